What follows belongs to an exercise in optimizing a design on an open flow for small area; a production flow would make more cautious choices. The RTL was checked by simulation tests, not by an equivalence proof against the original design. Runs are listed by start time; runs that overlapped did not see each other's results, and the first one shown may already differ from the original design. Not every run is shown, and edits may drop behaviour that the tests do not exercise. Power and IR drop assume default switching activity.

==> flow/design.v <==
module register_file_sb #(
    parameter  int DATA_WIDTH   = 32,
    parameter  int NUM_REGISTER = 32,
    parameter  int NUM_READ     = 2,
    localparam int AW           = $clog2(NUM_REGISTER)
) (
    input  logic                           clk_i,
    input  logic                           rst_n_i,
    input  logic                           we_i,
    input  logic [AW-1:0]                  rd_addr_i,
    input  logic [DATA_WIDTH-1:0]          rd_i,
    input  logic                           issue_i,
    input  logic [AW-1:0]                  issue_addr_i,
    input  logic                           flush_i,
    input  logic [NUM_READ*AW-1:0]         rs_addr_i,
    output logic [NUM_READ*DATA_WIDTH-1:0] rs_data_o,
    output logic [NUM_READ-1:0]            hazard_o,
    output logic [AW:0]                    busy_cnt_o
);
    localparam int CW = AW + 1;
    logic [DATA_WIDTH-1:0]   regs_q [NUM_REGISTER];
    logic [NUM_REGISTER-1:0] busy_q, busy_d;
    logic [CW-1:0]           busy_cnt_q, busy_cnt_d;
    always_ff @(posedge clk_i or negedge rst_n_i) begin
        if (!rst_n_i) begin
            for (int i = 0; i < NUM_REGISTER; i++) regs_q[i] <= '0;
        end else begin
            for (int i = 1; i < NUM_REGISTER; i++) begin
                if (we_i && rd_addr_i == AW'(i)) regs_q[i] <= rd_i;
            end
        end
    end
    always_comb begin
        busy_d = busy_q;
        if (flush_i) begin
            busy_d = '0;
        end else begin
            if (we_i)    busy_d[rd_addr_i]    = 1'b0;
            if (issue_i) busy_d[issue_addr_i] = 1'b1;
        end
        busy_d[0] = 1'b0;
    end
    always_comb begin
        busy_cnt_d = '0;
        for (int i = 0; i < NUM_REGISTER; i++) busy_cnt_d = busy_cnt_d + CW'(busy_d[i]);
    end
    always_ff @(posedge clk_i or negedge rst_n_i) begin
        if (!rst_n_i) begin
            busy_q     <= '0;
            busy_cnt_q <= '0;
        end else begin
            busy_q     <= busy_d;
            busy_cnt_q <= busy_cnt_d;
        end
    end
    assign busy_cnt_o = busy_cnt_q;
    for (genvar p = 0; p < NUM_READ; p++) begin : g_read
        logic [AW-1:0]         addr;
        logic [DATA_WIDTH-1:0] data;
        logic                  haz;
        assign addr = rs_addr_i[p*AW +: AW];
        always_comb begin
            data = (addr == '0) ? '0 : regs_q[addr];
            haz  = busy_q[addr];
        end
        assign rs_data_o[p*DATA_WIDTH +: DATA_WIDTH] = data;
        assign hazard_o[p]                           = haz;
    end
endmodule
==> flow/run.sh <==
#!/bin/bash
# synth_recipe.tcl (not shown) runs the flow's synth.tcl, then flattens the netlist and writes it again
# the make line also repeats each setting of config.mk as NAME=value (left out here)
make -C /OpenROAD-flow-scripts/flow DESIGN_CONFIG=/design/flow/config.mk WORK_HOME=/design/flow/orfs CLKGATE_MAP_FILE= SYNTH_SCRIPT=/design/flow/synth_recipe.tcl finish
==> flow/config.mk <==
export PLATFORM = sky130hd
export DESIGN_NAME = register_file_sb
export DESIGN_NICKNAME = register_file_sb
export VERILOG_FILES = /design/flow/design.v
export SDC_FILE = /design/flow/constraint.sdc
export NUM_CORES = 4
export LEC_CHECK = 0
export CAP_MARGIN = 20
export CORE_MARGIN = 2
export CORE_UTILIZATION = 40
export SLEW_MARGIN = 20
==> flow/constraint.sdc <==
create_clock -name core_clock -period 7.0 [get_ports {clk_i}]
set_input_delay 1.4000 -clock core_clock [delete_from_list [all_inputs] [get_ports {clk_i}]]
set_output_delay 1.4000 -clock core_clock [all_outputs]
set_load 0.01 [all_outputs]
==> metrics.cfg, run 1 <==
[placed_design]
portBuffers=128
gp_routability_congestion=0.963
hpwlAfterDp_mm=152
place_inst=6236

[timing]
fin_skew_ns=0.0125
fin_crit_sh_pct=98.3
worst_slew_pin_slew_ns=1.27
finalSetupViolCount=0
final.setup.tns_ns=0
hold_viol=0
slew_headroom_pct=15.0
drv_slew=0
rsz0062_at_grt=false
max_freq_mhz=145
min_period_ns=6.88

[floorplan]
die_w_microns=365
die_area_sq_mm=0.133
initial_utilization_pct=40.3
die_h_microns=365
ioPinCount=129
num_rows=132
core_area_sq_mm=0.129

[worst_setup_path]
timing.critical_path.buf_inv=2
r2r-start=busy_q[2]
cp_max_fo=15
cp.required_ns=5.60
r2r_cells=19
cp-start-kind=input port
critPathLaunch=rs_addr_i[7]
critical_path_cell_count=8
crit_top_cell=clkdlybuf4s50_1
crit_path_end_kind=output port
crit_arrival_ns=5.48
rrSetupSlack_ns=1.72
slowest_stage=nor2_4
crit_chain=clkdlybuf4s50_1, or3b_1, nor2_4, a22oi_1, o221ai_1, nor3_1, a21oi_1, clkdlybuf4s50_1
critPathCapture=rs_data_o[50]
slowest_delay_ns=1.02
crit_family=simple AND/OR/NAND/NOR gates
crit_type=input port to output port
r2r-end=busy_cnt_q[4]

[synth]
yosys.area_share.simple_pct=6.66
synth_ff_type=dfrtp_1
synth_cell_types=58
ys_seq_elements=1029
synth-async-reset-ratio_pct=100
netlist_instances=4464
synthAdderAreaFrac_pct=1.24
post_synth.cell_area_avg_sq_um=11.7
synthMuxAreaShare_pct=22.3
ys_seq_area_share_pct=49.4
synth_edf_count=0
syn_area_sq_mm=0.0521
synth_comb_area_leader=multiplexers
synth_xor_area_share_pct=0.151
synth_compound_area_share_pct=16.3
yosysWarnings=2
syn_nets=4559

[drt]
vias=46300
drt_iter0_drc=9583
routed_via_density=7.17
wl_per_cell_microns=38.8
ant_nets=0
routed_wl_mm=251
drt_first_pass_iters=10
drcViolationCount=0

[clock_network]
ctsLongestPathBuffers=3
htree_levels=3
clk_pin_slew_worst_paths_ns=0.07
cts-root-buf=clkbuf_16
cts_sinks=1029
numCtsBuffers=113
cts_tree=built
clk_latency_ns=0.72

[global_route]
grt_pass1_vias=43900
antenna_found_initial=11
grt_util_all_layers_pct=36.9
gr-total-overflow=0
grt_max_degree=159
grt_pass1_wl_mm=346

[flow_run]
drv_cap=0

[layout]
finalNonFillerCells=6459
nNetsFinal=4707
final_common_cell=dfrtp_1
drive_above_1_share_pct=35.0
final_cell_mix=dfrtp_1 (1029), mux2_2 (963), a22oi_1 (827)
area_growth_pct=18.0
fillers=11600

[pwr]
leakagePower_nw=26.3
p_per_area_mw_per_mm2=275
vdd_drop_max_uv=189

[run_status]
status=no timing/DRC/antenna violations

[worst_hold_path]
worstHoldPathType=flip-flop to flip-flop

Yosys cell counts, types with 23 or more instances:
cell / instances / area (sq um)
a21oi_1: 205 / 1030
a222oi_1: 55 / 551
a22oi_1: 827 / 6210
buf_2: 207 / 1040
clkbuf_1: 206 / 773
dfrtp_1: 1029 / 25700
fa_1: 23 / 460
inv_1: 38 / 143
mux2_1: 32 / 360
mux2_2: 963 / 10800
nand2_1: 187 / 702
nand3_1: 74 / 370
nand4_1: 125 / 782
nor2_1: 156 / 586
nor3_1: 67 / 335
o21ai_0: 59 / 295
worst min path at each step:
stage	startpoint	to	slack (ns)	depth (start not counted)
after floorplan	regs_q[21][30]	regs_q[21][30]	0.48	1
after global placement	regs_q[9][9]	regs_q[9][9]	0.50	1
after detailed placement	regs_q[9][9]	regs_q[9][9]	0.50	1
after CTS	regs_q[9][9]	regs_q[9][9]	0.52	1
after global routing	regs_q[9][9]	regs_q[9][9]	0.53	1
final	regs_q[9][9]	regs_q[9][9]	0.52	1
power by group:
group          total, W  internal (W)  leakage (nW)  switching [W]
combinational   0.00243       0.00126          11.2        0.00117
sequential      0.00817       0.00708          13.2        0.00108
clock           0.00635       0.00369          1.92        0.00266
through the flow:
stage                     setup slack, ns  area (sq um)  hold slack (ns)  total power (W)  util (%)
after global placement             -0.632         57300            0.498           0.0105      44.3
after floorplan                    0.0499         52100            0.480          0.00930         -
after detailed placement           -0.702         57400            0.504           0.0105      44.4
after global routing               0.0126         61500            0.526           0.0174      47.5
after CTS                          0.0520         61400            0.518           0.0168      47.4
final                               0.116         61500            0.524           0.0169      47.5
flip-flops by register name (all words and copies together) (netlist names):
| register | flops |
|---|---|
| busy_q | 31 |
| regs_q | 992 |
| busy_cnt_q | 6 |
routing by layer:
layer  GRT usage [%]  routed length, microns  up-vias
met5               0                      58        -
li1                -                       -    17300
met3            14.9                   39200     1318
met1            48.1                   91500    23100
met2            51.0                  100000     4570
met4            21.8                   19500       10
cells by family (layout without fill, tap and decap cells):
logic type                 Yosys count  after routing
other                                0              9
xor gates and xnor gates             9              9
DFF                               1029           1029
muxes                             1015           1015
buffers and inverters              471            715
AOI/OAI and AO/OA                 1195           1195
and+or+nand+nor                    707            707
adders and majority gates           38             38
cell type report:
type                            instances  area (sq um)  area share (%)
Antenna cell                            9          22.5          0.0366
Inverter                               38           143           0.232
Timing Repair Buffer                  466          4400            7.15
Clock buffer                          165          3360            5.46
Sequential cell                      1029         25700            41.9
Tap cell                             1742          2180            3.54
Clock inverter                         46           552           0.897
Multi-Input combinational cell       2964         25100            40.8
timing repair:
item | in CTS | in global routing
endpoints found under the setup margin | 0 | 3
hold buffers | 0 | 0
setup buffers | 0 | 3
gates resized for setup | 0 | 45
==> run 2, diff against run 1 <==
--- a/flow/design.v
+++ b/flow/design.v
@@ -18,16 +18,31 @@
     output logic [AW:0]                    busy_cnt_o
 );
     localparam int CW = AW + 1;
-    logic [DATA_WIDTH-1:0]   regs_q [NUM_REGISTER];
+    logic [DATA_WIDTH-1:0]   regs_q [1:NUM_REGISTER-1];
+    logic [NUM_REGISTER-1:0] valid_q;
     logic [NUM_REGISTER-1:0] busy_q, busy_d;
     logic [CW-1:0]           busy_cnt_q, busy_cnt_d;
+    logic [NUM_REGISTER-1:0] wsel;
+    always_comb begin
+        for (int i = 0; i < NUM_REGISTER; i++) wsel[i] = we_i && (rd_addr_i == AW'(i));
+        wsel[0] = 1'b0;
+    end
+    logic [NUM_REGISTER-1:0] wsel_n;
+    assign wsel_n = ~wsel;
+    logic [DATA_WIDTH-1:0] regs_d [1:NUM_REGISTER-1];
+    for (genvar i = 1; i < NUM_REGISTER; i++) begin : g_word
+        rf_hold #(.W(DATA_WIDTH)) u_hold (
+            .s_i(wsel[i]), .s_n_i(wsel_n[i]), .d_i(rd_i), .q_i(regs_q[i]), .y_o(regs_d[i])
+        );
+    end
+    for (genvar i = 1; i < NUM_REGISTER; i++) begin : g_store
+        always_ff @(posedge clk_i) regs_q[i] <= regs_d[i];
+    end
     always_ff @(posedge clk_i or negedge rst_n_i) begin
         if (!rst_n_i) begin
-            for (int i = 0; i < NUM_REGISTER; i++) regs_q[i] <= '0;
+            valid_q <= '0;
         end else begin
-            for (int i = 1; i < NUM_REGISTER; i++) begin
-                if (we_i && rd_addr_i == AW'(i)) regs_q[i] <= rd_i;
-            end
+            valid_q <= valid_q | wsel;
         end
     end
     always_comb begin
@@ -40,9 +55,15 @@
         end
         busy_d[0] = 1'b0;
     end
+    logic cnt_dec, cnt_inc;
+    assign cnt_dec = we_i && (rd_addr_i != '0) && busy_q[rd_addr_i];
+    assign cnt_inc = issue_i && (issue_addr_i != '0) &&
+                     (!busy_q[issue_addr_i] || (we_i && rd_addr_i == issue_addr_i));
     always_comb begin
-        busy_cnt_d = '0;
-        for (int i = 0; i < NUM_REGISTER; i++) busy_cnt_d = busy_cnt_d + CW'(busy_d[i]);
+        if (flush_i)                busy_cnt_d = '0;
+        else if (cnt_inc && !cnt_dec) busy_cnt_d = busy_cnt_q + CW'(1);
+        else if (cnt_dec && !cnt_inc) busy_cnt_d = busy_cnt_q - CW'(1);
+        else                        busy_cnt_d = busy_cnt_q;
     end
     always_ff @(posedge clk_i or negedge rst_n_i) begin
         if (!rst_n_i) begin
@@ -54,16 +75,61 @@
         end
     end
     assign busy_cnt_o = busy_cnt_q;
+    localparam int NG = (NUM_REGISTER - 1 + 2) / 3;
     for (genvar p = 0; p < NUM_READ; p++) begin : g_read
-        logic [AW-1:0]         addr;
-        logic [DATA_WIDTH-1:0] data;
-        logic                  haz;
+        logic [AW-1:0]           addr;
+        logic [NUM_REGISTER-1:0] dsel;
+        logic [NUM_REGISTER-1:0] vsel;
+        logic                    haz;
         assign addr = rs_addr_i[p*AW +: AW];
         always_comb begin
-            data = (addr == '0) ? '0 : regs_q[addr];
-            haz  = busy_q[addr];
+            for (int i = 0; i < NUM_REGISTER; i++) dsel[i] = (addr == AW'(i));
+            vsel = dsel & valid_q;
+            vsel[0] = 1'b0;
+            haz  = 1'b0;
+            for (int i = 1; i < NUM_REGISTER; i++) haz = haz | (dsel[i] & busy_q[i]);
         end
-        assign rs_data_o[p*DATA_WIDTH +: DATA_WIDTH] = data;
-        assign hazard_o[p]                           = haz;
+        for (genvar b = 0; b < DATA_WIDTH; b++) begin : g_bit
+            logic [NG-1:0] grp_n;
+            for (genvar g = 0; g < NG; g++) begin : g_grp
+                localparam int I0 = 1 + 3 * g;
+                if (I0 + 2 < NUM_REGISTER) begin : g_3
+                    rf_aoi3 u_aoi (
+                        .a0_i(vsel[I0]),   .b0_i(regs_q[I0][b]),
+                        .a1_i(vsel[I0+1]), .b1_i(regs_q[I0+1][b]),
+                        .a2_i(vsel[I0+2]), .b2_i(regs_q[I0+2][b]),
+                        .y_n_o(grp_n[g])
+                    );
+                end else if (I0 + 1 < NUM_REGISTER) begin : g_2
+                    assign grp_n[g] = ~((vsel[I0] & regs_q[I0][b]) | (vsel[I0+1] & regs_q[I0+1][b]));
+                end else begin : g_1
+                    assign grp_n[g] = ~(vsel[I0] & regs_q[I0][b]);
+                end
+            end
+            assign rs_data_o[p*DATA_WIDTH + b] = ~&grp_n;
+        end
+        assign hazard_o[p] = haz;
     end
 endmodule
+module rf_hold #(
+    parameter int W = 32
+) (
+    input  logic         s_i,
+    input  logic         s_n_i,
+    input  logic [W-1:0] d_i,
+    input  logic [W-1:0] q_i,
+    output logic [W-1:0] y_o
+);
+    assign y_o = ({W{s_i}} & d_i) | ({W{s_n_i}} & q_i);
+endmodule
+module rf_aoi3 (
+    input  logic a0_i,
+    input  logic b0_i,
+    input  logic a1_i,
+    input  logic b1_i,
+    input  logic a2_i,
+    input  logic b2_i,
+    output logic y_n_o
+);
+    assign y_n_o = ~((a0_i & b0_i) | (a1_i & b1_i) | (a2_i & b2_i));
+endmodule
==> flow/flow/run.sh (new file) <==
#!/bin/bash
# Own layout flow: the standard synthesis unchanged, then the standard ORFS
# steps with two settings changed:
#   - every port still gets a buffer, but a plain sky130_fd_sc_hd__buf_1 rather
#     than the clock-delay cell that buffer_ports picks by default (repair may
#     resize it later);
#   - clock tree synthesis uses one clock buffer type, larger sink clusters and
#     no dummy loads.
# Each step's full output goes to its own log file in this folder (ORFS also
# keeps its per-step logs under orfs/logs/).
set -euo pipefail
bash standard.sh synth > synth.log 2>&1
bash standard.sh \
  "BUFFER_PORTS_ARGS=-buffer_cell sky130_fd_sc_hd__buf_1" \
  "CTS_ARGS=-sink_clustering_enable -repair_clock_nets -dont_use_dummy_load -buf_list sky130_fd_sc_hd__clkbuf_8 -sink_clustering_size 16 -sink_clustering_max_diameter 60" \
  finish > layout.log 2>&1
==> flow/standard.sh (new file) <==
#!/bin/bash
# synth_recipe.tcl (not shown) runs the flow's synth.tcl, then flattens the netlist and writes it again
# the make line also repeats each setting of config.mk as NAME=value (left out here)
make -C /OpenROAD-flow-scripts/flow DESIGN_CONFIG=/design/flow/config.mk WORK_HOME=/design/flow/orfs CLKGATE_MAP_FILE= SYNTH_SCRIPT=/design/flow/synth_recipe.tcl "${@:-finish}"
--- a/flow/config.mk
+++ b/flow/config.mk
@@ -7,5 +7,6 @@
 export LEC_CHECK = 0
 export CAP_MARGIN = 20
 export CORE_MARGIN = 2
-export CORE_UTILIZATION = 40
+export CORE_UTILIZATION = 50
 export SLEW_MARGIN = 20
+export SYNTH_HIERARCHICAL = 1
removed: flow/run.sh
==> run 2 against run 1 <==
- largest power group unchanged
- clock skew grew 0.068 ns
- global-route usage increased by 4.9 points
- worst hold slack lost 0.042 ns
- highest routed layer unchanged
- critical path type unchanged
- die area is 32% lower
- flip-flop and latch count grew 31
==> metrics.cfg, run 2 <==
[run_status]
status=no timing/DRC/antenna violations

[drt]
ant_nets=0  ; unchanged
drt_iter0_drc=9805  ; +2.3%
routed_wl_mm=199  ; -20%
vias=42400  ; -8.4%
drcViolationCount=0  ; unchanged
routed_via_density=8.44  ; +18%
drt_first_pass_iters=14  ; +4
wl_per_cell_microns=39.7  ; +2.4%

[timing]
drv_slew=0  ; unchanged
max_freq_mhz=153  ; +5.6%
finalSetupViolCount=0  ; unchanged
rsz0062_at_grt=false
fin_crit_sh_pct=93.1  ; -5.2 points
hold_slack_ns=0.482  ; -0.0424 ns
min_period_ns=6.52  ; -0.365 ns
worst_slew_pin_slew_ns=1.25  ; -0.0250 ns
hold_viol=0  ; unchanged
slew_headroom_pct=16.9  ; +1.9 points
fin_skew_ns=0.0804  ; +0.0679 ns
final.setup.tns_ns=0  ; unchanged

[worst_setup_path]
r2r_cells=13  ; -6
r2r-end=busy_cnt_q[5]
r2r-start=busy_q[13]
crit_type=input port to output port
rrSetupSlack_ns=2.75  ; +1.03 ns
crit_path_end_kind=output port
crit_arrival_ns=5.12  ; -0.36 ns
cp-start-kind=input port
cp_max_fo=20  ; +5
cp.required_ns=5.60  ; about the same

[floorplan]
core_area_sq_mm=0.0881  ; -32%
num_rows=109  ; -17%
die_h_microns=301  ; -17%
ioPinCount=129  ; unchanged
initial_utilization_pct=50.2  ; +9.9 points
die_w_microns=301  ; -17%
die_area_sq_mm=0.0909  ; -32%

[synth]
ys_seq_elements=1060  ; +3.0%
yosysWarnings=10  ; +8
synth_edf_count=0  ; unchanged
synth_common_cells=dfxtp_1 (992), a22o_1 (932), a222oi_1 (641)
yosys.area.top_type=dfxtp_1
synth.most_common_cell=dfxtp_1
synthMuxAreaShare_pct=1.34  ; -21 points
synth_comb_area_leader=compound AO/OA/AOI/OAI gates
syn_nets=3783  ; -17%
synth_compound_area_share_pct=37.7  ; +21 points
netlist_top_cells_area=dfxtp_1 (45%), a22o_1 (18%), a222oi_1 (15%)
syn_area_sq_mm=0.0442  ; -15%
ys_seq_area_share_pct=48.7  ; -0.70 points
synth_top_area_share_pct=44.9  ; -4.5 points
yosys.area_share.simple_pct=5.81  ; -0.84 points
synth-async-reset-ratio_pct=6.42  ; -94 points
post_synth.cell_area_avg_sq_um=11.9  ; +2.2%
synthAdderAreaFrac_pct=0.469  ; -0.77 points
synth_xor_area_share_pct=0.317  ; +0.17 points
synth_ff_type=dfxtp_1
synth_cell_types=64  ; +10%
netlist_instances=3710  ; -17%

[layout]
regMostFlops=regs_q
area_growth_pct=4.73
fillers=7803  ; -33%
reg_top3=regs_q: 992 flops, busy_q: 31 flops, valid_q: 31 flops
final_cell_mix=dfxtp_1 (992), a22o_1 (932), a222oi_1 (641)
nNetsFinal=3924  ; -17%
drive_above_1_share_pct=10.1  ; -25 points
final_common_cell=dfxtp_1
multi_input_area_sq_mm=0.0202  ; -19%
largest_reg_flops=992  ; unchanged
regArea_sq_mm=0.0216  ; -16%

[placed_design]
gp_routability_congestion=0.950  ; -1.4%
portBuffers=128  ; unchanged
hpwlAfterDp_mm=117  ; -23%

[clock_network]
cts_resized=0  ; unchanged
cts_sinks=1060  ; +3.0%
clk_latency_ns=0.76  ; +0.04 ns
numCtsBuffers=90  ; -20%
cts_hold_buffers=0  ; unchanged
clk_pin_slew_worst_paths_ns=0.06  ; about the same
ctsLongestPathBuffers=3  ; unchanged
cts_tree=built
htree_levels=3  ; unchanged
cts-root-buf=clkbuf_8
post_cts_buffers=0  ; unchanged

[global_route]
grt_util_all_layers_pct=41.8  ; +4.9 points
grt_pass1_vias=40400  ; -7.9%
grt_pass1_wl_mm=282  ; -18%
gr-total-overflow=0  ; unchanged
antenna_found_initial=16  ; +5
grt_max_degree=69  ; -57%

[pwr]
leakagePower_nw=19.3  ; -27%
vdd_drop_max_uv=182  ; -3.5%
p_per_area_mw_per_mm2=288  ; +4.5%

[worst_hold_path]
hold-path-endpoint=valid_q[4]
min_path_cells=1  ; unchanged
worstHoldPathType=flip-flop to flip-flop
min_from=valid_q[4]

[flow_run]
drv_cap=0  ; unchanged

run 2: changes by cell type in the layout (fill, tap and decap cells not counted), sizes merged, moves of 69 or more:
cell and delta:
nor2 -134, a21oi -159, buf -80, a222oi +586
a22oi -824, mux2 -986, clkdlybuf4s50 -117, dfrtp -961
and3 +69, a22o +989, dfxtp +992
run 2: report_power, final:
| group | leakage, nW | switching, W | internal, W |
|---|---|---|---|
| clock | 0.647 | 0.00205 | 0.00115 |
| sequential | 9.12 | 0.000968 | 0.00721 |
| combinational | 9.50 | 0.000974 | 0.000987 |
| total | 19.3 | 0.00400 | 0.00935 |
run 2: cell families after synthesis:
family,after synthesis
buffers and inverters,278
AO/OA/AOI/OAI,1823
multiplexers,35
AND/OR/NAND/NOR,482
flip-flops,1060
XOR/XNOR,16
adder cells (fa/ha/maj),16
run 2: critical path: stages:
cell and delay [ns]:
buf_1 0.53, nor2b_1 0.34, and2_1 0.31, and3_1 0.58, buf_4 0.42, a222oi_1 0.41
nand4_1 0.43, a2111o_1 0.51, buf_1 0.17
run 2: stage by stage:
step | cells | util [%] | area (sq um) | worst slack [ns] | power, W
2_1_floorplan | 3710 | - | 44200 | 2.09 | 0.00928
3_3_place_gp | 4924 | 51.2 | 45100 | 0.879 | 0.00997
3_5_place_dp | 4924 | 51.2 | 45100 | 0.710 | 0.0101
4_1_cts | 5014 | 52.6 | 46300 | 0.714 | 0.0132
5_1_grt | 5016 | 52.6 | 46300 | 0.426 | 0.0138
6_report | 5020 | 52.6 | 46300 | 0.480 | 0.0133
run 2: modules after synthesis (local to each module, per instance), excerpt:
module	flip-flops and latches	copies in the design	area, sq um	cells
register_file_sb	1060	1	27000	1892
rf_aoi3	0	640	10.0	1
run 2: how the worst max path moves through the flow:
stage	startpoint	end	slack [ns]	cells after the start
final	rs_addr_i[6]	rs_data_o[51]	0.48	9
after global routing	rs_addr_i[6]	rs_data_o[51]	0.43	9
after CTS	rs_addr_i[2]	rs_data_o[31]	0.71	8
after detailed placement	rs_addr_i[2]	rs_data_o[31]	0.71	8
after global placement	rs_addr_i[2]	rs_data_o[19]	0.88	8
after floorplan	rs_addr_i[9]	rs_data_o[32]	2.09	7
run 2: layout make-up:
type / count / area share [%]
antenna: 6 / 0.0324
clock buffer: 90 / 2.67
inverter: 50 / 0.405
multi-input combinational: 2372 / 43.7
sequential: 1060 / 46.5
tap: 1165 / 3.15
timing repair buffer: 277 / 3.51
run 2: layer usage:
metal | vias to the layer above | GRT usage, % | share of wire (%)
met5 | - | 0.0529 | 0.083
met4 | 24 | 21.0 | 5.6
met3 | 867 | 16.1 | 17
met2 | 4199 | 60.2 | 41
met1 | 20700 | 54.4 | 36
li1 | 16600 | - | -
==> run 3, diff against run 2 <==
--- a/flow/flow/run.sh
+++ b/flow/flow/run.sh
@@ -12,5 +12,5 @@
 bash standard.sh synth > synth.log 2>&1
 bash standard.sh \
   "BUFFER_PORTS_ARGS=-buffer_cell sky130_fd_sc_hd__buf_1" \
-  "CTS_ARGS=-sink_clustering_enable -repair_clock_nets -dont_use_dummy_load -buf_list sky130_fd_sc_hd__clkbuf_8 -sink_clustering_size 16 -sink_clustering_max_diameter 60" \
+  "CTS_ARGS=-sink_clustering_enable -repair_clock_nets -dont_use_dummy_load -buf_list sky130_fd_sc_hd__clkbuf_16 -sink_clustering_size 24 -sink_clustering_max_diameter 80" \
   finish > layout.log 2>&1
==> run 3 against run 2 <==
- still clean
- critical path depth unchanged
- power up 1.3%
- die area unchanged
- clock skew down 0.057 ns
- critical path type unchanged
==> metrics.cfg, run 3 <==
[run_status]
status=no timing/DRC/antenna violations

[timing]
min_period_ns=6.60  ; +0.0833 ns
slew_headroom_pct=19.5  ; +2.6 points
fin_skew_ns=0.0231  ; -0.0573 ns
drv_slew=0  ; unchanged
finalSetupViolCount=0  ; unchanged
hold_viol=0  ; unchanged
final.setup.tns_ns=0  ; unchanged
rsz0062_at_grt=false
hold_slack_ns=0.483  ; +0.00163 ns
fin_crit_sh_pct=94.3  ; +1.2 points
worst_slew_pin_slew_ns=1.21  ; -0.0395 ns
max_freq_mhz=151  ; -1.3%

[clock_network]
post_cts_buffers=0  ; unchanged
htree_levels=2  ; -1
numCtsBuffers=53  ; -41%
cts_sinks=1060  ; unchanged
cts_hold_buffers=0  ; unchanged
clk_latency_ns=0.66  ; -0.10 ns
cts_resized=0  ; unchanged
ctsLongestPathBuffers=3  ; unchanged
cts-root-buf=clkbuf_16
cts_tree=built
clk_pin_slew_worst_paths_ns=0.09  ; +0.03 ns

[worst_hold_path]
worstHoldPathType=flip-flop to flip-flop

[synth]
yosysWarnings=10  ; unchanged
synth_top_area_share_pct=44.9  ; unchanged
syn_area_sq_mm=0.0442  ; unchanged
post_synth.cell_area_avg_sq_um=11.9  ; unchanged
synth_edf_count=0  ; unchanged
synth.most_common_cell=dfxtp_1
synth_ff_type=dfxtp_1
netlist_instances=3710  ; unchanged
syn_nets=3783  ; unchanged
synth_common_cells=dfxtp_1 (992), a22o_1 (932), a222oi_1 (641)
ys_seq_area_share_pct=48.7  ; unchanged
synth_cell_types=64  ; unchanged
synth-async-reset-ratio_pct=6.42  ; unchanged
yosys.area.top_type=dfxtp_1
ys_seq_elements=1060  ; unchanged
netlist_top_cells_area=dfxtp_1 (45%), a22o_1 (18%), a222oi_1 (15%)

[layout]
fillers=7774  ; -0.37%
reg_top3=regs_q: 992 flops, busy_q: 31 flops, valid_q: 31 flops
regMostFlops=regs_q
nNetsFinal=3887  ; -0.94%
drive_above_1_share_pct=9.18  ; -0.87 points
finalNonFillerCells=4981  ; -0.78%
final_cell_mix=dfxtp_1 (992), a22o_1 (932), a222oi_1 (641)
largest_reg_flops=992  ; unchanged
area_growth_pct=4.91
regArea_sq_mm=0.0216  ; unchanged
multi_input_area_sq_mm=0.0202  ; unchanged
final_common_cell=dfxtp_1

[drt]
drcViolationCount=0  ; unchanged
vias=42100  ; -0.62%
ant_nets=0  ; unchanged
drt_iter0_drc=9837  ; +0.33%
routed_wl_mm=199  ; -0.33%
wl_per_cell_microns=39.9  ; +0.45%
routed_via_density=8.45  ; +0.16%
drt_first_pass_iters=13  ; -1

[floorplan]
num_rows=109  ; unchanged
die_h_microns=301  ; unchanged
initial_utilization_pct=50.2  ; unchanged
die_w_microns=301  ; unchanged
core_area_sq_mm=0.0881  ; unchanged
ioPinCount=129  ; unchanged
die_area_sq_mm=0.0909  ; unchanged

[global_route]
gr-total-overflow=0  ; unchanged
grt_pass1_vias=40100  ; -0.89%
grt_pass1_wl_mm=281  ; -0.38%
antenna_found_initial=14  ; -2
grt_max_degree=69  ; unchanged
grt_util_all_layers_pct=41.6  ; -0.22 points

[pwr]
vdd_drop_max_uv=253  ; +39%
leakagePower_nw=19.3  ; about the same
power_w=0.0135  ; +1.3%
p_per_area_mw_per_mm2=291  ; +1.1%

[placed_design]
portBuffers=128  ; unchanged
place_inst=4924  ; unchanged
hpwlAfterDp_mm=117  ; unchanged
gp_routability_congestion=0.950  ; unchanged

[worst_setup_path]
cp.required_ns=5.60  ; about the same
crit_path_end_kind=output port
crit_type=input port to output port
cp_max_fo=20  ; unchanged
crit_arrival_ns=5.20  ; +0.08 ns
cp-start-kind=input port

[flow_run]
drv_cap=0  ; unchanged

run 3: logic make-up after synthesis:
logic type	share of synthesized area, %
DFF	48.7
muxes	1.34
AOI/OAI and AO/OA	37.7
xor gates and xnor gates	0.317
adders and majority gates	0.469
buffers and inverters	5.66
and+or+nand+nor	5.81
run 3: where the power goes:
part           switching (W)  internal (W)  leakage [nW]
Combinational       0.000975      0.000987          9.50
Clock                0.00202       0.00135         0.653
Sequential          0.000967       0.00721          9.12
run 3: critical path: stages:
cell and delay (ns):
buf_1 0.54, nor2b_1 0.36, and2_1 0.31, and3_1 0.56, buf_4 0.41, a222oi_1 0.42, nand4_1 0.46, a2111o_1 0.54
buf_1 0.17
run 3: worst paths after layout:
check | startpoint | end | slack (ns) | cells past startpoint
min in group asynchronous | rst_n_i | busy_q[8] | 0.98 | 2
worst max-delay path | rs_addr_i[6] | rs_data_o[51] | 0.40 | 9
worst min-delay path | valid_q[30] | valid_q[30] | 0.48 | 1
worst min register to register | valid_q[30] | valid_q[30] | 0.48 | 1
max in group asynchronous | rst_n_i | valid_q[14] | 5.35 | 2
worst max register to register | busy_q[13] | busy_cnt_q[5] | 2.81 | 13
run 3: cell type report:
cell class	count	area share, %
flip-flops and latches	1060	46.5
diodes	4	0.0216
clock buffers	53	2.86
multi-input cells	2372	43.6
repair buffers	277	3.50
inverters	50	0.404
well taps	1165	3.14
run 3: metal layers:
| metal | share of wire (%) | track usage (%) | vias up | wire length [microns] |
|---|---|---|---|---|
| met5 | 0.11 | 0.317 | - | 210 |
| li1 | - | - | 16500 | - |
| met2 | 42 | 60.6 | 4033 | 83200 |
| met3 | 16 | 15.3 | 786 | 31300 |
| met1 | 37 | 54.3 | 20700 | 73800 |
| met4 | 5.2 | 20.1 | 26 | 10300 |
run 3: metrics by stage:
| step | util [%] | setup slack, ns | instance area [sq um] |
|---|---|---|---|
| 2_1_floorplan | - | 2.09 | 44200 |
| 3_5_place_dp | 51.2 | 0.710 | 45100 |
| 5_1_grt | 52.7 | 0.427 | 46400 |
| 4_1_cts | 52.7 | 0.712 | 46400 |
| 6_report | 52.7 | 0.397 | 46400 |
| 3_3_place_gp | 51.2 | 0.879 | 45100 |
run 3: Yosys stat by module (local to each module, per instance), a selection:
module / flops+latches / times used / cell area [sq um]
register_file_sb: 1060 / 1 / 27000
rf_aoi3: 0 / 640 / 10.0
==> run 4, diff against run 3 <==
--- a/flow/design.v
+++ b/flow/design.v
@@ -31,9 +31,12 @@
     assign wsel_n = ~wsel;
     logic [DATA_WIDTH-1:0] regs_d [1:NUM_REGISTER-1];
     for (genvar i = 1; i < NUM_REGISTER; i++) begin : g_word
-        rf_hold #(.W(DATA_WIDTH)) u_hold (
-            .s_i(wsel[i]), .s_n_i(wsel_n[i]), .d_i(rd_i), .q_i(regs_q[i]), .y_o(regs_d[i])
-        );
+        for (genvar b = 0; b < DATA_WIDTH; b++) begin : g_bit
+            rf_hold u_hold (
+                .s_i(wsel[i]), .s_n_i(wsel_n[i]), .d_i(rd_i[b]), .q_i(regs_q[i][b]),
+                .y_o(regs_d[i][b])
+            );
+        end
     end
     for (genvar i = 1; i < NUM_REGISTER; i++) begin : g_store
         always_ff @(posedge clk_i) regs_q[i] <= regs_d[i];
@@ -111,16 +114,14 @@
         assign hazard_o[p] = haz;
     end
 endmodule
-module rf_hold #(
-    parameter int W = 32
-) (
-    input  logic         s_i,
-    input  logic         s_n_i,
-    input  logic [W-1:0] d_i,
-    input  logic [W-1:0] q_i,
-    output logic [W-1:0] y_o
+module rf_hold (
+    input  logic s_i,
+    input  logic s_n_i,
+    input  logic d_i,
+    input  logic q_i,
+    output logic y_o
 );
-    assign y_o = ({W{s_i}} & d_i) | ({W{s_n_i}} & q_i);
+    assign y_o = (s_i & d_i) | (s_n_i & q_i);
 endmodule
 module rf_aoi3 (
     input  logic a0_i,
==> run 4 against run 3 <==
- count of clock-buffer cells in the layout did not move
- sequential power barely moved
- worst hold slack got worse by 0.0063 ns
- synthesized cell count fell by 5.0%
- final cell count fell by 1.6%
- worst setup slack improved by 0.38 ns
- first-iteration DRC count rose by 1.3%
- clock power barely moved
==> metrics.cfg, run 4 <==
[synth]
synth_edf_count=0  ; unchanged
yosys.area.top_type=dfxtp_1
synth.most_common_cell=a22o_1
synth_top_area_share_pct=47.2  ; +2.3 points
synth_cell_types=60  ; -6.3%
yosysWarnings=10  ; unchanged
synth_common_cells=a22o_1 (998), dfxtp_1 (992), a222oi_1 (641)
syn_area_sq_mm=0.0421  ; -5.0%
ys_seq_area_share_pct=51.3  ; +2.5 points
netlist_instances=3525  ; -5.0%
post_synth.cell_area_avg_sq_um=11.9  ; about the same
syn_nets=3598  ; -4.9%
netlist_top_cells_area=dfxtp_1 (47%), a22o_1 (21%), a222oi_1 (15%)
synth_ff_type=dfxtp_1
synth-async-reset-ratio_pct=6.42  ; unchanged
ys_seq_elements=1060  ; unchanged

[global_route]
antenna_found_initial=20  ; +6
grt_pass1_vias=41600  ; +3.8%
grt_max_degree=69  ; unchanged
grt_pass1_wl_mm=299  ; +6.1%
grt_util_all_layers_pct=47.2  ; +5.7 points
gr-total-overflow=0  ; unchanged

[clock_network]
cts_resized=0  ; unchanged
post_cts_buffers=0  ; unchanged
cts_hold_buffers=0  ; unchanged
numCtsBuffers=53  ; unchanged
cts-root-buf=clkbuf_16
clk_latency_ns=0.65  ; about the same
ctsLongestPathBuffers=3  ; unchanged
htree_levels=2  ; unchanged
cts_tree=built
cts_sinks=1060  ; unchanged
clk_pin_slew_worst_paths_ns=0.07  ; -0.02 ns

[worst_setup_path]
cp-start-kind=input port
crit_top_cell=buf_1
crit_path_end_kind=output port
r2r-end=busy_cnt_q[5]
crit_arrival_ns=4.82  ; -0.38 ns
cp_max_fo=22  ; +10%
r2r-start=busy_q[21]
crit_chain=buf_1, nand2b_1, nor2_1, and3_1, buf_4, a222oi_1, nand4_1, a2111o_1, buf_1
slowest_delay_ns=0.78  ; +0.22 ns
cp.required_ns=5.60  ; about the same
rrSetupSlack_ns=3.04  ; +0.23 ns
timing.critical_path.buf_inv=3  ; unchanged
crit_type=input port to output port
r2r_cells=13  ; unchanged
slowest_stage=and3_1
crit_family=simple AND/OR/NAND/NOR gates

[floorplan]
die_w_microns=294  ; -2.5%
initial_utilization_pct=50.4  ; +0.19 points
core_area_sq_mm=0.0834  ; -5.3%
die_h_microns=294  ; -2.5%
ioPinCount=129  ; unchanged
num_rows=106  ; -2.8%
die_area_sq_mm=0.0864  ; -4.9%

[layout]
regMostFlops=regs_q
design_area_sq_mm=0.0464  ; about the same
reg_top3=regs_q: 992 flops, busy_q: 31 flops, valid_q: 31 flops
final_common_cell=a22o_1
largest_reg_flops=992  ; unchanged
area_growth_pct=10.4
final_cell_mix=a22o_1 (998), dfxtp_1 (992), a222oi_1 (641)
drive_above_1_share_pct=7.60  ; -1.6 points
nNetsFinal=3889  ; +0.051%

[worst_hold_path]
min_path_cells=1  ; unchanged
hold-path-endpoint=valid_q[17]
worstHoldPathType=flip-flop to flip-flop
min_from=valid_q[17]

[timing]
hold_slack_ns=0.477  ; -0.00627 ns
hold_viol=0  ; unchanged
final.setup.tns_ns=0  ; unchanged
worst_slew_pin_slew_ns=1.26  ; +0.0487 ns
fin_crit_sh_pct=88.9  ; -5.5 points
fin_skew_ns=0.0495  ; +0.0263 ns
min_period_ns=6.22  ; -0.383 ns
finalSetupViolCount=0  ; unchanged
slew_headroom_pct=16.2  ; -3.2 points
max_freq_mhz=161  ; +6.2%
fin_ws_ns=0.780  ; +0.383 ns
drv_slew=0  ; unchanged
rsz0062_at_grt=false

[pwr]
p_per_area_mw_per_mm2=291  ; about the same
vdd_drop_max_uv=244  ; -3.4%
power_w=0.0135  ; about the same
leakagePower_nw=19.3  ; about the same

[drt]
routed_wl_mm=214  ; +7.4%
drt_first_pass_iters=15  ; +2
routed_via_density=8.75  ; +3.5%
ant_nets=0  ; unchanged
vias=42900  ; +1.8%
wl_per_cell_microns=43.6  ; +9.1%
drcViolationCount=0  ; unchanged
drt_iter0_drc=9969  ; +1.3%

[placed_design]
place_area_sq_mm=0.0451  ; about the same
pre_cts_ws_ns=0.967  ; +0.257 ns
gp_routability_congestion=0.934  ; -1.6%
portBuffers=128  ; unchanged
hpwlAfterDp_mm=121  ; +3.6%

[flow_run]
drv_cap=0  ; unchanged

[run_status]
status=no timing/DRC/antenna violations

## run 4: cell types whose count changed after synthesis, sizes merged, moves of 6 or more
cell / previous run / this run
nor3b: 4 / 10
and3: 75 / 67
nor2b: 12 / 18
xnor2: 12 / 6
nand3: 13 / 38
clkbuf: 29 / 39
buf: 198 / 13
nand2: 153 / 121
## run 4: worst max-delay path by stage
stage                 start             to  slack [ns]  cells past startpoint
3_3_place_gp   rs_addr_i[1]  rs_data_o[21]         1.0                      9
3_5_place_dp   rs_addr_i[1]  rs_data_o[21]        0.97                      9
4_1_cts        rs_addr_i[1]  rs_data_o[21]        0.96                      9
2_1_floorplan  rs_addr_i[5]  rs_data_o[32]        2.10                      7
6_report       rs_addr_i[4]  rs_data_o[18]        0.78                      9
5_1_grt        rs_addr_i[1]  rs_data_o[21]        0.72                      9
## run 4: power by group
group | total [W] | internal (W) | switching, W
sequential | 0.00818 | 0.00721 | 0.000965
combinational | 0.00197 | 0.000976 | 0.000992
clock | 0.00337 | 0.00135 | 0.00202
total | 0.0135 | 0.00954 | 0.00397
## run 4: layout make-up
cell class / instances / area (sq um)
diodes: 8 / 20.0
flip-flops and latches: 1060 / 21600
clock buffers: 53 / 1330
multi-input cells: 2368 / 20200
inverters: 45 / 171
well taps: 1080 / 1350
fillers: 7154 / 37000
repair buffers: 288 / 1750
## run 4: kinds of logic (layout without fill, tap and decap cells)
| group | after synthesis | in the layout | share of synthesized area, % |
|---|---|---|---|
| xor gates and xnor gates | 15 | 15 | 0.312 |
| AOI/OAI and AO/OA | 1823 | 1823 | 39.4 |
| and+or+nand+nor | 479 | 479 | 6.17 |
| adders and majority gates | 16 | 16 | 0.494 |
| DFF | 1060 | 1060 | 51.3 |
| buffers and inverters | 97 | 386 | 0.970 |
| other | 0 | 8 | 0 |
| muxes | 35 | 35 | 1.36 |
## run 4: Yosys stat by module, one instance, submodules excluded
module	area, sq um	copies in the design	cells inside
register_file_sb	27000	1	1893
rf_hold	8.76	992	1
rf_aoi3	10.0	640	1
## run 4: metrics by stage
step | instances | util [%]
final | 4902 | 55.7
after global placement | 4838 | 54.0
after floorplan | 3525 | -
after global routing | 4896 | 55.6
after detailed placement | 4841 | 54.0
after CTS | 4894 | 55.6
## run 4: routing by layer
metal,routed length [microns],global-route usage (%)
met5,236,1.08
met4,16300,29.7
met3,36500,21.0
met2,86700,67.2
met1,73800,58.0
## run 4: worst reg2reg max path: stages (launching register included)
cell      delay, ns
dfrtp_1        0.61
mux4_1         0.32
mux2i_1        0.08
or2_2          0.32
and4_1         0.22
o21ai_0        0.59
ha_1           0.37
a21o_1         0.19
a21oi_1        0.24
o21bai_1       0.09
a21o_1         0.21
nor4_1         0.27
o21ai_0        0.15
nor3b_1        0.15
==> run 5, diff against run 4 <==
--- a/flow/flow/run.sh
+++ b/flow/flow/run.sh
@@ -12,5 +12,5 @@
 bash standard.sh synth > synth.log 2>&1
 bash standard.sh \
   "BUFFER_PORTS_ARGS=-buffer_cell sky130_fd_sc_hd__buf_1" \
-  "CTS_ARGS=-sink_clustering_enable -repair_clock_nets -dont_use_dummy_load -buf_list sky130_fd_sc_hd__clkbuf_16 -sink_clustering_size 24 -sink_clustering_max_diameter 80" \
+  "CTS_ARGS=-sink_clustering_enable -repair_clock_nets -dont_use_dummy_load -buf_list sky130_fd_sc_hd__clkbuf_16 -sink_clustering_size 28 -sink_clustering_max_diameter 100" \
   finish > layout.log 2>&1
--- a/flow/config.mk
+++ b/flow/config.mk
@@ -5,8 +5,8 @@
 export SDC_FILE = /design/flow/constraint.sdc
 export NUM_CORES = 4
 export LEC_CHECK = 0
-export CAP_MARGIN = 20
+export CAP_MARGIN = 10
 export CORE_MARGIN = 2
-export CORE_UTILIZATION = 50
-export SLEW_MARGIN = 20
+export CORE_UTILIZATION = 60
+export SLEW_MARGIN = 10
 export SYNTH_HIERARCHICAL = 1
==> run 5 against run 4 <==
- synthesized cell count unchanged
- worst setup slack lost 0.12 ns
- combinational power hardly changed
- flip-flop and latch count is the same
- highest routed layer unchanged
- wire length shrank 9.6%
- critical path type unchanged
- final cell count is 3.1% lower
- power decreased by 2.9%
- utilization rose by 10 points
- first-iteration DRC count increased by 7.8%
- clock skew fell by 0.040 ns
==> metrics.cfg, run 5 <==
[timing]
hold_viol=0  ; unchanged
max_freq_mhz=158  ; -2.0%
fin_skew_ns=0.00910  ; -0.0404 ns
min_period_ns=6.34  ; +0.124 ns
fin_crit_sh_pct=90.6  ; +1.8 points
worst_slew_pin_slew_ns=1.25  ; -0.00611 ns
slew_headroom_pct=16.6  ; +0.41 points
rsz0062_at_grt=false
final.setup.tns_ns=0  ; unchanged
drv_slew=0  ; unchanged
finalSetupViolCount=0  ; unchanged

[drt]
wl_per_cell_microns=40.6  ; -6.7%
top_layer=met5
drcViolationCount=0  ; unchanged
route.layer.met1.wl_mm=63.5  ; -14%
vias=42200  ; -1.6%
wl_met3_mm=33.5  ; -8.2%
routed_via_density=8.88  ; +1.5%
wl_met2_mm=77.2  ; -11%
ant_nets=0  ; unchanged
routed_wl_mm=193  ; -9.6%
drt_first_pass_iters=13  ; -2
drt_iter0_drc=10700  ; +7.8%

[synth]
synth_comb_area_leader=compound AO/OA/AOI/OAI gates
yosys.area_share.simple_pct=6.17  ; unchanged
synth_edf_count=0  ; unchanged
ys_seq_elements=1060  ; unchanged
synth_xor_area_share_pct=0.312  ; unchanged
yosysWarnings=10  ; unchanged
syn_nets=3598  ; unchanged
post_synth.cell_area_avg_sq_um=11.9  ; unchanged
yosys.area.top_type=dfxtp_1
netlist_instances=3525  ; unchanged
synth_compound_area_share_pct=39.4  ; unchanged
synth_cell_types=60  ; unchanged
synth_common_cells=a22o_1 (998), dfxtp_1 (992), a222oi_1 (641)
ys_seq_area_share_pct=51.3  ; unchanged
synth-async-reset-ratio_pct=6.42  ; unchanged
netlist_top_cells_area=dfxtp_1 (47%), a22o_1 (21%), a222oi_1 (15%)
synth_ff_type=dfxtp_1
synth_top_area_share_pct=47.2  ; unchanged
synthMuxAreaShare_pct=1.36  ; unchanged
synth.most_common_cell=a22o_1
synthAdderAreaFrac_pct=0.494  ; unchanged
syn_area_sq_mm=0.0421  ; unchanged

[placed_design]
portBuffers=128  ; unchanged
hpwlAfterDp_mm=111  ; -8.0%
place_area_sq_mm=0.0449  ; -0.39%
gp_routability_congestion=0.951  ; +1.8%

[layout]
reg_top3=regs_q: 992 flops, busy_q: 31 flops, valid_q: 31 flops
final_common_cell=a22o_1
final_cell_mix=a22o_1 (998), dfxtp_1 (992), a222oi_1 (641)
area_growth_pct=9.38
drive_above_1_share_pct=7.28  ; -0.33 points
design_area_sq_mm=0.0460  ; -0.94%
regMostFlops=regs_q
largest_reg_flops=992  ; unchanged
fillers=5426  ; -24%
nNetsFinal=3882  ; -0.18%

[floorplan]
initial_utilization_pct=60.4  ; +10 points
core_area_sq_mm=0.0697  ; -16%
die_w_microns=269  ; -8.6%
ioPinCount=129  ; unchanged
num_rows=97  ; -8.5%
die_h_microns=269  ; -8.6%
die_area_sq_mm=0.0722  ; -16%

[clock_network]
numCtsBuffers=43  ; -19%
cts_tree=built
cts-root-buf=clkbuf_16
ctsLongestPathBuffers=3  ; unchanged
clk_latency_ns=0.61  ; -0.04 ns
cts_resized=0  ; unchanged
clk_pin_slew_worst_paths_ns=0.10  ; +0.03 ns
cts_sinks=1060  ; unchanged
post_cts_buffers=0  ; unchanged
htree_levels=2  ; unchanged
cts_hold_buffers=0  ; unchanged

[worst_setup_path]
cp-start-kind=input port
crit_arrival_ns=4.94  ; +0.12 ns
cp_max_fo=16  ; -27%
crit_path_end_kind=output port
crit_type=input port to output port
cp.required_ns=5.60  ; about the same

[global_route]
grt_pass1_wl_mm=274  ; -8.1%
gr-total-overflow=0  ; unchanged
grt_pass1_vias=40900  ; -1.8%
grt_max_degree=69  ; unchanged
grt_util_all_layers_pct=51.3  ; +4.0 points
antenna_found_initial=7  ; -65%

[pwr]
leakagePower_nw=19.2  ; -0.54%
switching_share_pct=29.1  ; -0.30 points
power.share.sequential_pct=62.2  ; +1.7 points
p_sw_w=0.00382  ; -3.9%
p_per_area_mw_per_mm2=285  ; -2.0%
intPower_w=0.00930  ; -2.5%
power_frac_comb_pct=14.9  ; +0.3 points
clkPwrFrac_pct=22.9  ; -2.0 points
vdd_drop_max_uv=207  ; -15%

[flow_run]
drv_cap=0  ; unchanged

[worst_hold_path]
worstHoldPathType=flip-flop to flip-flop

[run_status]
status=no timing/DRC/antenna violations

run 5: cell counts after synthesis:
Identical to the previous run, type by type.
run 5: cell families after synthesis:
kind of cell	after synthesis
buf+inv	97
flops	1060
mux	35
fa+ha+maj	16
simple gates	479
xor+xnor	15
compound gates	1823
run 5: power by group through the flow:
| stage | Clock [W] | Sequential (W) | Combinational [W] |
|---|---|---|---|
| finish | 0.00300 | 0.00816 | 0.00196 |
| global route | 0.00318 | 0.00827 | 0.00204 |
| CTS | 0.00298 | 0.00809 | 0.00187 |
| detailed placement | 0 | 0.00822 | 0.00186 |
| global placement | 0 | 0.00812 | 0.00178 |
| floorplan | 0 | 0.00797 | 0.00126 |
run 5: final cells by class:
| type | count | area [sq um] | area share [%] |
|---|---|---|---|
| multi-input cells | 2368 | 20200 | 44.0 |
| well taps | 940 | 1180 | 2.56 |
| diodes | 5 | 12.5 | 0.0272 |
| clock buffers | 43 | 1080 | 2.34 |
| flip-flops and latches | 1060 | 21600 | 46.9 |
| repair buffers | 291 | 1750 | 3.81 |
| inverters | 45 | 169 | 0.367 |
run 5: worst max-delay path, stage by stage:
cell and delay [ns]:
buf_1 0.51, nor3b_1 0.73, and3_1 0.96, buf_4 0.36, buf_4 0.25, a222oi_1 0.12, nand4_1 0.23, a2111o_1 0.17
buf_1 0.18
run 5: through the flow:
step / util [%] / hold slack, ns / std cells / setup slack, ns / total power (W)
finish: 66.0 / 0.488 / 4752 / 0.655 / 0.0131
global route: 66.0 / 0.510 / 4751 / 0.649 / 0.0135
CTS: 66.0 / 0.487 / 4747 / 0.924 / 0.0129
detailed placement: 64.5 / 0.457 / 4704 / 0.928 / 0.0101
global placement: 64.5 / 0.455 / 4704 / 1.02 / 0.00990
floorplan: - / 0.440 / 3525 / 2.10 / 0.00923
run 5: layer usage:
layer	GRT usage, %	vias to the layer above
met2	71.9	4352
met1	61.6	20200
met5	0.811	-
li1	-	16500
met3	20.8	1141
met4	42.0	8
run 5: worst paths after layout:
| check | from | slack [ns] | cells past startpoint | endpoint |
|---|---|---|---|---|
| worst max-delay path | rs_addr_i[0] | 0.66 | 9 | rs_data_o[18] |
| worst min-delay path | valid_q[2] | 0.49 | 1 | valid_q[2] |
| worst max register to register | busy_q[22] | 3.27 | 13 | busy_cnt_q[5] |
| worst min register to register | valid_q[2] | 0.49 | 1 | valid_q[2] |
| max in group asynchronous | rst_n_i | 5.41 | 2 | valid_q[19] |
| min in group asynchronous | rst_n_i | 0.98 | 2 | busy_cnt_q[0] |
run 5: modules after synthesis (local to each module, per instance):
module / copies in the design / cells inside
rf_hold: 992 / 1
rf_aoi3: 640 / 1
register_file_sb: 1 / 1893
==> run 6, diff against run 5 <==
--- a/flow/design.v
+++ b/flow/design.v
@@ -31,12 +31,9 @@
     assign wsel_n = ~wsel;
     logic [DATA_WIDTH-1:0] regs_d [1:NUM_REGISTER-1];
     for (genvar i = 1; i < NUM_REGISTER; i++) begin : g_word
-        for (genvar b = 0; b < DATA_WIDTH; b++) begin : g_bit
-            rf_hold u_hold (
-                .s_i(wsel[i]), .s_n_i(wsel_n[i]), .d_i(rd_i[b]), .q_i(regs_q[i][b]),
-                .y_o(regs_d[i][b])
-            );
-        end
+        rf_hold #(.W(DATA_WIDTH)) u_hold (
+            .s_i(wsel[i]), .s_n_i(wsel_n[i]), .d_i(rd_i), .q_i(regs_q[i]), .y_o(regs_d[i])
+        );
     end
     for (genvar i = 1; i < NUM_REGISTER; i++) begin : g_store
         always_ff @(posedge clk_i) regs_q[i] <= regs_d[i];
@@ -114,14 +111,16 @@
         assign hazard_o[p] = haz;
     end
 endmodule
-module rf_hold (
-    input  logic s_i,
-    input  logic s_n_i,
-    input  logic d_i,
-    input  logic q_i,
-    output logic y_o
+module rf_hold #(
+    parameter int W = 32
+) (
+    input  logic         s_i,
+    input  logic         s_n_i,
+    input  logic [W-1:0] d_i,
+    input  logic [W-1:0] q_i,
+    output logic [W-1:0] y_o
 );
-    assign y_o = (s_i & d_i) | (s_n_i & q_i);
+    assign y_o = ({W{s_i}} & d_i) | ({W{s_n_i}} & q_i);
 endmodule
 module rf_aoi3 (
     input  logic a0_i,
--- a/flow/config.mk
+++ b/flow/config.mk
@@ -7,6 +7,6 @@
 export LEC_CHECK = 0
 export CAP_MARGIN = 10
 export CORE_MARGIN = 2
-export CORE_UTILIZATION = 60
+export CORE_UTILIZATION = 50
 export SLEW_MARGIN = 10
 export SYNTH_HIERARCHICAL = 1
==> run 6 against run 5 <==
- global-route usage down 9.8 points
- sequential share of layout area down 0.22 points
- worst hold slack better by 0.0023 ns
- worst setup slack worse by 0.22 ns
- clock skew up 0.041 ns
- utilization down 14 points
- non-clock buffer count down 14
- critical endpoint is now rs_data_o[31]
- largest power group unchanged
- highest routed layer unchanged
==> metrics.cfg, run 6 <==
[run_status]
status=no timing/DRC/antenna violations

[timing]
worst_slew_pin_slew_ns=1.24  ; -0.0143 ns
rsz0062_at_grt=false
drv_slew=0  ; unchanged
min_period_ns=6.56  ; +0.217 ns
max_freq_mhz=152  ; -3.3%
fin_crit_sh_pct=93.7  ; +3.1 points
finalSetupViolCount=0  ; unchanged
final.setup.tns_ns=0  ; unchanged
fin_skew_ns=0.0498  ; +0.0407 ns
hold_viol=0  ; unchanged
slew_headroom_pct=17.6  ; +0.95 points

[clock_network]
cts_resized=0  ; unchanged
clk_pin_slew_worst_paths_ns=0.10  ; about the same
cts_sinks=1060  ; unchanged
cts_tree=built
ctsLongestPathBuffers=3  ; unchanged
cts-root-buf=clkbuf_16
clk_latency_ns=0.64  ; +0.03 ns
numCtsBuffers=45  ; +4.7%
cts_hold_buffers=0  ; unchanged
post_cts_buffers=0  ; unchanged
htree_levels=2  ; unchanged

[layout]
fillers=7783  ; +43%
final_common_cell=dfxtp_1
utilization_pct=52.4  ; -14 points
regMostFlops=regs_q
reg_top3=regs_q: 992 flops, busy_q: 31 flops, valid_q: 31 flops
nNetsFinal=3879  ; -0.077%
area_growth_pct=4.45
final_cell_mix=dfxtp_1 (992), a22o_1 (932), a222oi_1 (641)
largest_reg_flops=992  ; unchanged
drive_above_1_share_pct=8.99  ; +1.7 points

[synth]
syn_nets=3783  ; +5.1%
synth_compound_area_share_pct=37.7  ; -1.8 points
synth_common_cells=dfxtp_1 (992), a22o_1 (932), a222oi_1 (641)
synth_edf_count=0  ; unchanged
yosys.area.top_type=dfxtp_1
synth_xor_area_share_pct=0.317  ; +0.0043 points
yosys.area_share.simple_pct=5.81  ; -0.35 points
post_synth.cell_area_avg_sq_um=11.9  ; about the same
syn_area_sq_mm=0.0442  ; +5.2%
synth_ff_type=dfxtp_1
netlist_instances=3710  ; +5.2%
synth_top_area_share_pct=44.9  ; -2.3 points
netlist_top_cells_area=dfxtp_1 (45%), a22o_1 (18%), a222oi_1 (15%)
synth_comb_area_leader=compound AO/OA/AOI/OAI gates
synthAdderAreaFrac_pct=0.469  ; -0.024 points
yosysWarnings=10  ; unchanged
synth-async-reset-ratio_pct=6.42  ; unchanged
ys_seq_area_share_pct=48.7  ; -2.5 points
synth.most_common_cell=dfxtp_1
ys_seq_elements=1060  ; unchanged
synth_cell_types=64  ; +6.7%
synthMuxAreaShare_pct=1.34  ; -0.022 points

[worst_hold_path]
worstHoldPathType=flip-flop to flip-flop
hold-path-endpoint=valid_q[10]
min_from=valid_q[10]
min_path_cells=1  ; unchanged

[worst_setup_path]
r2r_cells=13  ; unchanged
cp-start-kind=input port
crit_path_end_kind=output port
rrSetupSlack_ns=2.86  ; -0.41 ns
crit_top_cell=buf_1
crit_arrival_ns=5.16  ; +0.22 ns
cp.required_ns=5.60  ; about the same
r2r-end=busy_cnt_q[5]
r2r-start=busy_q[13]
crit_family=simple AND/OR/NAND/NOR gates
crit_chain=buf_1, nor2b_1, and3_1, buf_4, a222oi_1, nand4_1, a2111o_1, buf_1
timing.critical_path.buf_inv=3  ; -1
cp_max_fo=17  ; +1
crit_type=input port to output port
slowest_stage=and3_1
slowest_delay_ns=1.12  ; +0.16 ns

[floorplan]
die_area_sq_mm=0.0909  ; +26%
die_w_microns=301  ; +12%
ioPinCount=129  ; unchanged
core_area_sq_mm=0.0881  ; +26%
die_h_microns=301  ; +12%
num_rows=109  ; +12%
initial_utilization_pct=50.2  ; -10 points

[pwr]
power_w=0.0133  ; +1.1%
leakagePower_nw=19.2  ; about the same
p_per_area_mw_per_mm2=287  ; +0.61%
vdd_drop_max_uv=242  ; +17%

[placed_design]
hpwlAfterDp_mm=117  ; +5.0%
gp_routability_congestion=0.950  ; about the same
portBuffers=128  ; unchanged

[drt]
vias=41800  ; -0.84%
wl_per_cell_microns=39.9  ; -1.8%
drcViolationCount=0  ; unchanged
ant_nets=0  ; unchanged
wl_met2_mm=83.5  ; +8.1%
drt_iter0_drc=10000  ; -6.6%
route.layer.met1.wl_mm=72.9  ; +15%
routed_wl_mm=198  ; +2.7%
wl_met3_mm=31.6  ; -5.6%
drt_first_pass_iters=14  ; +1
routed_via_density=8.42  ; -5.2%
top_layer=met5

[global_route]
antenna_found_initial=16  ; +9
grt_pass1_vias=40000  ; -2.1%
grt_pass1_wl_mm=281  ; +2.3%
grt_util_all_layers_pct=41.5  ; -9.8 points
gr-total-overflow=0  ; unchanged
grt_max_degree=69  ; unchanged

[flow_run]
drv_cap=0  ; unchanged

run 6: worst max-delay path by stage:
stage                                to  slack, ns         start  cells after the start
after global routing      rs_data_o[19]       0.44  rs_addr_i[2]                      8
after floorplan           rs_data_o[32]       2.09  rs_addr_i[9]                      7
final                     rs_data_o[31]       0.44  rs_addr_i[2]                      8
after CTS                 rs_data_o[19]       0.74  rs_addr_i[2]                      8
after detailed placement  rs_data_o[51]       0.75  rs_addr_i[6]                      9
after global placement    rs_data_o[19]       0.88  rs_addr_i[2]                      8
run 6: kinds of logic after synthesis:
group                    after synthesis
AO/OA/AOI/OAI                       1823
XOR/XNOR                              16
adder cells (fa/ha/maj)               16
buffers and inverters                278
flip-flops                          1060
multiplexers                          35
AND/OR/NAND/NOR                      482
run 6: final cells by class:
class                      count  area [sq um]  share of cell area (%)
antenna                        2          5.00                  0.0108
clock buffer                  45          1130                    2.44
inverter                      50           188                   0.406
multi-input combinational   2372         20200                    43.8
sequential                  1060         21600                    46.7
tap                         1165          1460                    3.15
timing repair buffer         277          1630                    3.52
run 6: report_power, final:
group / switching, W / total [W] / internal, W
Combinational: 0.000971 / 0.00196 / 0.000987
Sequential: 0.000964 / 0.00817 / 0.00721
Clock: 0.00197 / 0.00313 / 0.00116
Total: 0.00390 / 0.0133 / 0.00936
run 6: stage by stage:
step	cell area (sq um)	hold WS, ns	setup WS, ns	cells
detailed placement	45100	0.458	0.748	4924
global route	46200	0.493	0.441	4970
CTS	46200	0.484	0.735	4969
finish	46200	0.490	0.439	4971
global placement	45100	0.457	0.879	4924
floorplan	44200	0.440	2.09	3710
run 6: Yosys stat by module (local to each module, per instance), excerpt:
module | area, sq um | flip-flops and latches | copies in the design
register_file_sb | 27000 | 1060 | 1
rf_aoi3 | 10.0 | 0 | 640
run 6: routing by layer:
layer	global-route usage [%]	up-vias
met3	14.5	838
met4	19.0	24
met2	61.4	4017
li1	-	16500
met1	54.3	20500
met5	0	-
run 6: worst register-to-register path: stages (launching register included):
cell and delay [ns]:
dfrtp_1 0.50, mux4_2 0.50, mux2i_1 0.19, mux2i_1 0.10, o211ai_1 0.50, o21ai_0 0.45, ha_1 0.40, a21o_1 0.18
a21oi_1 0.21, o21bai_1 0.10, a21oi_1 0.20, nor2b_1 0.18, o2bb2ai_1 0.14, mux2_2 0.35
==> run 7, diff against run 6 <==
--- a/flow/design.v
+++ b/flow/design.v
@@ -31,9 +31,12 @@
     assign wsel_n = ~wsel;
     logic [DATA_WIDTH-1:0] regs_d [1:NUM_REGISTER-1];
     for (genvar i = 1; i < NUM_REGISTER; i++) begin : g_word
-        rf_hold #(.W(DATA_WIDTH)) u_hold (
-            .s_i(wsel[i]), .s_n_i(wsel_n[i]), .d_i(rd_i), .q_i(regs_q[i]), .y_o(regs_d[i])
-        );
+        for (genvar b = 0; b < DATA_WIDTH; b++) begin : g_bit
+            rf_hold u_hold (
+                .s_i(wsel[i]), .s_n_i(wsel_n[i]), .d_i(rd_i[b]), .q_i(regs_q[i][b]),
+                .y_o(regs_d[i][b])
+            );
+        end
     end
     for (genvar i = 1; i < NUM_REGISTER; i++) begin : g_store
         always_ff @(posedge clk_i) regs_q[i] <= regs_d[i];
@@ -111,16 +114,14 @@
         assign hazard_o[p] = haz;
     end
 endmodule
-module rf_hold #(
-    parameter int W = 32
-) (
-    input  logic         s_i,
-    input  logic         s_n_i,
-    input  logic [W-1:0] d_i,
-    input  logic [W-1:0] q_i,
-    output logic [W-1:0] y_o
+module rf_hold (
+    input  logic s_i,
+    input  logic s_n_i,
+    input  logic d_i,
+    input  logic q_i,
+    output logic y_o
 );
-    assign y_o = ({W{s_i}} & d_i) | ({W{s_n_i}} & q_i);
+    assign y_o = (s_i & d_i) | (s_n_i & q_i);
 endmodule
 module rf_aoi3 (
     input  logic a0_i,
--- a/flow/flow/run.sh
+++ b/flow/flow/run.sh
@@ -5,7 +5,9 @@
 #     than the clock-delay cell that buffer_ports picks by default (repair may
 #     resize it later);
 #   - clock tree synthesis uses one clock buffer type, larger sink clusters and
-#     no dummy loads.
+#     no dummy loads;
+#   - after global routing, gates with positive slack are downsized
+#     (RECOVER_POWER).
 # Each step's full output goes to its own log file in this folder (ORFS also
 # keeps its per-step logs under orfs/logs/).
 set -euo pipefail
@@ -13,4 +15,5 @@
 bash standard.sh \
   "BUFFER_PORTS_ARGS=-buffer_cell sky130_fd_sc_hd__buf_1" \
   "CTS_ARGS=-sink_clustering_enable -repair_clock_nets -dont_use_dummy_load -buf_list sky130_fd_sc_hd__clkbuf_16 -sink_clustering_size 28 -sink_clustering_max_diameter 100" \
+  "RECOVER_POWER=100" \
   finish > layout.log 2>&1
--- a/flow/config.mk
+++ b/flow/config.mk
@@ -7,6 +7,6 @@
 export LEC_CHECK = 0
 export CAP_MARGIN = 10
 export CORE_MARGIN = 2
-export CORE_UTILIZATION = 50
+export CORE_UTILIZATION = 60
 export SLEW_MARGIN = 10
 export SYNTH_HIERARCHICAL = 1
==> run 7 against run 6 <==
- the layout now fails its checks (max-capacitance violations, max-slew violations)
- die area fell by 21%
- clock skew shrank 0.037 ns
- design area shrank 1.0%
- sequential power about the same
- highest routed layer unchanged
- critical path depth up 1
- fmax down 2.6%
==> metrics.cfg, run 7 <==
[run_status]
status=failed layout checks
failed_checks=max-capacitance violations, max-slew violations

[layout]
final_common_cell=a22o_1
regMostFlops=regs_q
final_cell_mix=a22o_1 (998), dfxtp_1 (992), a222oi_1 (641)
nNetsFinal=3882  ; +0.077%
finalNonFillerCells=4752  ; -4.4%
largest_reg_flops=992  ; unchanged
area_growth_pct=8.74
multi_input_area_sq_mm=0.0202  ; -0.27%
design_area_sq_mm=0.0457  ; -1.0%
regArea_sq_mm=0.0216  ; unchanged
reg_top3=regs_q: 992 flops, busy_q: 31 flops, valid_q: 31 flops
drive_above_1_share_pct=5.59  ; -3.4 points
utilization_pct=65.6  ; +13 points
fillers=5480  ; -30%

[pwr]
power_frac_comb_pct=14.9  ; about the same
p_per_area_mw_per_mm2=287  ; about the same
p_sw_w=0.00382  ; -2.0%
clkPwrFrac_pct=22.9  ; -0.7 points
vdd_drop_max_uv=205  ; -15%
intPower_w=0.00930  ; -0.65%
power.share.sequential_pct=62.2  ; +0.6 points
leakagePower_nw=19.0  ; -0.99%
switching_share_pct=29.1  ; -0.28 points

[clock_network]
ctsLongestPathBuffers=3  ; unchanged
cts_tree=built
htree_levels=2  ; unchanged
clk_latency_ns=0.62  ; -0.02 ns
numCtsBuffers=43  ; -4.4%
post_cts_buffers=0  ; unchanged
cts_hold_buffers=0  ; unchanged
cts_sinks=1060  ; unchanged
clk_pin_slew_worst_paths_ns=0.10  ; about the same
cts_resized=0  ; unchanged
cts-root-buf=clkbuf_16

[synth]
synth.most_common_cell=a22o_1
ys_seq_area_share_pct=51.3  ; +2.5 points
netlist_instances=3525  ; -5.0%
synth_cell_types=60  ; -6.3%
ys_seq_elements=1060  ; unchanged
synth-async-reset-ratio_pct=6.42  ; unchanged
syn_nets=3598  ; -4.9%
post_synth.cell_area_avg_sq_um=11.9  ; about the same
yosysWarnings=10  ; unchanged
yosys.area.top_type=dfxtp_1
synth_ff_type=dfxtp_1
synth_top_area_share_pct=47.2  ; +2.3 points
synth_edf_count=0  ; unchanged
synth_common_cells=a22o_1 (998), dfxtp_1 (992), a222oi_1 (641)
netlist_top_cells_area=dfxtp_1 (47%), a22o_1 (21%), a222oi_1 (15%)
syn_area_sq_mm=0.0421  ; -5.0%

[floorplan]
die_h_microns=269  ; -11%
die_area_sq_mm=0.0722  ; -21%
num_rows=97  ; -11%
ioPinCount=129  ; unchanged
initial_utilization_pct=60.4  ; +10 points
core_area_sq_mm=0.0697  ; -21%
die_w_microns=269  ; -11%

[placed_design]
place_inst=4704  ; -4.5%
place_area_sq_mm=0.0449  ; -0.38%
gp_routability_congestion=0.951  ; about the same
portBuffers=128  ; unchanged
hpwlAfterDp_mm=111  ; -4.7%

[drt]
top_layer=met5
drt_first_pass_iters=14  ; unchanged
wl_met2_mm=77.3  ; -7.3%
vias=42500  ; +1.6%
wl_met3_mm=33.4  ; +5.6%
routed_wl_mm=193  ; -2.6%
wl_per_cell_microns=40.7  ; +1.9%
ant_nets=0  ; unchanged
drcViolationCount=0  ; unchanged
drt_iter0_drc=10900  ; +8.5%
routed_via_density=8.94  ; +6.2%
route.layer.met1.wl_mm=63.4  ; -13%

[global_route]
antenna_found_initial=6  ; -10
grt_util_all_layers_pct=51.3  ; +9.8 points
gr-total-overflow=0  ; unchanged
grt_pass1_wl_mm=274  ; -2.2%
grt_pass1_vias=40900  ; +2.2%
grt_max_degree=69  ; unchanged

[worst_setup_path]
timing.critical_path.buf_inv=4  ; +1
crit_path_end_kind=output port
slowest_stage=and3_1
slowest_delay_ns=0.96  ; -0.16 ns
crit_type=input port to output port
crit_top_cell=clkbuf_1
cp.required_ns=5.60  ; about the same
crit_chain=clkbuf_1, nor3b_1, and3_1, clkbuf_1, buf_4, a222oi_1, nand4_1, a2111o_1, buf_1
cp_max_fo=16  ; -1
cp-start-kind=input port
crit_arrival_ns=5.34  ; +0.18 ns
crit_family=simple AND/OR/NAND/NOR gates

[timing]
fin_crit_sh_pct=96.2  ; +2.5 points
min_period_ns=6.74  ; +0.174 ns
worst_slew_pin_slew_ns=3.90  ; +2.66 ns
hold_viol=0  ; unchanged
slew_headroom_pct=-160  ; -180 points
finalSetupViolCount=0  ; unchanged
max_freq_mhz=148  ; -2.6%
rsz0062_at_grt=false
drv_slew=1559  ; +1559
hold_slack_ns=0.491  ; +0.000756 ns
final.setup.tns_ns=0  ; unchanged
fin_skew_ns=0.0125  ; -0.0373 ns

[worst_hold_path]
worstHoldPathType=flip-flop to flip-flop

[flow_run]
drv_cap=47  ; +47

## run 7: changes by cell type after synthesis, moves of 6 or more
| cell | before | now |
|---|---|---|
| nand2_1 | 153 | 121 |
| nor3b_1 | 4 | 10 |
| a22o_2 | 62 | 0 |
| nor2b_1 | 12 | 18 |
| nand3_1 | 13 | 38 |
| clkbuf_1 | 26 | 39 |
| buf_6 | 191 | 2 |
| xnor2_1 | 12 | 6 |
| a22o_1 | 932 | 998 |
| and3_1 | 74 | 66 |
## run 7: metrics by stage
stage	setup slack, ns	power [W]
4_1_cts	0.924	0.0129
5_1_grt	0.332	0.0135
6_report	0.264	0.0131
2_1_floorplan	2.10	0.00923
3_5_place_dp	0.928	0.0101
3_3_place_gp	1.02	0.00990
## run 7: worst paths after layout
| path | from | end | slack (ns) | depth (start not counted) |
|---|---|---|---|---|
| worst max-delay path | rs_addr_i[0] | rs_data_o[6] | 0.26 | 9 |
| worst min-delay path | valid_q[2] | valid_q[2] | 0.49 | 1 |
| worst max register to register | busy_q[22] | busy_cnt_q[5] | 3.25 | 13 |
| worst min register to register | valid_q[2] | valid_q[2] | 0.49 | 1 |
| max in group asynchronous | rst_n_i | valid_q[19] | 2.59 | 2 |
| min in group asynchronous | rst_n_i | busy_cnt_q[0] | 2.23 | 2 |
## run 7: kinds of logic (layout without fill, tap and decap cells)
| group | Yosys count | after routing | share of synthesized area (%) |
|---|---|---|---|
| compound gates | 1823 | 1823 | 39.4 |
| xor+xnor | 15 | 15 | 0.312 |
| fa+ha+maj | 16 | 16 | 0.494 |
| buf+inv | 97 | 379 | 0.970 |
| flops | 1060 | 1060 | 51.3 |
| mux | 35 | 35 | 1.36 |
| other cells | 0 | 5 | 0 |
| simple gates | 479 | 479 | 6.17 |
## run 7: layout make-up
type	count	share of cell area [%]
well taps	940	2.57
inverters	45	0.369
repair buffers	291	3.37
flip-flops and latches	1060	47.2
clock buffers	43	2.35
multi-input cells	2368	44.2
diodes	5	0.0274
## run 7: routing by layer
metal / track usage, % / vias to the layer above
met3: 20.8 / 1140
li1: - / 16500
met4: 42.0 / 10
met1: 61.6 / 20500
met2: 71.9 / 4307
met5: 0.811 / -
## run 7: power groups by stage
stage	combinational (W)	clock (W)	sequential, W
2_1_floorplan	0.00126	0	0.00797
3_3_place_gp	0.00178	0	0.00812
4_1_cts	0.00187	0.00298	0.00809
3_5_place_dp	0.00186	0	0.00822
5_1_grt	0.00204	0.00318	0.00827
6_report	0.00196	0.00301	0.00816
## run 7: modules after synthesis, one instance, submodules excluded
module            cells inside  times used
register_file_sb          1893           1
rf_aoi3                      1         640
rf_hold                      1         992

[static timing again, ports no longer ideal]
The flow's constraints put no driver on any port. The routed layouts listed below were extracted and timed again, unchanged, in two steps. Step 1 sets driving cells, clkbuf_16 on the clock port and buf_2 on the other inputs (assumed; they add their load-dependent delay and slew). Step 2 moves the port delays by t, midway between the first and last clock arrival at a register: inputs arrive t later, outputs are due t later. That takes back most of the time a late clock gives input paths. Three values: ideal, step 1, step 2; two values: the first two.
run	t (ns)	setup WS [ns]	slew at the worst register clock pin (ns)	pins driven straight from the clock port
run 1	0.804	0.116 / 0.080 / -0.443	0.07 / 0.07	1
run 2	0.789	0.480 / 0.419 / 0.419	0.11 / 0.11	1
run 3	0.736	0.397 / 0.353 / 0.353	0.11 / 0.11	1
run 4	0.712	0.780 / 0.747 / 0.747	0.10 / 0.10	1
run 5	0.705	0.655 / 0.558 / 0.558	0.11 / 0.11	1
run 6	0.703	0.439 / 0.316 / 0.316	0.12 / 0.12	1
run 7	0.705	0.264 / 0.162 / -0.274	0.12 / 0.12	1
For run 1, which loses most, drivers alone change the setup slack by -0.036 ns; drivers and shift together by -0.559 ns.
